Source: an optimization exercise on an open RTL-to-GDS flow (aim: small area and a short achievable clock period). Production flows keep margins and buffers that such runs may drop.
At most, simulation tests tie the RTL to the original design; equivalence was not proved.
Runs are listed by start time; runs that overlapped did not see each other's results, and the first one shown may already differ from the original design.
Not every run is shown, and edits may drop behaviour that the tests do not exercise.
For runs 2 to 7, only the layout was checked, not whether the RTL still works.
The flow treats the clock pin as an ideal source, which a real chip does not have.
Power figures rest on the tool's default switching activity, not on a simulated workload.

[flow/constraint.sdc]
create_clock -name core_clock -period 10.0 [get_ports {CLK}]
set_input_delay 2.0000 -clock core_clock [delete_from_list [all_inputs] [get_ports {CLK}]]
set_output_delay 2.0000 -clock core_clock [all_outputs]
set_load 0.01 [all_outputs]
[flow/run.sh]
#!/bin/bash
# synth_recipe.tcl (not shown) runs the flow's synth.tcl, then flattens the netlist and writes it again
# the make line also repeats each setting of config.mk as NAME=value (left out here)
make -C /OpenROAD-flow-scripts/flow DESIGN_CONFIG=/design/flow/config.mk WORK_HOME=/design/flow/orfs CLKGATE_MAP_FILE= SYNTH_SCRIPT=/design/flow/synth_recipe.tcl finish
[flow/design.v]
module mem_responder #(
   parameter int          DEPTH_WORDS = 64,
   parameter int          WAIT_CYCLES = 2,
   parameter logic [31:0] PASS_ADR    = 32'd84,
   parameter logic [31:0] PASS_DATA   = 32'd71,
   parameter logic [31:0] ALLOW_ADR   = 32'd80
) (
   input  logic        CLK,
   input  logic        Reset,
   input  logic        MemReq,
   input  logic        MemWrite,
   input  logic [31:0] DataAdr,
   input  logic [31:0] WriteData,
   input  logic [3:0]  ByteEn,
   output logic [31:0] ReadData,
   output logic        MemReady,
   output logic        Done,
   output logic        Pass
);
   localparam int         AW      = $clog2(DEPTH_WORDS);
   localparam logic [3:0] WAIT_LD = 4'(WAIT_CYCLES);
   typedef enum logic [1:0] {
      IDLE = 2'd0,
      WAIT = 2'd1,
      RESP = 2'd2
   } state_t;
   state_t      state;
   state_t      state_nxt;
   logic [3:0]  cnt;
   logic [3:0]  cnt_nxt;
   logic        capture;
   logic        resp;
   logic [31:2] cap_adr;
   logic [31:0] cap_dat;
   logic [3:0]  cap_be;
   logic        cap_wr;
   logic [31:0] mem [DEPTH_WORDS];
   logic [AW-1:0] word_idx;
   logic        commit;
   logic        unused_adr_lsb;
   assign unused_adr_lsb = ^DataAdr[1:0];
   always_ff @(posedge CLK or posedge Reset) begin
      if (Reset) begin
         state   <= IDLE;
         cnt     <= 4'd0;
         cap_adr <= '0;
         cap_dat <= '0;
         cap_be  <= '0;
         cap_wr  <= 1'b0;
      end else begin
         state <= state_nxt;
         cnt   <= cnt_nxt;
         if (capture) begin
            cap_adr <= DataAdr[31:2];
            cap_dat <= WriteData;
            cap_be  <= ByteEn;
            cap_wr  <= MemWrite;
         end
      end
   end
   always_comb begin
      state_nxt = state;
      cnt_nxt   = cnt;
      capture   = 1'b0;
      resp      = 1'b0;
      case (state)
         IDLE: begin
            if (MemReq) begin
               capture = 1'b1;
               cnt_nxt = WAIT_LD;
               state_nxt = (WAIT_CYCLES == 0) ? RESP : WAIT;
            end
         end
         WAIT: begin
            if (cnt <= 4'd1) begin
               cnt_nxt   = 4'd0;
               state_nxt = RESP;
            end else begin
               cnt_nxt = cnt - 4'd1;
            end
         end
         RESP: begin
            resp      = 1'b1;
            state_nxt = IDLE;
         end
         default: begin
            state_nxt = IDLE;
            cnt_nxt   = 4'd0;
         end
      endcase
   end
   assign MemReady = resp;
   assign word_idx = cap_adr[AW+1:2];
   assign commit = resp && cap_wr;
   always_ff @(posedge CLK) begin
      if (commit) begin
         for (int i = 0; i < 4; i++) begin
            if (cap_be[i]) begin
               mem[word_idx][8*i +: 8] <= cap_dat[8*i +: 8];
            end
         end
      end
   end
   assign ReadData = (resp && !cap_wr) ? mem[word_idx] : 32'd0;
   logic done_q;
   logic pass_q;
   logic hit_pass;
   logic hit_allow;
   assign hit_pass  = (cap_adr == PASS_ADR[31:2]) && (cap_dat == PASS_DATA);
   assign hit_allow = (cap_adr == ALLOW_ADR[31:2]);
   always_ff @(posedge CLK or posedge Reset) begin
      if (Reset) begin
         done_q <= 1'b0;
         pass_q <= 1'b0;
      end else if (commit && !done_q) begin
         if (hit_pass) begin
            done_q <= 1'b1;
            pass_q <= 1'b1;
         end else if (!hit_allow) begin
            done_q <= 1'b1;
            pass_q <= 1'b0;
         end
      end
   end
   assign Done = done_q;
   assign Pass = pass_q;
endmodule
[flow/config.mk]
export PLATFORM = sky130hd
export DESIGN_NAME = mem_responder
export DESIGN_NICKNAME = mem_responder
export VERILOG_FILES = /design/flow/design.v
export SDC_FILE = /design/flow/constraint.sdc
export NUM_CORES = 4
export LEC_CHECK = 0
export CAP_MARGIN = 20
export CORE_MARGIN = 2
export CORE_UTILIZATION = 40
export SLEW_MARGIN = 20
==> results of run 1 <==
## worst max-delay path by stage
stage	to	cells after the start	slack, ns	start
finish	ReadData[15]	8	1.95	cap_adr[3]
global route	ReadData[15]	8	1.75	cap_adr[3]
CTS	ReadData[15]	8	1.82	cap_adr[3]
detailed placement	ReadData[15]	8	2.77	cap_adr[3]
global placement	ReadData[10]	8	2.80	cap_adr[3]
floorplan	ReadData[8]	9	5.92	cap_adr[3]
## cell type report
class | count | area (sq um)
antenna | 4 | 10.0
clock buffer | 263 | 5570
clock inverter | 121 | 1350
fill | 17258 | 111000
inverter | 8 | 37.5
multi-input combinational | 1789 | 17700
sequential | 2123 | 63400
tap | 2688 | 3360
timing repair buffer | 206 | 1890
## kinds of logic after synthesis
logic type / count (synthesis)
buffers and inverters: 266
xor gates and xnor gates: 1
DFF: 2123
and+or+nand+nor: 633
adders and majority gates: 2
AOI/OAI and AO/OA: 463
muxes: 690
## state kept, by name, summed over array words and instances, names as in the netlist
| signal | count |
|---|---|
| cap_be | 4 |
| cap_dat | 32 |
| pass_q | 1 |
| mem | 2048 |
| state | 2 |
| cap_wr | 1 |
| cnt | 4 |
| cap_adr | 30 |
| done_q | 1 |
## cells in the mapped netlist, types with 8 or more instances
| cell type | n | area, sq um |
|---|---|---|
| buf_4 | 39 | 293 |
| nand3_1 | 18 | 90.1 |
| o22a_1 | 22 | 193 |
| buf_2 | 90 | 450 |
| nor4_1 | 12 | 75.1 |
| a211oi_1 | 72 | 541 |
| a21oi_1 | 15 | 75.1 |
| nor2b_1 | 14 | 87.6 |
| o21ai_0 | 13 | 65.1 |
| nand2_1 | 125 | 469 |
| nor2_1 | 325 | 1220 |
| and3_1 | 14 | 87.6 |
| a2111oi_0 | 8 | 70.1 |
| o31ai_1 | 17 | 128 |
| a22oi_1 | 22 | 165 |
| a211o_1 | 9 | 78.8 |
| a22o_1 | 17 | 149 |
| o22ai_1 | 110 | 688 |
| nor3_1 | 26 | 130 |
| mux2i_1 | 181 | 1810 |
| nand4_1 | 48 | 300 |
| a21o_1 | 8 | 60.1 |
| a2bb2oi_1 | 9 | 78.8 |
| edfxtp_1 | 2048 | 61500 |
| mux2_2 | 191 | 2150 |
| buf_1 | 11 | 41.3 |
| clkbuf_1 | 102 | 383 |
| dfrtp_1 | 75 | 1880 |
| o221ai_1 | 132 | 1160 |
| buf_6 | 13 | 146 |
| mux4_2 | 314 | 7070 |
## report_power, final
part | switching, mW | internal, mW
clock | 3.34 | 4.60
sequential | 0.260 | 11.3
combinational | 4.61 | 2.28
## critical path: stages (launching register included)
cell	delay (ns)
dfrtp_4	1.07
buf_4	0.75
buf_4	0.84
mux4_2	0.37
o22ai_1	0.14
a2111oi_0	0.45
nand3_1	0.51
nand4_1	0.38
clkdlybuf4s50_1	0.59
## layer usage
layer	wire length, microns	vias to the layer above
met1	89800	22196
met5	45	-
met2	104000	1834
met4	8580	8
li1	-	17569
met3	17800	338
## metrics by stage
step | std cells | worst slack [ns]
final | 7202 | 1.95
after global routing | 7199 | 1.75
after CTS | 7197 | 1.82
after detailed placement | 6813 | 2.77
after global placement | 6813 | 2.80
after floorplan | 4178 | 5.92
==> run notes, run 1 <==
- Status: no timing/DRC/antenna violations
- CP Max Fanout: 59
- Commonest non-fill, non-tap cells in the layout: edfxtp_1 (2,048), nor2_1 (324), mux4_2 (314)
- Detail Route Antenna Nets: 0
- Actual slew at the worst max-slew pin: 1.19 ns
- FMAX: 0.124 GHz
- IO Port Bufs: 104
- Die W: 458 microns
- Finished layout cell area: roughly 93,000 sq um
- Layout cell share with drive strength beyond 1: 21.6%
- Post-Syn Nets: 4,252
- Worst Hold Depth: 1
- Via Count: 41,945
- Cell area after placement: roughly 86,000 sq um
- CTS Buffer Depth: 3
- Met3 Use GR: 4.01%
- Slew HR: approximately 20%
- Synth Instances: 4,178
- Peak supply drop: 282 uV
- Most common flop cell mapped by yosys: edfxtp_1
- Vias in the first global route: 42,017
- Clock Skews: 0.0352 ns
- Core region area: between 200,000 and 250,000 sq um
- DR pass1 iterations: 6
- GRT met2 Usage: 32.9%
- Asr flop ratio synth: roughly 3.5%
- Antenna violations before repair: 11
- Nets: 4,409
- Hold Path End: state[1]
- Worst hold start: state[1]
- FF-to-FF Start: cap_adr[3]
- Post-CTS sizing: 0
- Final hold vios: 0
- Largest family of logic cells by synthesized area: multiplexers
- Critical Path Start Type: flip-flop
- Post-Syn Area: 82,400 sq um
- Yosys Warn Count: 1
- Reg-to-reg slack, setup: approximately 5.0 ns
- Period utilisation layout: between 80 and 90%
- Xor and xnor area share after synthesis: 0.0106%
- PD cells: 282 nW/um^2
- Clk slew on worst S/H paths: roughly 0.060 ns
- CTS tree: done
- Clock latency (worst-skew pair): about 0.86 ns
- Via density: 5.82
- Reg2Reg Depth: 5
- Final core utilization: 45.6%
- CTS buffer count: 207
- FF-to-FF End: mem[23][4]
- Yosys reg bits: 2,123
- Worst Setup Path Type: flip-flop to output pin
- Post-synthesis sequential area ratio: 76.9%
- Mux share of post-synthesis cell area: between 10% and 20%
- CTS root buf: clkbuf_16
- Final Max Tran Viols: 0
- DR DRC count: 0
- Die area: ~210,000 sq um
- Yosys cell types: 67
- Worst min-delay path class: flip-flop to flip-flop
- CP required: 8.00 ns
- Starting Density: 40.2%
- Adder-cell share of the synthesized area: less than 1%
- Clock sink total: about 2,100
- H-Tree Depth: 4
- Grt peak-use layer: met2
- Cts hold-fix bufs: 0
- CP arrival: 6.05 ns
- Avg Synthesized Cell Area: 19.7 sq um
- Routed WL per cell: approximately 30 microns
- Routed wire length: between 200,000 and 250,000 microns
- EDFF count, synth: 2,048
- Largest net degree at the start of global routing: 105
- Die Ht: between 400 and 500 microns
- Crit end category: output pin
- Area grow syn2layout: 13.3%
- Overflow after GRT: 0
- Setup repair bufs after CTS: 0
- Pleak: 28.7 nW
- RSZ-0062 raised after global routing: no
- Total power: about 26 mW
- Iter 0 DRT Violations: approximately 4,800
- Num ports: roughly 110
- Simple-Gate Fraction of Synth Area: 3.54%
- Period minus WS final: 8.05 ns
- Row Count: 166
- Post-synthesis compound-gate area fraction: 4.28%
- Setup violators final: 0
- First-pass GRT wire length: around 310,000 microns
- Commonest non-fill, non-tap cell in the layout: edfxtp_1
- GRT Util Overall: 20.8%
- Max-cap violations: 0
- GR Layer Usage met1: 28.8%
- Hold slack: 0.468 ns
- Gp weighted congestion: 0.846
- Setup TNS: 0 ns
- Hpwl dp: about 140,000 microns
==> inputs of run 2 (changes only) <==
==> flow/design.v (replaced) <==
module mem_responder #(
   parameter int          DEPTH_WORDS = 64,
   parameter int          WAIT_CYCLES = 2,
   parameter logic [31:0] PASS_ADR    = 32'd84,
   parameter logic [31:0] PASS_DATA   = 32'd71,
   parameter logic [31:0] ALLOW_ADR   = 32'd80
) (
   input  logic        CLK,
   input  logic        Reset,
   input  logic        MemReq,
   input  logic        MemWrite,
   input  logic [31:0] DataAdr,
   input  logic [31:0] WriteData,
   input  logic [3:0]  ByteEn,
   output logic [31:0] ReadData,
   output logic        MemReady,
   output logic        Done,
   output logic        Pass
);
   localparam int AW = $clog2(DEPTH_WORDS);
   logic s1, s2, resp;
   logic idle;
   assign idle = ~(s1 | s2 | resp);
   always_ff @(posedge CLK or posedge Reset) begin
      if (Reset) begin
         s1   <= 1'b0;
         s2   <= 1'b0;
         resp <= 1'b0;
      end else begin
         s1   <= idle & MemReq;
         s2   <= s1;
         resp <= s2;
      end
   end
   assign MemReady = resp;
   logic [AW-1:0] cap_idx;
   logic          cap_hi0;      
   logic [31:0]   cap_dat;
   logic [3:0]    cap_be;
   logic          cap_wr;
   logic unused_adr_lsb;
   assign unused_adr_lsb = ^DataAdr[1:0];
   always_ff @(posedge CLK) begin
      if (idle) begin
         cap_idx <= DataAdr[AW+1:2];
         cap_hi0 <= ~|DataAdr[31:AW+2];
         cap_dat <= WriteData;
         cap_be  <= ByteEn;
         cap_wr  <= MemWrite;
      end
   end
   logic                  mem_ph;
   logic [31:0]           mem_q [DEPTH_WORDS];
   logic [DEPTH_WORDS-1:0] word_hit;
   logic [31:0]           col;
   logic                  commit, commit_h;
   logic                  st_commit;    
   always_ff @(posedge CLK) begin
      mem_ph <= ~mem_ph;
   end
   always_comb begin
      for (int w = 0; w < DEPTH_WORDS; w++) word_hit[w] = (cap_idx == AW'(w));
   end
   always_ff @(posedge CLK or posedge Reset) begin
      if (Reset) st_commit <= 1'b0;
      else       st_commit <= s2 & cap_wr;
   end
   assign commit   = st_commit;
   assign commit_h = resp & cap_wr;
   assign col      = cap_dat ^ {32{mem_ph}};
   for (genvar w = 0; w < DEPTH_WORDS; w++) begin : g_word
      logic [3:0]  wr_set;
      logic [3:0]  wr_hold;
      logic [31:0] nxt;
      assign wr_set  =  ({4{commit   & word_hit[w]}} & cap_be);
      assign wr_hold = ~({4{commit_h & word_hit[w]}} & cap_be);
      for (genvar b = 0; b < 32; b++) begin : g_bit
         assign nxt[b] = ~((mem_q[w][b] | wr_set[b/8]) & (col[b] | wr_hold[b/8]));
      end
      always_ff @(posedge CLK) mem_q[w] <= nxt;
   end
   logic        rd_en;
   logic [31:0] rd_mux;
   logic [31:0] rd_q;
   assign rd_en = s2 & ~cap_wr;
   always_comb begin
      rd_mux = '0;
      for (int w = 0; w < DEPTH_WORDS; w++)
         rd_mux = rd_mux | (mem_q[w] & {32{rd_en & word_hit[w]}});
   end
   always_ff @(posedge CLK or posedge Reset) begin
      if (Reset) rd_q <= '0;
      else       rd_q <= rd_mux ^ {32{rd_en & mem_ph}};
   end
   assign ReadData = rd_q;
   logic done_q, pass_q;
   logic hit_pass, hit_allow;
   assign hit_pass  = cap_hi0 && (cap_idx == PASS_ADR[AW+1:2]) && (cap_dat == PASS_DATA);
   assign hit_allow = cap_hi0 && (cap_idx == ALLOW_ADR[AW+1:2]);
   always_ff @(posedge CLK or posedge Reset) begin
      if (Reset) begin
         done_q <= 1'b0;
         pass_q <= 1'b0;
      end else if (commit && !done_q) begin
         if (hit_pass) begin
            done_q <= 1'b1;
            pass_q <= 1'b1;
         end else if (!hit_allow) begin
            done_q <= 1'b1;
            pass_q <= 1'b0;
         end
      end
   end
   assign Done = done_q;
   assign Pass = pass_q;
endmodule
==> run 2 against run 1 <==
- register-to-register slack got worse by 0.65 ns
- fmax rose by 43%
- synthesized area fell by 10%
- critical path depth rose by 2
- worst setup slack improved by 2.4 ns
- hold slack got worse by 0.043 ns
- critical endpoint is now rd_q[28]
- largest power group unchanged
==> run notes, run 2 <==
- Post-synthesis sequential area ratio: 58.6% (was 76.9%)
- Actual slew at the worst max-slew pin: 1.21 ns (was 1.19 ns)
- Antenna violations before repair: 8 (was 11)
- Clock power frac: 38.5% (was 30.1%)
- Overflow after GRT: 0 (unchanged)
- Area grow syn2layout: 14.6% (was 13.3%)
- Row Count: 157 (was 166)
- Via Count: 65,133 (was 41,945)
- Critical Path Start Type: flip-flop (unchanged)
- Cts hold-fix bufs: 0 (unchanged)
- Clock sink total: 2,131 (was 2,123)
- Layout cell share with drive strength beyond 1: 7.92% (was 21.6%)
- Most frequent cells after synthesis: o22ai_1 (2,080), dfxtp_1 (2,049), a22oi_1 (540) (was edfxtp_1 (2,048), nor2_1 (325), mux4_2 (314))
- Core region area: 183,000 sq um (was 205,000 sq um)
- IO Port Bufs: 104 (unchanged)
- Biggest regs: mem_q: 2048 flops, cap_dat: 32 flops, rd_q: 32 flops (was mem: 2048 flops, cap_dat: 32 flops, cap_adr: 30 flops)
- CP Max Fanout: 44 (was 59)
- DR DRC count: 0 (unchanged)
- PD cells: 247 nW/um^2 (was 282 nW/um^2)
- Inst Count DP: 9,181 (was 6,813)
- Commonest non-fill, non-tap cells in the layout: o22ai_1 (2,080), dfxtp_1 (2,048), a22oi_1 (540) (was edfxtp_1 (2,048), nor2_1 (324), mux4_2 (314))
- Die W: 434 microns (was 458 microns)
- Max reg flops: 2,048 (unchanged)
- Largest net degree at the start of global routing: 119 (was 105)
- Setup TNS: 0 ns (unchanged)
- Nets: 7,004 (was 4,409)
- Worst stage delay on the critical path: 0.88 ns (was 1.07 ns)
- H-Tree Depth: 4 (unchanged)
- Crit end category: flip-flop (was output pin)
- Register share of total power: 47.5% (was 43.7%)
- Die Ht: 434 microns (was 458 microns)
- Final Max Tran Viols: 0 (unchanged)
- Starting Density: 40.3% (was 40.2%)
- RSZ-0062 raised after global routing: no (unchanged)
- WP buf/inv: 3 (unchanged)
- DR pass1 iterations: 8 (was 6)
- CTS tree: done (unchanged)
- Count leader, synth: o22ai_1 (was edfxtp_1)
- EDFF count, synth: 44 (was 2,048)
- Dpl ws: 4.63 ns (was 2.77 ns)
- Avg Synthesized Cell Area: 10.4 sq um (was 19.7 sq um)
- Peak supply drop: 189 uV (was 282 uV)
- Via density: 6.80 (was 5.82)
- Post-Syn Area: 73,900 sq um (was 82,400 sq um)
- CP required: 10.65 ns (was 8.00 ns)
- Cells along the critical path: buf_4 -> nand4bb_4 -> buf_4 -> nor2_2 -> buf_4 -> a22oi_1 -> nand4_1 -> or4_1 -> or4_1 -> o21ai_0 (was buf_4 -> buf_4 -> mux4_2 -> o22ai_1 -> a2111oi_0 -> nand3_1 -> nand4_1 -> clkdlybuf4s50_1)
- Crit-path slowest cell: edfxtp_1 (was dfrtp_4)
- CTS root buf: clkbuf_16 (unchanged)
- Final hold vios: 0 (unchanged)
- Clock Skews: 0.0366 ns (was 0.0352 ns)
- Setup repair bufs after CTS: 0 (unchanged)
- GRT Util Overall: 27.7% (was 20.8%)
- Period utilisation layout: 56.4% (was 80.5%)
- Num ports: 107 (unchanged)
- Gp weighted congestion: 0.881 (was 0.846)
- Finished layout cell area: 84,700 sq um (was 93,300 sq um)
- Final core utilization: 46.2% (was 45.6%)
- Cell area after placement: 77,500 sq um (was 86,400 sq um)
- Clock latency (worst-skew pair): 0.84 ns (was 0.86 ns)
- Register area: 43,300 sq um (was 63,400 sq um)
- Status: no timing/DRC/antenna violations (unchanged)
- Int Pwr: 15.1 mW (was 18.1 mW)
- Routed WL per cell: 28.3 microns (was 30.6 microns)
- Top cell type's share of synthesized area: 55.5% (was 74.6%)
- Comb pwr share: 14.0% (was 26.1%)
- Top post-synthesis cells by area: dfxtp_1 (56%), o22ai_1 (18%), a22oi_1 (5.5%), clkbuf_1 (2.5%), edfxtp_1 (1.8%) (was edfxtp_1 (75%), mux4_2 (8.6%), mux2_2 (2.6%), dfrtp_1 (2.3%), mux2i_1 (2.2%))
- Met2 wire length: 123,000 microns (was 104,000 microns)
- Iter 0 DRT Violations: 8,483 (was 4,779)
- Post-Syn Nets: 7,179 (was 4,252)
- CP top delay family: simple AND/OR/NAND/NOR gates (was buffers and inverters)
- Clk slew on worst S/H paths: 0.06 ns (about the same)
- Total power: 20.9 mW (was 26.3 mW)
- Routed wire length: 271,000 microns (was 220,000 microns)
- CTS Buffer Depth: 3 (unchanged)
- Max layer used: met5 (unchanged)
- Worst Setup Path Type: flip-flop to flip-flop (was flip-flop to output pin)
- Pleak: 31.5 nW (was 28.7 nW)
- Worst setup slack after layout: 4.36 ns (was 1.95 ns)
- Setup violators final: 0 (unchanged)
- Asr flop ratio synth: 1.78% (was 3.53%)
- Area of the multi-input gates: 29,100 sq um (was 17,700 sq um)
- CP arrival: 6.29 ns (was 6.05 ns)
- Vias in the first global route: 61,827 (was 42,017)
- Post-CTS sizing: 0 (unchanged)
- Synth area leader: dfxtp_1 (was edfxtp_1)
- Routed wl met3: 24,000 microns (was 17,800 microns)
- Yosys cell types: 52 (was 67)
- Sw Ratio: 27.9% (was 31.1%)
- Synth Instances: 7,107 (was 4,178)
- FMAX: 0.177 GHz (was 0.124 GHz)
- Period minus WS final: 5.64 ns (was 8.05 ns)
- Yosys reg bits: 2,131 (was 2,123)
- CTS buffer count: 212 (was 207)
- Metal-1 WL: 112,000 microns (was 89,800 microns)
- Die area: 188,000 sq um (was 210,000 sq um)
- Worst min-delay path class: flip-flop to flip-flop (unchanged)
- Slew HR: 17.0% (was 20.4%)
- Hpwl dp: 168,000 microns (was 136,000 microns)
- Max-cap violations: 0 (unchanged)
- Commonest non-fill, non-tap cell in the layout: o22ai_1 (was edfxtp_1)
- First-pass GRT wire length: 399,000 microns (was 313,000 microns)
- Critical Path Most Common Cell: buf_4 (unchanged)
- Most flop-heavy register: mem_q (was mem)
- Yosys Warn Count: 2 (was 1)
- Most common flop cell mapped by yosys: dfxtp_1 (was edfxtp_1)
- Fill cells: 16,873 (was 17,258)
- Detail Route Antenna Nets: 0 (unchanged)
- Switch Pwr: 5.85 mW (was 8.20 mW)
- Hold slack: 0.425 ns (was 0.468 ns)
- Non-Filler Instances: 9,576 (was 7,202)
[run 2: cell count changes in the layout (fill, tap and decap cells not counted), sizes merged, moves of 122 or more]
| cell | before | now |
|---|---|---|
| mux2i | 181 | 32 |
| edfxtp | 2048 | 44 |
| and3 | 14 | 136 |
| a22oi | 22 | 540 |
| nand3 | 18 | 226 |
| mux4 | 318 | 0 |
| a221oi | 4 | 126 |
| o22ai | 110 | 2080 |
| dfxtp | 0 | 2049 |
| mux2 | 191 | 1 |
[run 2: layout make-up]
| class | count | share of cell area, % |
|---|---|---|
| Sequential cell | 2131 | 51.1 |
| Multi-Input combinational cell | 4352 | 34.4 |
| Clock buffer | 321 | 7.53 |
| Tap cell | 2464 | 3.64 |
| Timing Repair Buffer | 232 | 2.43 |
| Clock inverter | 61 | 0.822 |
| Antenna cell | 12 | 0.0355 |
| Inverter | 3 | 0.0133 |
[run 2: kinds of logic (layout without fill, tap and decap cells)]
group | after synthesis | after routing | share of synthesized area (%)
xor gates and xnor gates | 32 | 32 | 0.379
and+or+nand+nor | 1021 | 1021 | 7.14
muxes | 33 | 33 | 0.449
DFF | 2131 | 2131 | 58.6
AOI/OAI and AO/OA | 3266 | 3266 | 30.2
other | 0 | 12 | 0
buffers and inverters | 624 | 617 | 3.28
[run 2: path summary, 6_finish.rpt]
kind                                 to  depth (start not counted)  slack [ns]         start
min in group asynchronous      rd_q[27]                          3        1.75         Reset
min                        mem_q[59][9]                          1        0.43  mem_q[59][9]
max in group asynchronous      rd_q[12]                          3        7.66         Reset
max reg2reg                    rd_q[28]                         10        4.36    cap_idx[3]
min reg2reg                mem_q[59][9]                          1        0.43  mem_q[59][9]
max                            rd_q[28]                         10        4.36    cap_idx[3]
[run 2: metal layers]
layer	vias to the layer above	track usage (%)
li1	28548	-
met1	32385	37.5
met2	3554	43.0
met3	644	4.79
met4	2	12.5
met5	-	0
[run 2: power groups by stage]
stage               combinational, mW  sequential, mW  clock [mW]
global route                     3.05            10.0        8.49
detailed placement               2.83            10.1           0
floorplan                        1.82            9.94           0
global placement                 2.77            10.1           0
finish                           2.93            9.95        8.06
CTS                              2.84            9.93        8.12
==> inputs of run 3 (changes only) <==
--- a/flow/design.v
+++ b/flow/design.v
@@ -18,5 +18,6 @@
    output logic        Pass
 );
-   localparam int AW = $clog2(DEPTH_WORDS);
+   localparam int NG = 8;                   
+   localparam int NL = 8;                   
    logic s1, s2, resp;
    logic idle;
@@ -34,5 +35,6 @@
    end
    assign MemReady = resp;
-   logic [AW-1:0] cap_idx;
+   logic [NL-1:0] cap_lo;       
+   logic [NG-1:0] cap_hi;       
    logic          cap_hi0;      
    logic [31:0]   cap_dat;
@@ -43,6 +45,7 @@
    always_ff @(posedge CLK) begin
       if (idle) begin
-         cap_idx <= DataAdr[AW+1:2];
-         cap_hi0 <= ~|DataAdr[31:AW+2];
+         for (int i = 0; i < NL; i++) cap_lo[i] <= (DataAdr[4:2] == 3'(i));
+         for (int i = 0; i < NG; i++) cap_hi[i] <= (DataAdr[7:5] == 3'(i));
+         cap_hi0 <= ~|DataAdr[31:8];
          cap_dat <= WriteData;
          cap_be  <= ByteEn;
@@ -50,15 +53,11 @@
       end
    end
-   logic                  mem_ph;
-   logic [31:0]           mem_q [DEPTH_WORDS];
-   logic [DEPTH_WORDS-1:0] word_hit;
-   logic [31:0]           col;
-   logic                  commit, commit_h;
-   logic                  st_commit;    
+   logic        mem_ph;
+   logic [31:0] mem_q [DEPTH_WORDS];
+   logic [31:0] col;
+   logic        commit, commit_h;
+   logic        st_commit;    
    always_ff @(posedge CLK) begin
       mem_ph <= ~mem_ph;
-   end
-   always_comb begin
-      for (int w = 0; w < DEPTH_WORDS; w++) word_hit[w] = (cap_idx == AW'(w));
    end
    always_ff @(posedge CLK or posedge Reset) begin
@@ -70,9 +69,11 @@
    assign col      = cap_dat ^ {32{mem_ph}};
    for (genvar w = 0; w < DEPTH_WORDS; w++) begin : g_word
+      logic        hit;
       logic [3:0]  wr_set;
       logic [3:0]  wr_hold;
       logic [31:0] nxt;
-      assign wr_set  =  ({4{commit   & word_hit[w]}} & cap_be);
-      assign wr_hold = ~({4{commit_h & word_hit[w]}} & cap_be);
+      assign hit     = cap_hi[w / NL] & cap_lo[w % NL];
+      assign wr_set  =  ({4{commit   & hit}} & cap_be);
+      assign wr_hold = ~({4{commit_h & hit}} & cap_be);
       for (genvar b = 0; b < 32; b++) begin : g_bit
          assign nxt[b] = ~((mem_q[w][b] | wr_set[b/8]) & (col[b] | wr_hold[b/8]));
@@ -80,12 +81,20 @@
       always_ff @(posedge CLK) mem_q[w] <= nxt;
    end
-   logic        rd_en;
-   logic [31:0] rd_mux;
-   logic [31:0] rd_q;
+   logic          rd_en;
+   logic [NG-1:0] hi_rd;
+   logic [31:0]   grp [NG];
+   logic [31:0]   rd_mux;
+   logic [31:0]   rd_q;
    assign rd_en = s2 & ~cap_wr;
+   assign hi_rd = cap_hi & {NG{rd_en}};
    always_comb begin
+      for (int g = 0; g < NG; g++) begin
+         grp[g] = '0;
+         for (int l = 0; l < NL; l++)
+            grp[g] = grp[g] | (mem_q[g*NL + l] & {32{cap_lo[l]}});
+      end
       rd_mux = '0;
-      for (int w = 0; w < DEPTH_WORDS; w++)
-         rd_mux = rd_mux | (mem_q[w] & {32{rd_en & word_hit[w]}});
+      for (int g = 0; g < NG; g++)
+         rd_mux = rd_mux | (grp[g] & {32{hi_rd[g]}});
    end
    always_ff @(posedge CLK or posedge Reset) begin
@@ -96,6 +105,7 @@
    logic done_q, pass_q;
    logic hit_pass, hit_allow;
-   assign hit_pass  = cap_hi0 && (cap_idx == PASS_ADR[AW+1:2]) && (cap_dat == PASS_DATA);
-   assign hit_allow = cap_hi0 && (cap_idx == ALLOW_ADR[AW+1:2]);
+   assign hit_pass  = cap_hi0 && cap_hi[PASS_ADR[7:5]] && cap_lo[PASS_ADR[4:2]]
+                      && (cap_dat == PASS_DATA);
+   assign hit_allow = cap_hi0 && cap_hi[ALLOW_ADR[7:5]] && cap_lo[ALLOW_ADR[4:2]];
    always_ff @(posedge CLK or posedge Reset) begin
       if (Reset) begin
==> flow/flow/run.sh (new file) <==
#!/bin/bash
# Standard synthesis and layout; only the repair target margin differs from
# the default flow (repair_timing -setup_margin). Each tool's output goes
# to its own log in the work folder (ORFS also keeps per-step logs in orfs/logs).
set -euo pipefail
bash standard.sh synth > synth.log 2>&1
bash standard.sh SETUP_SLACK_MARGIN=6 finish > layout.log 2>&1
==> flow/standard.sh (new file) <==
#!/bin/bash
# synth_recipe.tcl (not shown) runs the flow's synth.tcl, then flattens the netlist and writes it again
# the make line also repeats each setting of config.mk as NAME=value (left out here)
make -C /OpenROAD-flow-scripts/flow DESIGN_CONFIG=/design/flow/config.mk WORK_HOME=/design/flow/orfs CLKGATE_MAP_FILE= SYNTH_SCRIPT=/design/flow/synth_recipe.tcl "${@:-finish}"
removed: flow/run.sh
==> run 3 against run 2 <==
- sequential power up 36%
- die area down 0.99%
- hold slack better by 0.0073 ns
- clock power about the same
- sequential share of layout area up 1.5 points
- combinational power up 110%
- critical endpoint is now mem_q[61][21]
- total power up 32%
==> run notes, run 3 <==
- Max reg flops: 2,048 (unchanged)
- H-Tree Depth: 4 (unchanged)
- Gp weighted congestion: 0.891 (was 0.881)
- Top post-synthesis cells by area: dfxtp_1 (56%), o22ai_1 (18%), a22oi_1 (11%), a41oi_1 (2.3%), edfxtp_1 (2.2%) (was dfxtp_1 (56%), o22ai_1 (18%), a22oi_1 (5.5%), clkbuf_1 (2.5%), edfxtp_1 (1.8%))
- Final hold vios: 0 (unchanged)
- Most frequent cells after synthesis: dfxtp_1 (2,049), o22ai_1 (2,048), a22oi_1 (1,025) (was o22ai_1 (2,080), dfxtp_1 (2,049), a22oi_1 (540))
- Hpwl dp: 161,000 microns (was 168,000 microns)
- Routed WL per cell: 29.3 microns (was 28.3 microns)
- Cells along the critical path: buf_12 -> buf_4 -> nand2_1 -> nor2_1 -> o22ai_1 (was buf_4 -> nand4bb_4 -> buf_4 -> nor2_2 -> buf_4 -> a22oi_1 -> nand4_1 -> or4_1 -> or4_1 -> o21ai_0)
- CTS tree: done (unchanged)
- Worst min-delay path class: flip-flop to flip-flop (unchanged)
- Post-synthesis sequential area ratio: 59.6% (was 58.6%)
- Via Count: 63,546 (was 65,133)
- Most common flop cell mapped by yosys: dfxtp_1 (unchanged)
- Top cell type's share of synthesized area: 56.1% (was 55.5%)
- DR DRC count: 0 (unchanged)
- Largest net degree at the start of global routing: 150 (was 119)
- Setup TNS: 0 ns (unchanged)
- PD cells: 334 nW/um^2 (was 247 nW/um^2)
- Biggest regs: mem_q: 2048 flops, cap_dat: 32 flops, rd_q: 32 flops (unchanged)
- Die W: 432 microns (was 434 microns)
- CP required: 10.69 ns (was 10.65 ns)
- Detail Route Antenna Nets: 0 (unchanged)
- Switch Pwr: 9.06 mW (was 5.85 mW)
- Max-cap violations: 0 (unchanged)
- Period utilisation layout: 40.9% (was 56.4%)
- Peak supply drop: 219 uV (was 189 uV)
- Starting Density: 40.4% (was 40.3%)
- Die Ht: 432 microns (was 434 microns)
- IO Port Bufs: 104 (unchanged)
- Most flop-heavy register: mem_q (unchanged)
- FMAX: 0.244 GHz (was 0.177 GHz)
- Asr flop ratio synth: 1.77% (was 1.78%)
- CTS root buf: clkbuf_16 (unchanged)
- Clock Skews: 0.0402 ns (was 0.0366 ns)
- Post-Syn Area: 73,100 sq um (was 73,900 sq um)
- Core region area: 181,000 sq um (was 183,000 sq um)
- Via density: 6.86 (was 6.80)
- Slew HR: 9.24% (was 17.0%)
- Non-Filler Instances: 9,267 (was 9,576)
- Synth area leader: dfxtp_1 (unchanged)
- Nets: 6,795 (was 7,004)
- Yosys reg bits: 2,141 (was 2,131)
- RSZ-0062 raised after global routing: yes (was no)
- Clock power frac: 29.1% (was 38.5%)
- Synth Instances: 6,864 (was 7,107)
- Sw Ratio: 32.8% (was 27.9%)
- Critical Path Start Type: flip-flop (unchanged)
- Crit end category: flip-flop (unchanged)
- CTS buffer count: 205 (was 212)
- GRT Util Overall: 28.0% (was 27.7%)
- Antenna violations before repair: 6 (was 8)
- Met3 Use GR: 5.94% (was 4.79%)
- Reg-to-reg slack, setup: 5.91 ns (was 4.36 ns)
- Period minus WS final: 4.09 ns (was 5.64 ns)
- Crit-path slowest cell: nand2_1 (was edfxtp_1)
- Yosys cell types: 32 (was 52)
- Comb pwr share: 21.9% (was 14.0%)
- Total power: 27.6 mW (was 20.9 mW)
- Row Count: 156 (was 157)
- Cts hold-fix bufs: 0 (unchanged)
- CP Max Fanout: 149 (was 44)
- Grt peak-use layer: met2 (unchanged)
- CTS Buffer Depth: 3 (unchanged)
- Setup violators final: 0 (unchanged)
- Register share of total power: 49.0% (was 47.5%)
- CP top delay family: simple AND/OR/NAND/NOR gates (unchanged)
- Clk slew on worst S/H paths: 0.06 ns (about the same)
- Vias in the first global route: 59,655 (was 61,827)
- Actual slew at the worst max-slew pin: 1.33 ns (was 1.21 ns)
- Worst stage delay on the critical path: 0.79 ns (was 0.88 ns)
- Int Pwr: 18.6 mW (was 15.1 mW)
- DR pass1 iterations: 6 (was 8)
- Hold slack: 0.433 ns (was 0.425 ns)
- Iter 0 DRT Violations: 8,453 (was 8,483)
- Final Max Tran Viols: 0 (unchanged)
- WP buf/inv: 2 (was 3)
- Clock sink total: 2,141 (was 2,131)
- EDFF count, synth: 54 (was 44)
- Count leader, synth: dfxtp_1 (was o22ai_1)
- Clock latency (worst-skew pair): 0.86 ns (was 0.84 ns)
- Commonest non-fill, non-tap cells in the layout: o22ai_1 (2,048), dfxtp_1 (2,048), a22oi_1 (1,025) (was o22ai_1 (2,080), dfxtp_1 (2,048), a22oi_1 (540))
- Pleak: 30.3 nW (was 31.5 nW)
- Yosys Warn Count: 3 (was 2)
- Routed wire length: 272,000 microns (was 271,000 microns)
- Worst Setup Path Type: flip-flop to flip-flop (unchanged)
- GR Layer Usage met1: 38.2% (was 37.5%)
- Layout cell share with drive strength beyond 1: 7.29% (was 7.92%)
- CP arrival: 4.78 ns (was 6.29 ns)
- Overflow after GRT: 0 (unchanged)
- Die area: 186,000 sq um (was 188,000 sq um)
- Post-Syn Nets: 6,936 (was 7,179)
- Avg Synthesized Cell Area: 10.7 sq um (was 10.4 sq um)
- Area grow syn2layout: 13.3% (was 14.6%)
- GRT met2 Usage: 41.3% (was 43.0%)
- Inst Count DP: 8,884 (was 9,181)
- Status: no timing/DRC/antenna violations (unchanged)
- Num ports: 107 (unchanged)
- First-pass GRT wire length: 397,000 microns (was 399,000 microns)
==> run 3: worst register-to-register path, stage by stage, from the launching register on <==
cell and delay (ns):
edfxtp_1 0.73, buf_12 0.57, buf_4 0.89, nand2_1 0.81, nor2_1 0.75, o22ai_1 0.20
==> run 3: path summary, 6_finish.rpt <==
| path | startpoint | to | cells after the start |
|---|---|---|---|
| max | cap_lo[5] | mem_q[61][21] | 5 |
| min | mem_q[9][6] | mem_q[9][6] | 1 |
| max reg2reg | cap_lo[5] | mem_q[61][21] | 5 |
| min reg2reg | mem_q[9][6] | mem_q[9][6] | 1 |
| max in group asynchronous | Reset | rd_q[13] | 3 |
| min in group asynchronous | Reset | pass_q | 3 |
==> run 3: power by group through the flow <==
stage | Combinational (mW) | Sequential (mW) | Clock [mW]
finish | 6.07 | 13.5 | 8.04
global route | 6.42 | 13.9 | 8.43
CTS | 5.89 | 13.5 | 8.09
detailed placement | 5.88 | 13.6 | 0
global placement | 5.71 | 13.5 | 0
floorplan | 3.96 | 13.1 | 0
==> run 3: cell families (layout without fill, tap and decap cells) <==
group	count (synthesis)	count (layout)	synth area share [%]
compound gates	3329	3329	31.1
xor+xnor	64	64	0.766
buf+inv	558	590	4.00
flops	2141	2141	59.6
other cells	0	1	0
simple gates	772	772	4.54
==> run 3: area by class of cell <==
type	instances	area (sq um)
timing repair buffer	208	1940
clock buffer	302	6170
clock inverter	78	821
fill	16663	98300
tap	2370	2970
sequential	2141	43600
inverter	2	7.51
antenna	1	2.50
multi-input combinational	4165	27300
==> run 3: through the flow <==
step                      instance area [sq um]  util (%)  setup WS (ns)
after floorplan                           73200         -           6.87
after global placement                    75800      41.8           5.89
after detailed placement                  75800      41.9           5.84
after CTS                                 82800      45.7           6.00
after global routing                      82800      45.7           6.00
final                                     82800      45.7           5.91
==> run 3: metal layers <==
layer | vias to the layer above | routed length, microns | share of wire [%]
met2 | 3842 | 118000 | 43
li1 | 27470 | - | -
met5 | - | 32 | 0.012
met3 | 706 | 27900 | 10
met1 | 31522 | 111000 | 41
met4 | 6 | 15900 | 5.8
==> run 3: repair_timing <==
item / in CTS / in global routing
setup endpoints to repair: 70 / 125
resized for setup: 5 / 4
setup buffers: 2 / 0
pin swaps: 1 / 0
==> inputs of run 4 (changes only) <==
--- a/flow/flow/run.sh
+++ b/flow/flow/run.sh
@@ -5,3 +5,3 @@
 set -euo pipefail
 bash standard.sh synth > synth.log 2>&1
-bash standard.sh SETUP_SLACK_MARGIN=6 finish > layout.log 2>&1
+bash standard.sh SETUP_SLACK_MARGIN=7 finish > layout.log 2>&1
==> run 4 against run 3 <==
- sequential power is essentially flat
- clock power is 2.7% higher
- highest routed layer unchanged
- fmax grew 16%
- critical path depth is 4 lower
- global-route usage grew 0.31 points
- total power is 1.3% higher
- sequential cell count is the same
- cell count up 0.16%
- register-to-register slack improved by 1.0 ns
- critical path type is now flip-flop to output pin
==> run notes, run 4 <==
- Period minus WS final: 3.52 ns (was 4.09 ns)
- H-Tree Depth: 4 (unchanged)
- Avg Synthesized Cell Area: 10.7 sq um (unchanged)
- Worst hold start: mem_q[9][1] (was mem_q[9][6])
- Die W: 432 microns (unchanged)
- First-pass GRT wire length: 402,000 microns (was 397,000 microns)
- Final core utilization: 46.3% (was 45.7%)
- Yosys cell types: 32 (unchanged)
- Met2 wire length: 121,000 microns (was 118,000 microns)
- Cell area after placement: 75,800 sq um (about the same)
- Clock sink total: 2,141 (unchanged)
- EDFF count, synth: 54 (unchanged)
- CP Max Fanout: 1 (was 149)
- Cells along the critical path: buf_6 (was buf_12 -> buf_4 -> nand2_1 -> nor2_1 -> o22ai_1)
- Clock latency (worst-skew pair): 0.86 ns (about the same)
- IO Port Bufs: 104 (unchanged)
- Vias in the first global route: 60,372 (was 59,655)
- Final Max Tran Viols: 0 (unchanged)
- Finished layout cell area: 83,900 sq um (was 82,800 sq um)
- Setup violators final: 0 (unchanged)
- Gp weighted congestion: 0.860 (was 0.891)
- FMAX: 0.284 GHz (was 0.244 GHz)
- Overflow after GRT: 0 (unchanged)
- Post-Syn Area: 73,100 sq um (unchanged)
- Period utilisation layout: 35.2% (was 40.9%)
- Biggest regs: mem_q: 2048 flops, cap_dat: 32 flops, rd_q: 32 flops (unchanged)
- Die area: 186,000 sq um (unchanged)
- Reg-to-reg slack, setup: 6.92 ns (was 5.91 ns)
- Crit-path slowest cell: dfrtp_2 (was nand2_1)
- Setup TNS: 0 ns (unchanged)
- Num ports: 107 (unchanged)
- DR DRC count: 0 (unchanged)
- Routed WL per cell: 29.6 microns (was 29.3 microns)
- Yosys reg bits: 2,141 (unchanged)
- Nets: 6,805 (was 6,795)
- CTS root buf: clkbuf_16 (unchanged)
- Reg2Reg Depth: 5 (unchanged)
- CTS buffer count: 209 (was 205)
- Area grow syn2layout: 14.7% (was 13.3%)
- Switch Pwr: 9.20 mW (was 9.06 mW)
- Int Pwr: 18.8 mW (was 18.6 mW)
- Die Ht: 432 microns (unchanged)
- Worst min-delay path class: flip-flop to flip-flop (unchanged)
- Via Count: 63,598 (was 63,546)
- Via density: 6.85 (was 6.86)
- Routed wire length: 275,000 microns (was 272,000 microns)
- Metal-1 WL: 111,000 microns (about the same)
- Pleak: 30.6 nW (was 30.3 nW)
- Status: no timing/DRC/antenna violations (unchanged)
- CP startpoint: rd_q[12] (was cap_lo[5])
- Largest net degree at the start of global routing: 145 (was 150)
- CTS Buffer Depth: 3 (unchanged)
- Actual slew at the worst max-slew pin: 1.26 ns (was 1.33 ns)
- Yosys Warn Count: 3 (unchanged)
- Routed wl met3: 28,200 microns (was 27,900 microns)
- Post-Syn Nets: 6,936 (unchanged)
- Antenna violations before repair: 8 (was 6)
- Post-synthesis sequential area ratio: 59.6% (unchanged)
- Total power: 28.0 mW (was 27.6 mW)
- Most flop-heavy register: mem_q (unchanged)
- Top cell type's share of synthesized area: 56.1% (unchanged)
- Row Count: 156 (unchanged)
- CP required: 8.00 ns (was 10.69 ns)
- Asr flop ratio synth: 1.77% (unchanged)
- Most frequent cells after synthesis: dfxtp_1 (2,049), o22ai_1 (2,048), a22oi_1 (1,025) (unchanged)
- CTS tree: done (unchanged)
- Worst stage delay on the critical path: 0.50 ns (was 0.79 ns)
- Clk slew on worst S/H paths: 0.06 ns (about the same)
- Iter 0 DRT Violations: 8,566 (was 8,453)
- CP arrival: 1.52 ns (was 4.78 ns)
- PD cells: 334 nW/um^2 (about the same)
- Final hold vios: 0 (unchanged)
- Hold Path End: mem_q[9][1] (was mem_q[9][6])
- Cts hold-fix bufs: 0 (unchanged)
- Clock power frac: 29.5% (was 29.1%)
- Comb pwr share: 22.2% (was 21.9%)
- RSZ-0062 raised after global routing: yes (unchanged)
- Starting Density: 40.4% (unchanged)
- Critical Path Start Type: flip-flop (unchanged)
- Max-cap violations: 0 (unchanged)
- Sw Ratio: 32.8% (about the same)
- Crit end category: output pin (was flip-flop)
- Hold slack: 0.431 ns (was 0.433 ns)
- Worst Hold Depth: 1 (unchanged)
- Max reg flops: 2,048 (unchanged)
- Peak supply drop: 219 uV (about the same)
- WP buf/inv: 1 (was 2)
- Slew HR: 16.3% (was 9.24%)
- Synth area leader: dfxtp_1 (unchanged)
- Top post-synthesis cells by area: dfxtp_1 (56%), o22ai_1 (18%), a22oi_1 (11%), a41oi_1 (2.3%), edfxtp_1 (2.2%) (unchanged)
- Commonest non-fill, non-tap cells in the layout: o22ai_1 (2,048), dfxtp_1 (2,048), a22oi_1 (1,022) (was o22ai_1 (2,048), dfxtp_1 (2,048), a22oi_1 (1,025))
- Layout cell share with drive strength beyond 1: 10.1% (was 7.29%)
- Core region area: 181,000 sq um (unchanged)
- FF-to-FF End: mem_q[36][7] (was mem_q[61][21])
- DR pass1 iterations: 6 (unchanged)
- GRT Util Overall: 28.3% (was 28.0%)
- Synth Instances: 6,864 (unchanged)
- CP top delay family: flip-flops (was simple AND/OR/NAND/NOR gates)
- Count leader, synth: dfxtp_1 (unchanged)
- Max layer used: met5 (unchanged)
- FF-to-FF Start: cap_lo[4] (was cap_lo[5])
- Register share of total power: 48.4% (was 49.0%)
- Worst Setup Path Type: flip-flop to output pin (was flip-flop to flip-flop)
- Most common flop cell mapped by yosys: dfxtp_1 (unchanged)
- Clock Skews: 0.0422 ns (was 0.0402 ns)
- Hpwl dp: 160,000 microns (was 161,000 microns)
- Detail Route Antenna Nets: 0 (unchanged)
-- run 4: layout make-up --
type	instances	area [sq um]
multi-input cells	4166	28000
repair buffers	213	2090
clock buffers	317	6330
fillers	16585	97200
well taps	2370	2970
diodes	3	7.51
clock inverters	70	916
flip-flops and latches	2141	43600
inverters	2	7.51
-- run 4: logic make-up (layout without fill, tap and decap cells) --
kind of cell / Yosys count / after routing / synth area share (%)
other: 0 / 3 / 0
AND/OR/NAND/NOR: 772 / 773 / 4.54
flip-flops: 2141 / 2141 / 59.6
AO/OA/AOI/OAI: 3329 / 3329 / 31.1
XOR/XNOR: 64 / 64 / 0.766
buffers and inverters: 558 / 602 / 4.00
-- run 4: worst max-delay path by stage --
stage,to,slack [ns],cells after the start
finish,ReadData[12],6.48,1
global route,ReadData[13],6.49,1
CTS,ReadData[12],6.45,1
detailed placement,mem_q[61][21],6.02,5
global placement,mem_q[61][4],6.06,5
floorplan,done_q,7.14,1
-- run 4: per-layer routing --
metal | GRT usage, % | up-vias
met1 | 38.2 | 31655
met4 | 15.2 | 4
met2 | 42.1 | 3815
li1 | - | 27485
met3 | 6.16 | 639
met5 | 0 | -
-- run 4: power by group through the flow --
stage	Clock [mW]	Combinational (mW)	Sequential (mW)
final	8.26	6.21	13.6
after global routing	8.67	6.55	13.9
after CTS	8.30	5.99	13.5
after detailed placement	0	5.88	13.6
after global placement	0	5.69	13.5
after floorplan	0	3.96	13.1
-- run 4: what timing repair did --
item / CTS / global route
pin swaps: 6 / 2
gates resized for setup: 288 / 104
setup buffers: 10 / 1
gates cloned: 4 / 0
setup endpoints to repair: 1889 / 882
-- run 4: per-stage QoR --
stage / setup slack [ns] / cells
after floorplan: 7.14 / 6864
after detailed placement: 6.02 / 8877
after global routing: 6.49 / 9279
after global placement: 6.06 / 8876
final: 6.48 / 9282
after CTS: 6.45 / 9278
-- run 4: worst reg2reg max path: cells and delay by family, from the launching register on --
kind / cells / cell delay [ns]
flip-flops: 1 / 0.51
buffers and inverters: 2 / 0.84
AO/OA/AOI/OAI: 1 / 0.17
AND/OR/NAND/NOR: 2 / 1.39
==> inputs of run 5 (changes only) <==
==> flow/flow/run.sh (replaced) <==
#!/bin/bash
# Standard synthesis (standard.sh), then ORFS's standard layout steps
# with these changes: a larger repair_timing setup margin, clock-tree and
# port-buffer options. Each tool's output goes to its own log in the work
# folder (ORFS also keeps per-step logs in orfs/logs).
set -euo pipefail
bash standard.sh synth > synth.log 2>&1
bash standard.sh SETUP_SLACK_MARGIN=7 \
  CTS_ARGS="-sink_clustering_enable -repair_clock_nets -dont_use_dummy_load -sink_clustering_size 24 -sink_clustering_max_diameter 80" \
  BUFFER_PORTS_ARGS="-buffer_cell sky130_fd_sc_hd__buf_2" \
  finish > layout.log 2>&1
==> run 5 against run 4 <==
- sequential power barely moved
- cell count down 2.7%
- sequential share of layout area grew 3.2 points
- synthesized area did not move
- clock power down 45%
- total power shrank 13%
- die area did not move
- sequential cell count did not move
- global-route usage is 0.66 points lower
- core utilization shrank 2.7 points
- synthesized cell count unchanged
- critical endpoint is now ReadData[14]
==> run notes, run 5 <==
- Most common flop cell mapped by yosys: dfxtp_1 (unchanged)
- Worst min-delay path class: flip-flop to flip-flop (unchanged)
- Fill cells: 16,981 (was 16,585)
- Die W: 432 microns (unchanged)
- Register area: 43,600 sq um (about the same)
- Non-Filler Instances: 9,027 (was 9,282)
- Core region area: 181,000 sq um (unchanged)
- Overflow after GRT: 0 (unchanged)
- Num ports: 107 (unchanged)
- WP buf/inv: 1 (unchanged)
- Antenna violations before repair: 6 (was 8)
- Period minus WS final: 3.44 ns (was 3.52 ns)
- Clk slew on worst S/H paths: 0.09 ns (was 0.06 ns)
- Row Count: 156 (unchanged)
- Post-synthesis sequential area ratio: 59.6% (unchanged)
- Detail Route Antenna Nets: 0 (unchanged)
- Yosys Warn Count: 3 (unchanged)
- Setup TNS: 0 ns (unchanged)
- Max reg flops: 2,048 (unchanged)
- Cts hold-fix bufs: 0 (unchanged)
- Synth area leader: dfxtp_1 (unchanged)
- Most flop-heavy register: mem_q (unchanged)
- Period utilisation layout: 34.4% (was 35.2%)
- Layout cell share with drive strength beyond 1: 7.44% (was 10.1%)
- Post-Syn Area: 73,100 sq um (unchanged)
- DR DRC count: 0 (unchanged)
- Pleak: 28.5 nW (was 30.6 nW)
- Top cell type's share of synthesized area: 56.1% (unchanged)
- FF-to-FF Start: cap_lo[0] (was cap_lo[4])
- EDFF count, synth: 54 (unchanged)
- CTS Buffer Depth: 3 (unchanged)
- RSZ-0062 raised after global routing: yes (unchanged)
- Avg Synthesized Cell Area: 10.7 sq um (unchanged)
- IO Port Bufs: 104 (unchanged)
- Critical Path Start Type: flip-flop (unchanged)
- Via Count: 63,218 (was 63,598)
- Die area: 186,000 sq um (unchanged)
- Hpwl dp: 160,000 microns (about the same)
- Crit end category: output pin (unchanged)
- Nets: 6,728 (was 6,805)
- Gp weighted congestion: 0.871 (was 0.860)
- Largest net degree at the start of global routing: 149 (was 145)
- Peak supply drop: 171 uV (was 219 uV)
- Worst Setup Path Type: flip-flop to output pin (unchanged)
- Worst stage delay on the critical path: 0.50 ns (about the same)
- Inst Count DP: 8,881 (was 8,877)
- DR pass1 iterations: 8 (was 6)
- Die Ht: 432 microns (unchanged)
- Routed WL per cell: 30.4 microns (was 29.6 microns)
- Count leader, synth: dfxtp_1 (unchanged)
- First-pass GRT wire length: 394,000 microns (was 402,000 microns)
- CP Max Fanout: 1 (unchanged)
- Synth Instances: 6,864 (unchanged)
- Commonest non-fill, non-tap cells in the layout: o22ai_1 (2,048), dfxtp_1 (2,048), a22oi_1 (1,020) (was o22ai_1 (2,048), dfxtp_1 (2,048), a22oi_1 (1,022))
- Max-cap violations: 0 (unchanged)
- Clock latency (worst-skew pair): 0.78 ns (was 0.86 ns)
- Final Max Tran Viols: 0 (unchanged)
- Via density: 7.00 (was 6.85)
- CTS tree: done (unchanged)
- Yosys cell types: 32 (unchanged)
- Cells along the critical path: buf_6 (unchanged)
- Area of the multi-input gates: 27,900 sq um (was 28,000 sq um)
- Setup violators final: 0 (unchanged)
- Top post-synthesis cells by area: dfxtp_1 (56%), o22ai_1 (18%), a22oi_1 (11%), a41oi_1 (2.3%), edfxtp_1 (2.2%) (unchanged)
- CP required: 8.00 ns (about the same)
- Asr flop ratio synth: 1.77% (unchanged)
- FMAX: 0.291 GHz (was 0.284 GHz)
- Starting Density: 40.4% (unchanged)
- H-Tree Depth: 3 (was 4)
- CP arrival: 1.44 ns (was 1.52 ns)
- Clock Skews: 0.0951 ns (was 0.0422 ns)
- Area grow syn2layout: 8.16% (was 14.7%)
- CP top delay family: flip-flops (unchanged)
- Most frequent cells after synthesis: dfxtp_1 (2,049), o22ai_1 (2,048), a22oi_1 (1,025) (unchanged)
- Iter 0 DRT Violations: 8,824 (was 8,566)
- Post-Syn Nets: 6,936 (unchanged)
- PD cells: 308 nW/um^2 (was 334 nW/um^2)
- Status: no timing/DRC/antenna violations (unchanged)
- Clock sink total: 2,141 (unchanged)
- CTS buffer count: 105 (was 209)
- Yosys reg bits: 2,141 (unchanged)
- Vias in the first global route: 59,055 (was 60,372)
- Total power: 24.4 mW (was 28.0 mW)
- Actual slew at the worst max-slew pin: 1.21 ns (was 1.26 ns)
- GRT Util Overall: 27.6% (was 28.3%)
- CTS root buf: clkbuf_16 (unchanged)
- Worst hold start: mem_q[41][25] (was mem_q[9][1])
- Biggest regs: mem_q: 2048 flops, cap_dat: 32 flops, rd_q: 32 flops (unchanged)
- Final hold vios: 0 (unchanged)
- Crit-path slowest cell: dfrtp_2 (unchanged)
- Slew HR: 19.4% (was 16.3%)
- CP startpoint: rd_q[14] (was rd_q[12])
- Final core utilization: 43.7% (was 46.3%)
- Routed wire length: 275,000 microns (about the same)
==> run 5: path summary, 6_finish.rpt <==
kind	endpoint	slack, ns	cells past startpoint
min	mem_q[41][25]	0.43	1
min reg2reg	mem_q[41][25]	0.43	1
min in group asynchronous	done_q	1.38	3
max	ReadData[14]	6.56	1
max reg2reg	rd_q[24]	6.85	9
max in group asynchronous	rd_q[19]	8.04	3
==> run 5: cell type report <==
type,instances,share of cell area (%)
clock buffers,105,3.32
multi-input cells,4166,35.2
repair buffers,240,2.59
flip-flops and latches,2141,55.1
inverters,2,0.00949
well taps,2370,3.75
diodes,3,0.00949
==> run 5: report_power, final <==
| part | total, mW | switching [mW] | internal [mW] |
|---|---|---|---|
| Combinational | 6.26 | 4.02 | 2.24 |
| Clock | 4.57 | 2.70 | 1.87 |
| Sequential | 13.5 | 1.77 | 11.8 |
==> run 5: through the flow <==
| stage | area, sq um | setup WS, ns | hold slack (ns) |
|---|---|---|---|
| global route | 79100 | 6.55 | 0.446 |
| floorplan | 73200 | 7.14 | 0.349 |
| global placement | 75300 | 5.91 | 0.417 |
| finish | 79100 | 6.56 | 0.431 |
| detailed placement | 75300 | 5.89 | 0.428 |
| CTS | 78600 | 6.54 | 0.434 |
==> run 5: per-layer routing <==
layer,part of all wire [%],vias up,track usage (%)
li1,-,27161,-
met2,43,3863,40.8
met4,5.9,10,14.6
met1,40,31484,38.1
met3,11,700,5.41
met5,0.026,-,0
==> run 5: repair_timing <==
item,4_1_cts,5_1_grt
setup endpoints to repair,2014,932
setup buffers,23,4
pin swaps,5,5
gates resized for setup,122,75
cloned,2,9
hold endpoints to repair,0,0
==> run 5: kinds of logic after synthesis <==
kind of cell	Yosys count	share of synthesized area, %
and+or+nand+nor	772	4.54
xor gates and xnor gates	64	0.766
buffers and inverters	558	4.00
AOI/OAI and AO/OA	3329	31.1
DFF	2141	59.6
==> inputs of run 6 (changes only) <==
--- a/flow/flow/run.sh
+++ b/flow/flow/run.sh
@@ -7,5 +7,5 @@
 bash standard.sh synth > synth.log 2>&1
 bash standard.sh SETUP_SLACK_MARGIN=7 \
-  CTS_ARGS="-sink_clustering_enable -repair_clock_nets -dont_use_dummy_load -sink_clustering_size 24 -sink_clustering_max_diameter 80" \
+  CTS_ARGS="-sink_clustering_enable -repair_clock_nets -dont_use_dummy_load -buf_list sky130_fd_sc_hd__clkbuf_8 -sink_clustering_size 16" \
   BUFFER_PORTS_ARGS="-buffer_cell sky130_fd_sc_hd__buf_2" \
   finish > layout.log 2>&1
==> run 6 against run 5 <==
- wire length increased by 1.3%
- fmax fell by 6.8%
- clock-buffer cell count grew 243
- via count grew 1.7%
- worst setup slack worse by 0.25 ns
- combinational power about the same
- hold slack gained 0.0018 ns
- total power increased by 6.8%
- synthesized cell count did not move
- cell area increased by 2.5%
- die area did not move
- critical path type unchanged
==> run notes, run 6 <==
- Clock sink total: 2,141 (unchanged)
- Nets: 6,968 (was 6,728)
- Comb pwr share: 24.0% (was 25.7%)
- Clock latency (worst-skew pair): 1.09 ns (was 0.78 ns)
- Clk slew on worst S/H paths: 0.06 ns (was 0.09 ns)
- Commonest non-fill, non-tap cells in the layout: o22ai_1 (2,048), dfxtp_1 (2,048), a22oi_1 (1,023) (was o22ai_1 (2,048), dfxtp_1 (2,048), a22oi_1 (1,020))
- CP arrival: 1.69 ns (was 1.44 ns)
- GRT Util Overall: 28.2% (was 27.6%)
- CTS tree: done (unchanged)
- CP startpoint: rd_q[12] (was rd_q[14])
- Routed WL per cell: 30.0 microns (was 30.4 microns)
- Antenna violations before repair: 6 (unchanged)
- CTS buffer count: 348 (was 105)
- Vias in the first global route: 61,137 (was 59,055)
- Layout cell share with drive strength beyond 1: 10.2% (was 7.44%)
- EDFF count, synth: 54 (unchanged)
- Max reg flops: 2,048 (unchanged)
- Clock power frac: 23.9% (was 18.8%)
- Grt peak-use layer: met2 (unchanged)
- CP top delay family: flip-flops (unchanged)
- Starting Density: 40.4% (unchanged)
- Most flop-heavy register: mem_q (unchanged)
- Yosys cell types: 32 (unchanged)
- FF-to-FF End: mem_q[28][0] (was rd_q[24])
- Detail Route Antenna Nets: 0 (unchanged)
- Gp weighted congestion: 0.871 (unchanged)
- Via Count: 64,280 (was 63,218)
- Hpwl dp: 160,000 microns (unchanged)
- Register share of total power: 52.1% (was 55.5%)
- GR Layer Usage met1: 38.1% (about the same)
- Area grow syn2layout: 10.9% (was 8.16%)
- Pleak: 29.7 nW (was 28.5 nW)
- CTS root buf: clkbuf_8 (was clkbuf_16)
- Top cell type's share of synthesized area: 56.1% (unchanged)
- Worst hold start: mem_q[16][3] (was mem_q[41][25])
- Synth area leader: dfxtp_1 (unchanged)
- Crit. path cell count: 1 (unchanged)
- Sw Ratio: 34.3% (was 34.8%)
- Most frequent cells after synthesis: dfxtp_1 (2,049), o22ai_1 (2,048), a22oi_1 (1,025) (unchanged)
- Reg2Reg Depth: 5 (was 9)
- Synth Instances: 6,864 (unchanged)
- Post-Syn Area: 73,100 sq um (unchanged)
- WP buf/inv: 1 (unchanged)
- PD cells: 321 nW/um^2 (was 308 nW/um^2)
- Crit end category: output pin (unchanged)
- CTS Buffer Depth: 4 (was 3)
- CP Capture Point: ReadData[12] (was ReadData[14])
- Clock Skews: 0.0849 ns (was 0.0951 ns)
- Via density: 6.93 (was 7.00)
- Cts hold-fix bufs: 0 (unchanged)
- Yosys Warn Count: 3 (unchanged)
- FF-to-FF Start: cap_lo[4] (was cap_lo[0])
- Peak supply drop: 191 uV (was 171 uV)
- Top post-synthesis cells by area: dfxtp_1 (56%), o22ai_1 (18%), a22oi_1 (11%), a41oi_1 (2.3%), edfxtp_1 (2.2%) (unchanged)
- Crit-path slowest cell: dfrtp_2 (unchanged)
- Non-Filler Instances: 9,270 (was 9,027)
- Num ports: 107 (unchanged)
- H-Tree Depth: 5 (was 3)
- First-pass GRT wire length: 401,000 microns (was 394,000 microns)
- Critical Path Start Type: flip-flop (unchanged)
- Routed wire length: 278,000 microns (was 275,000 microns)
- Overflow after GRT: 0 (unchanged)
- Die Ht: 432 microns (unchanged)
- Switch Pwr: 8.92 mW (was 8.49 mW)
- Max-cap violations: 0 (unchanged)
- Worst Setup Path Type: flip-flop to output pin (unchanged)
- Avg Synthesized Cell Area: 10.7 sq um (unchanged)
- Row Count: 156 (unchanged)
- Worst min-delay path class: flip-flop to flip-flop (unchanged)
- Iter 0 DRT Violations: 8,169 (was 8,824)
- Count leader, synth: dfxtp_1 (unchanged)
- Cells along the critical path: buf_6 (unchanged)
- Status: no timing/DRC/antenna violations (unchanged)
- Reg-to-reg slack, setup: 6.90 ns (was 6.85 ns)
- Post-synthesis sequential area ratio: 59.6% (unchanged)
- Largest net degree at the start of global routing: 149 (unchanged)
- GRT met2 Usage: 41.5% (was 40.8%)
- Die area: 186,000 sq um (unchanged)
- Biggest regs: mem_q: 2048 flops, cap_dat: 32 flops, rd_q: 32 flops (unchanged)
- Int Pwr: 17.1 mW (was 15.9 mW)
- Met3 Use GR: 6.60% (was 5.41%)
- Final hold vios: 0 (unchanged)
- Actual slew at the worst max-slew pin: 1.22 ns (was 1.21 ns)
- Final Max Tran Viols: 0 (unchanged)
- DR DRC count: 0 (unchanged)
- IO Port Bufs: 104 (unchanged)
- RSZ-0062 raised after global routing: yes (unchanged)
- CP required: 8.00 ns (about the same)
- Slew HR: 18.4% (was 19.4%)
- DR pass1 iterations: 7 (was 8)
- Most common flop cell mapped by yosys: dfxtp_1 (unchanged)
- Setup violators final: 0 (unchanged)
- FMAX: 0.271 GHz (was 0.291 GHz)
- Period minus WS final: 3.69 ns (was 3.44 ns)
- Period utilisation layout: 36.9% (was 34.4%)
- Yosys reg bits: 2,141 (unchanged)
- Asr flop ratio synth: 1.77% (unchanged)
- Die W: 432 microns (unchanged)
- Setup TNS: 0 ns (unchanged)
- Core region area: 181,000 sq um (unchanged)
- CP Max Fanout: 1 (unchanged)
- Inst Count DP: 8,881 (unchanged)
- Post-Syn Nets: 6,936 (unchanged)
- Worst stage delay on the critical path: 0.48 ns (was 0.50 ns)
[run 6: cell counts after synthesis]
Identical to the previous run, type by type.
[run 6: worst register-to-register path, stage by stage (launching register included)]
cell      delay (ns)
edfxtp_1        0.32
buf_4           0.18
buf_12          0.40
nand2_1         1.16
nor2_1          0.76
o22ai_1         0.19
[run 6: kinds of logic (layout without fill, tap and decap cells)]
group | count (synthesis) | in the layout | share of synthesized area (%)
AOI/OAI and AO/OA | 3329 | 3329 | 31.1
DFF | 2141 | 2141 | 59.6
and+or+nand+nor | 772 | 772 | 4.54
buffers and inverters | 558 | 588 | 4.00
xor gates and xnor gates | 64 | 64 | 0.766
other | 0 | 6 | 0
[run 6: timing repair]
item / CTS / global route
gates cloned: 3 / 6
pin swaps: 5 / 3
endpoints found under the setup margin: 1909 / 532
gates resized for setup: 87 / 62
setup buffers: 23 / 3
[run 6: metal layers]
layer,vias to the layer above,share of wire [%]
met3,747,11
li1,27636,-
met2,4122,43
met4,4,5.8
met1,31771,40
met5,-,0.0097
[run 6: per-stage QoR]
step	hold WS [ns]	util (%)	worst slack (ns)	instance area [sq um]	total power [mW]
floorplan	0.349	-	7.14	73200	17.1
global route	0.441	44.8	6.28	81100	27.1
detailed placement	0.428	41.6	5.89	75300	19.4
CTS	0.435	44.6	6.24	80700	25.7
finish	0.433	44.8	6.31	81100	26.0
global placement	0.417	41.6	5.91	75300	19.1
[run 6: layout make-up]
cell class | count | area [sq um]
antenna | 6 | 15.0
inverter | 2 | 7.51
sequential | 2141 | 43600
timing repair buffer | 238 | 2030
multi-input combinational | 4165 | 27700
tap | 2370 | 2970
fill | 16833 | 100000
clock buffer | 348 | 4790
[run 6: power by group through the flow]
| stage | combinational [mW] | clock [mW] | sequential [mW] |
|---|---|---|---|
| 3_5_place_dp | 5.81 | 0 | 13.6 |
| 3_3_place_gp | 5.64 | 0 | 13.5 |
| 5_1_grt | 6.61 | 6.63 | 13.8 |
| 2_1_floorplan | 3.96 | 0 | 13.1 |
| 4_1_cts | 5.96 | 6.27 | 13.5 |
| 6_report | 6.25 | 6.22 | 13.5 |
[run 6: worst min path at each step]
stage,endpoint,slack [ns],cells past startpoint
2_1_floorplan,resp,0.35,0
3_3_place_gp,mem_q[35][31],0.42,1
3_5_place_dp,mem_q[20][23],0.43,1
4_1_cts,mem_q[5][19],0.43,1
5_1_grt,mem_q[53][14],0.44,1
6_report,mem_q[16][3],0.43,1
==> inputs of run 7 (changes only) <==
--- a/flow/flow/run.sh
+++ b/flow/flow/run.sh
@@ -7,5 +7,5 @@
 bash standard.sh synth > synth.log 2>&1
 bash standard.sh SETUP_SLACK_MARGIN=7 \
-  CTS_ARGS="-sink_clustering_enable -repair_clock_nets -dont_use_dummy_load -buf_list sky130_fd_sc_hd__clkbuf_8 -sink_clustering_size 16" \
+  CTS_ARGS="-sink_clustering_enable -repair_clock_nets -dont_use_dummy_load -sink_clustering_size 30 -sink_clustering_max_diameter 100" \
   BUFFER_PORTS_ARGS="-buffer_cell sky130_fd_sc_hd__buf_2" \
   finish > layout.log 2>&1
--- a/flow/config.mk
+++ b/flow/config.mk
@@ -8,4 +8,5 @@
 export CAP_MARGIN = 20
 export CORE_MARGIN = 2
-export CORE_UTILIZATION = 40
+export CORE_UTILIZATION = 65
+export PLACE_DENSITY = 0.75
 export SLEW_MARGIN = 20
==> run 7 against run 6 <==
- still clean on timing, DRC and antenna
- global-route usage grew 13 points
- sequential power about the same
- sequential cell count unchanged
- critical path depth is the same
- sequential share of layout area rose by 2.8 points
- fmax is 10% higher
- clock power is 35% lower
- critical endpoint is now ReadData[31]
==> run notes, run 7 <==
- Status: no timing/DRC/antenna violations (unchanged)
- Die Ht: 339 microns (was 432 microns)
- Largest net degree at the start of global routing: 139 (was 149)
- Slew HR: 15.5% (was 18.4%)
- Setup TNS: 0 ns (unchanged)
- Post-Syn Area: 73,100 sq um (unchanged)
- Final Max Tran Viols: 0 (unchanged)
- Period minus WS final: 3.34 ns (was 3.69 ns)
- Count leader, synth: dfxtp_1 (unchanged)
- Synth area leader: dfxtp_1 (unchanged)
- CTS root buf: clkbuf_16 (was clkbuf_8)
- Iter 0 DRT Violations: 10,642 (was 8,169)
- Die area: 115,000 sq um (was 186,000 sq um)
- CTS Buffer Depth: 3 (was 4)
- Cells along the critical path: buf_6 (unchanged)
- Hpwl dp: 150,000 microns (was 160,000 microns)
- GRT Util Overall: 41.5% (was 28.2%)
- Worst stage delay on the critical path: 0.49 ns (was 0.48 ns)
- CP Max Fanout: 1 (unchanged)
- Row Count: 123 (was 156)
- CP required: 8.00 ns (about the same)
- WP buf/inv: 1 (unchanged)
- Worst Setup Path Type: flip-flop to output pin (unchanged)
- Via Count: 63,819 (was 64,280)
- Nets: 6,687 (was 6,968)
- Synth Instances: 6,864 (unchanged)
- Commonest non-fill, non-tap cells in the layout: o22ai_1 (2,048), dfxtp_1 (2,048), a22oi_1 (1,025) (was o22ai_1 (2,048), dfxtp_1 (2,048), a22oi_1 (1,023))
- Crit-path slowest cell: dfrtp_2 (unchanged)
- CP arrival: 1.34 ns (was 1.69 ns)
- Routed WL per cell: 31.3 microns (was 30.0 microns)
- CP top delay family: flip-flops (unchanged)
- CTS buffer count: 81 (was 348)
- Peak supply drop: 211 uV (was 191 uV)
- H-Tree Depth: 3 (was 5)
- Via density: 7.86 (was 6.93)
- Detail Route Antenna Nets: 0 (unchanged)
- Hold slack: 0.437 ns (was 0.433 ns)
- Post-Syn Nets: 6,936 (unchanged)
- Period utilisation layout: 33.4% (was 36.9%)
- Yosys Warn Count: 3 (unchanged)
- Pleak: 28.1 nW (was 29.7 nW)
- Routed wire length: 254,000 microns (was 278,000 microns)
- Layout cell share with drive strength beyond 1: 7.24% (was 10.2%)
- Setup violators final: 0 (unchanged)
- CTS tree: done (unchanged)
- Max reg flops: 2,048 (unchanged)
- Crit end category: output pin (unchanged)
- Die W: 339 microns (was 432 microns)
- Actual slew at the worst max-slew pin: 1.27 ns (was 1.22 ns)
- Post-synthesis sequential area ratio: 59.6% (unchanged)
- Clock Skews: 0.0607 ns (was 0.0849 ns)
- EDFF count, synth: 54 (unchanged)
- Gp weighted congestion: 0.903 (was 0.871)
- DR pass1 iterations: 7 (unchanged)
- Area grow syn2layout: 5.40% (was 10.9%)
- Most flop-heavy register: mem_q (unchanged)
- FMAX: 0.299 GHz (was 0.271 GHz)
- Worst min-delay path class: flip-flop to flip-flop (unchanged)
- Critical Path Start Type: flip-flop (unchanged)
- Avg Synthesized Cell Area: 10.7 sq um (unchanged)
- Top post-synthesis cells by area: dfxtp_1 (56%), o22ai_1 (18%), a22oi_1 (11%), a41oi_1 (2.3%), edfxtp_1 (2.2%) (unchanged)
- Antenna violations before repair: 10 (was 6)
- Final core utilization: 68.8% (was 44.8%)
- Clk slew on worst S/H paths: 0.10 ns (was 0.06 ns)
- DR DRC count: 0 (unchanged)
- Yosys reg bits: 2,141 (unchanged)
- Core region area: 112,000 sq um (was 181,000 sq um)
- PD cells: 307 nW/um^2 (was 321 nW/um^2)
- Vias in the first global route: 58,192 (was 61,137)
- First-pass GRT wire length: 370,000 microns (was 401,000 microns)
- RSZ-0062 raised after global routing: yes (unchanged)
- Num ports: 107 (unchanged)
- Yosys cell types: 32 (unchanged)
- Max-cap violations: 0 (unchanged)
- Asr flop ratio synth: 1.77% (unchanged)
- Most frequent cells after synthesis: dfxtp_1 (2,049), o22ai_1 (2,048), a22oi_1 (1,025) (unchanged)
- Starting Density: 65.3% (was 40.4%)
- Final hold vios: 0 (unchanged)
- Most common flop cell mapped by yosys: dfxtp_1 (unchanged)
- Biggest regs: mem_q: 2048 flops, cap_dat: 32 flops, rd_q: 32 flops (unchanged)
- Top cell type's share of synthesized area: 56.1% (unchanged)
- Clock latency (worst-skew pair): 0.73 ns (was 1.09 ns)
- IO Port Bufs: 104 (unchanged)
- Clock sink total: 2,141 (unchanged)
- Overflow after GRT: 0 (unchanged)
-- run 7: layout make-up --
| class | instances | area (sq um) |
|---|---|---|
| multi-input combinational | 4165 | 27700 |
| fill | 8650 | 34900 |
| sequential | 2141 | 43600 |
| antenna | 5 | 12.5 |
| inverter | 2 | 7.51 |
| clock buffer | 81 | 2030 |
| tap | 1500 | 1880 |
| timing repair buffer | 224 | 1830 |
-- run 7: power breakdown --
group	switching [mW]	total, mW	leakage, nW	internal [mW]
Sequential	1.77	13.5	18.1	11.8
Combinational	3.94	6.12	8.97	2.18
Clock	2.55	4.02	0.998	1.47
Total	8.27	23.7	28.1	15.4
-- run 7: final timing paths --
| kind | from | to | slack, ns | depth (start not counted) |
|---|---|---|---|---|
| min | mem_q[7][27] | mem_q[7][27] | 0.44 | 1 |
| max in group asynchronous | Reset | rd_q[31] | 7.80 | 3 |
| min reg2reg | mem_q[7][27] | mem_q[7][27] | 0.44 | 1 |
| min in group asynchronous | Reset | done_q | 1.50 | 3 |
| max reg2reg | cap_lo[4] | mem_q[12][18] | 6.91 | 5 |
| max | rd_q[31] | ReadData[31] | 6.66 | 1 |
-- run 7: cell families after synthesis --
family                    share of synthesized area [%]
xor gates and xnor gates                          0.766
buffers and inverters                              4.00
and+or+nand+nor                                    4.54
AOI/OAI and AO/OA                                  31.1
DFF                                                59.6
-- run 7: what timing repair did --
action	4_1_cts	5_1_grt
gates resized for setup	129	60
hold buffers	0	0
endpoints found under the hold margin	0	0
cloned	4	3
endpoints found under the setup margin	1906	804
pin swaps	4	0
setup buffers	9	2
-- run 7: routing by layer --
metal,wire length (microns),GRT usage (%),up-vias,share of wire (%)
li1,-,-,27048,-
met1,96200,57.5,31102,38
met2,107000,59.2,4849,42
met3,36000,12.1,795,14
met4,13900,20.7,25,5.5
met5,368,0,-,0.14
-- run 7: per-stage QoR --
step / total power, mW / worst slack, ns / cell area (sq um) / cells
2_1_floorplan: 17.1 / 7.14 / 73200 / 6864
3_3_place_gp: 18.9 / 6.13 / 74100 / 8012
3_5_place_dp: 19.3 / 6.10 / 74200 / 8014
4_1_cts: 23.2 / 6.66 / 76800 / 8108
5_1_grt: 24.5 / 6.66 / 77100 / 8113
6_report: 23.7 / 6.66 / 77100 / 8118
==> inputs of run 8 (changes only) <==
--- a/flow/design.v
+++ b/flow/design.v
@@ -38,7 +38,9 @@
    logic [NG-1:0] cap_hi;       
    logic          cap_hi0;      
-   logic [31:0]   cap_dat;
+   logic [31:0]   cap_col;      
+   logic          cap_d_pass;   
    logic [3:0]    cap_be;
    logic          cap_wr;
+   logic          mem_ph;       
    logic unused_adr_lsb;
    assign unused_adr_lsb = ^DataAdr[1:0];
@@ -48,10 +50,10 @@
          for (int i = 0; i < NG; i++) cap_hi[i] <= (DataAdr[7:5] == 3'(i));
          cap_hi0 <= ~|DataAdr[31:8];
-         cap_dat <= WriteData;
+         cap_col    <= WriteData ^ {32{~mem_ph}};
+         cap_d_pass <= (WriteData == PASS_DATA);
          cap_be  <= ByteEn;
          cap_wr  <= MemWrite;
       end
    end
-   logic        mem_ph;
    logic [31:0] mem_q [DEPTH_WORDS];
    logic [31:0] col;
@@ -67,5 +69,5 @@
    assign commit   = st_commit;
    assign commit_h = resp & cap_wr;
-   assign col      = cap_dat ^ {32{mem_ph}};
+   assign col      = cap_col;
    for (genvar w = 0; w < DEPTH_WORDS; w++) begin : g_word
       logic        hit;
@@ -106,5 +108,5 @@
    logic hit_pass, hit_allow;
    assign hit_pass  = cap_hi0 && cap_hi[PASS_ADR[7:5]] && cap_lo[PASS_ADR[4:2]]
-                      && (cap_dat == PASS_DATA);
+                      && cap_d_pass;
    assign hit_allow = cap_hi0 && cap_hi[ALLOW_ADR[7:5]] && cap_lo[ALLOW_ADR[4:2]];
    always_ff @(posedge CLK or posedge Reset) begin
==> run 8 against run 7 <==
- still clean
- combinational power down 1%
- cell area down 0.90%
- total power down 0.58%
- wire length down 0.69%
- register-to-register slack worse by 0.05 ns
- synthesized area down 0.18%
- via count about the same
- highest routed layer unchanged
==> run notes, run 8 <==
- Commonest non-fill, non-tap cells in the layout: o22ai_1 (2,048), dfxtp_1 (2,048), a22oi_1 (1,025) (unchanged)
- Cells along the critical path: buf_6 (unchanged)
- Yosys Warn Count: 3 (unchanged)
- GRT Util Overall: 41.5% (about the same)
- Iter 0 DRT Violations: 10,763 (was 10,642)
- Area grow syn2layout: 4.65% (was 5.40%)
- Mux share of post-synthesis cell area: 0% (unchanged)
- Routed wire length: 252,000 microns (was 254,000 microns)
- FMAX: 0.302 GHz (was 0.299 GHz)
- Num ports: 107 (unchanged)
- Post-synthesis compound-gate area fraction: 31.2% (was 31.1%)
- Die Ht: 339 microns (about the same)
- Simple-Gate Fraction of Synth Area: 4.55% (was 4.54%)
- Worst min-delay path class: flip-flop to flip-flop (unchanged)
- CTS Buffer Depth: 3 (unchanged)
- Post-Syn Area: 73,000 sq um (was 73,100 sq um)
- DR DRC count: 0 (unchanged)
- Final core utilization: 68.9% (was 68.8%)
- Setup TNS: 0 ns (unchanged)
- Synth Instances: 6,898 (was 6,864)
- CTS root buf: clkbuf_16 (unchanged)
- EDFF count, synth: 55 (was 54)
- Detail Route Antenna Nets: 0 (unchanged)
- H-Tree Depth: 3 (unchanged)
- Via density: 7.87 (was 7.86)
- Routed WL per cell: 31.1 microns (was 31.3 microns)
- CTS buffer count: 81 (unchanged)
- Vias in the first global route: 58,979 (was 58,192)
- WP buf/inv: 1 (unchanged)
- Layout cell share with drive strength beyond 1: 6.31% (was 7.24%)
- Die area: 115,000 sq um (about the same)
- Synth area leader: dfxtp_1 (unchanged)
- Crit end category: output pin (unchanged)
- Total power: 23.5 mW (was 23.7 mW)
- Asr flop ratio synth: 1.77% (about the same)
- Biggest regs: mem_q: 2048 flops, cap_col: 32 flops, rd_q: 32 flops (was mem_q: 2048 flops, cap_dat: 32 flops, rd_q: 32 flops)
- Largest family of logic cells by synthesized area: compound AO/OA/AOI/OAI gates (unchanged)
- CP Max Fanout: 2 (was 1)
- Overflow after GRT: 0 (unchanged)
- Core region area: 111,000 sq um (was 112,000 sq um)
- Slew HR: 10.2% (was 15.5%)
- Gp weighted congestion: 0.892 (was 0.903)
- CP top delay family: flip-flops (unchanged)
- Critical Path Start Type: flip-flop (unchanged)
- Clk slew on worst S/H paths: 0.11 ns (was 0.10 ns)
- Nets: 6,678 (was 6,687)
- PD cells: 308 nW/um^2 (was 307 nW/um^2)
- Via Count: 63,795 (was 63,819)
- Period minus WS final: 3.31 ns (was 3.34 ns)
- Most frequent cells after synthesis: dfxtp_1 (2,049), o22ai_1 (2,048), a22oi_1 (1,025) (unchanged)
- Final Max Tran Viols: 0 (unchanged)
- Clock latency (worst-skew pair): 0.73 ns (about the same)
- CP required: 8.00 ns (about the same)
- Starting Density: 65.8% (was 65.3%)
- Count leader, synth: dfxtp_1 (unchanged)
- Top post-synthesis cells by area: dfxtp_1 (56%), o22ai_1 (18%), a22oi_1 (11%), a41oi_1 (2.3%), edfxtp_1 (2.3%) (was dfxtp_1 (56%), o22ai_1 (18%), a22oi_1 (11%), a41oi_1 (2.3%), edfxtp_1 (2.2%))
- Actual slew at the worst max-slew pin: 1.35 ns (was 1.27 ns)
- CP arrival: 1.31 ns (was 1.34 ns)
- Antenna violations before repair: 10 (unchanged)
- Final hold vios: 0 (unchanged)
- Setup violators final: 0 (unchanged)
- Status: no timing/DRC/antenna violations (unchanged)
- CTS tree: done (unchanged)
- Yosys cell types: 32 (unchanged)
- Pleak: 27.8 nW (was 28.1 nW)
- Max reg flops: 2,048 (unchanged)
- IO Port Bufs: 104 (unchanged)
- Crit-path slowest cell: dfrtp_2 (unchanged)
- Top cell type's share of synthesized area: 56.2% (was 56.1%)
- Most flop-heavy register: mem_q (unchanged)
- Worst Setup Path Type: flip-flop to output pin (unchanged)
- Peak supply drop: 194 uV (was 211 uV)
- Clock sink total: 2,142 (was 2,141)
- Finished layout cell area: 76,400 sq um (was 77,100 sq um)
- Die W: 339 microns (about the same)
- Period utilisation layout: 33.1% (was 33.4%)
- Row Count: 122 (was 123)
- Post-synthesis sequential area ratio: 59.7% (was 59.6%)
- RSZ-0062 raised after global routing: yes (unchanged)
- Avg Synthesized Cell Area: 10.6 sq um (was 10.7 sq um)
- Clock Skews: 0.0472 ns (was 0.0607 ns)
- First-pass GRT wire length: 371,000 microns (was 370,000 microns)
- Largest net degree at the start of global routing: 143 (was 139)
- Most common flop cell mapped by yosys: dfxtp_1 (unchanged)
- Cell area after placement: 73,500 sq um (was 74,200 sq um)
- Max-cap violations: 0 (unchanged)
- Adder-cell share of the synthesized area: 0% (unchanged)
- DR pass1 iterations: 9 (was 7)
- Xor and xnor area share after synthesis: 0.768% (was 0.766%)
- Post-Syn Nets: 6,970 (was 6,936)
- Hpwl dp: 147,000 microns (was 150,000 microns)
- Worst stage delay on the critical path: 0.43 ns (was 0.49 ns)
- Yosys reg bits: 2,142 (was 2,141)
- Fill cells: 8,570 (was 8,650)
run 8: worst paths after layout:
| check | from | end | slack, ns | cells after the start |
|---|---|---|---|---|
| worst max-delay path | resp | MemReady | 6.69 | 1 |
| worst min-delay path | mem_q[25][29] | mem_q[25][29] | 0.43 | 1 |
| worst max register to register | cap_lo[7] | rd_q[23] | 6.86 | 7 |
| worst min register to register | mem_q[25][29] | mem_q[25][29] | 0.43 | 1 |
| max in group asynchronous | Reset | st_commit | 7.91 | 3 |
| min in group asynchronous | Reset | s1 | 1.52 | 3 |
run 8: layer usage:
| layer | GRT usage (%) | share of wire (%) | vias up |
|---|---|---|---|
| met5 | 0.408 | 0.027 | - |
| met4 | 21.5 | 5.7 | 8 |
| met3 | 12.9 | 15 | 787 |
| met2 | 58.3 | 42 | 4928 |
| met1 | 57.4 | 38 | 31025 |
| li1 | - | - | 27047 |
run 8: stage by stage:
| stage | worst slack [ns] | hold slack [ns] | std cells |
|---|---|---|---|
| 2_1_floorplan | 7.14 | 0.349 | 6898 |
| 3_3_place_gp | 6.25 | 0.417 | 8001 |
| 3_5_place_dp | 6.20 | 0.428 | 8001 |
| 4_1_cts | 6.68 | 0.437 | 8087 |
| 5_1_grt | 6.67 | 0.441 | 8092 |
| 6_report | 6.69 | 0.434 | 8107 |
run 8: what timing repair did:
item | in CTS | in global routing
setup buffers | 3 | 3
hold buffers | 0 | 0
gates resized for setup | 139 | 64
pin swaps | 2 | 0
cloned | 2 | 2
setup endpoints to repair | 1585 | 848
run 8: report_power, final:
| group | switching (mW) | internal (mW) |
|---|---|---|
| combinational | 3.93 | 2.13 |
| clock | 2.54 | 1.47 |
| sequential | 1.70 | 11.8 |
run 8: area by class of cell:
cell class / instances / area (sq um) / area share, %
clock buffer: 81 / 2030 / 2.65
sequential: 2142 / 43600 / 57.1
timing repair buffer: 213 / 1680 / 2.20
antenna: 15 / 37.5 / 0.0491
inverter: 2 / 7.51 / 0.00983
tap: 1488 / 1860 / 2.44
multi-input combinational: 4166 / 27200 / 35.6
run 8: cells by family after synthesis:
logic type      after synthesis
flops                      2142
xor+xnor                     64
buf+inv                     590
compound gates             3330
simple gates                772
==> inputs of run 9 (changes only) <==
--- a/flow/design.v
+++ b/flow/design.v
@@ -35,5 +35,5 @@
    end
    assign MemReady = resp;
-   logic [NL-1:0] cap_lo;       
+   logic [NL-1:0] cap_nlo;      
    logic [NG-1:0] cap_hi;       
    logic          cap_hi0;      
@@ -47,8 +47,9 @@
    always_ff @(posedge CLK) begin
       if (idle) begin
-         for (int i = 0; i < NL; i++) cap_lo[i] <= (DataAdr[4:2] == 3'(i));
+         for (int i = 0; i < NL; i++) cap_nlo[i] <= (DataAdr[4:2] != 3'(i));
          for (int i = 0; i < NG; i++) cap_hi[i] <= (DataAdr[7:5] == 3'(i));
          cap_hi0 <= ~|DataAdr[31:8];
-         cap_col    <= WriteData ^ {32{~mem_ph}};
+         for (int i = 0; i < 32; i++)
+            cap_col[i] <= (WriteData[i] ^ ~mem_ph) | ~ByteEn[i/8];
          cap_d_pass <= (WriteData == PASS_DATA);
          cap_be  <= ByteEn;
@@ -73,41 +74,43 @@
       logic        hit;
       logic [3:0]  wr_set;
-      logic [3:0]  wr_hold;
+      logic        wr_hold;
       logic [31:0] nxt;
-      assign hit     = cap_hi[w / NL] & cap_lo[w % NL];
+      assign hit     = cap_hi[w / NL] & ~cap_nlo[w % NL];
       assign wr_set  =  ({4{commit   & hit}} & cap_be);
-      assign wr_hold = ~({4{commit_h & hit}} & cap_be);
+      assign wr_hold = ~(commit_h & hit);
       for (genvar b = 0; b < 32; b++) begin : g_bit
-         assign nxt[b] = ~((mem_q[w][b] | wr_set[b/8]) & (col[b] | wr_hold[b/8]));
+         assign nxt[b] = ~((mem_q[w][b] | wr_set[b/8]) & (col[b] | wr_hold));
       end
       always_ff @(posedge CLK) mem_q[w] <= nxt;
    end
    logic          rd_en;
-   logic [NG-1:0] hi_rd;
+   logic [NG-1:0] nhi_rd;
+   logic          rd_flip;
    logic [31:0]   grp [NG];
    logic [31:0]   rd_mux;
    logic [31:0]   rd_q;
    assign rd_en = s2 & ~cap_wr;
-   assign hi_rd = cap_hi & {NG{rd_en}};
+   assign nhi_rd  = ~(cap_hi & {NG{rd_en}});
+   assign rd_flip = mem_ph | ~rd_en;
    always_comb begin
       for (int g = 0; g < NG; g++) begin
-         grp[g] = '0;
+         grp[g] = '1;
          for (int l = 0; l < NL; l++)
-            grp[g] = grp[g] | (mem_q[g*NL + l] & {32{cap_lo[l]}});
+            grp[g] = grp[g] & (mem_q[g*NL + l] | {32{cap_nlo[l]}});
       end
-      rd_mux = '0;
+      rd_mux = '1;
       for (int g = 0; g < NG; g++)
-         rd_mux = rd_mux | (grp[g] & {32{hi_rd[g]}});
+         rd_mux = rd_mux & (grp[g] | {32{nhi_rd[g]}});
    end
    always_ff @(posedge CLK or posedge Reset) begin
       if (Reset) rd_q <= '0;
-      else       rd_q <= rd_mux ^ {32{rd_en & mem_ph}};
+      else       rd_q <= rd_mux ^ {32{rd_flip}};
    end
    assign ReadData = rd_q;
    logic done_q, pass_q;
    logic hit_pass, hit_allow;
-   assign hit_pass  = cap_hi0 && cap_hi[PASS_ADR[7:5]] && cap_lo[PASS_ADR[4:2]]
+   assign hit_pass  = cap_hi0 && cap_hi[PASS_ADR[7:5]] && !cap_nlo[PASS_ADR[4:2]]
                       && cap_d_pass;
-   assign hit_allow = cap_hi0 && cap_hi[ALLOW_ADR[7:5]] && cap_lo[ALLOW_ADR[4:2]];
+   assign hit_allow = cap_hi0 && cap_hi[ALLOW_ADR[7:5]] && !cap_nlo[ALLOW_ADR[4:2]];
    always_ff @(posedge CLK or posedge Reset) begin
       if (Reset) begin
==> run 9 against run 8 <==
- cell area down 1.3%
- via count about the same
- hold slack about the same
- sequential share of layout area up 0.76 points
- non-clock buffer count up 58
- synthesized area down 1.8%
- clock skew up 0.018 ns
- still clean
- cell count down 1.2%
==> run notes, run 9 <==
- DR pass1 iterations: 7 (was 9)
- CTS tree: done (unchanged)
- Die Ht: 336 microns (was 339 microns)
- Cell area after placement: 72,000 sq um (was 73,500 sq um)
- Worst Hold Depth: 1 (unchanged)
- Starting Density: 65.7% (was 65.8%)
- Actual slew at the worst max-slew pin: 1.23 ns (was 1.35 ns)
- CTS buffer count: 81 (unchanged)
- Most flop-heavy register: mem_q (unchanged)
- Reg-to-reg slack, setup: 6.88 ns (was 6.86 ns)
- Detail Route Antenna Nets: 0 (unchanged)
- Yosys cell types: 34 (was 32)
- Num ports: 107 (unchanged)
- Routed WL per cell: 32.8 microns (was 31.1 microns)
- Avg Synthesized Cell Area: 10.4 sq um (was 10.6 sq um)
- Yosys Warn Count: 3 (unchanged)
- Post-Syn Nets: 6,972 (was 6,970)
- Die area: 113,000 sq um (was 115,000 sq um)
- Row Count: 121 (was 122)
- Clock Skews: 0.0655 ns (was 0.0472 ns)
- CTS Buffer Depth: 3 (unchanged)
- Post-synthesis sequential area ratio: 60.9% (was 59.7%)
- Reg2Reg Depth: 7 (unchanged)
- Via Count: 63,798 (was 63,795)
- Critical Path Start Type: flip-flop (unchanged)
- H-Tree Depth: 3 (unchanged)
- Most common flop cell mapped by yosys: dfxtp_1 (unchanged)
- Overflow after GRT: 0 (unchanged)
- Max-cap violations: 0 (unchanged)
- Setup violators final: 0 (unchanged)
- Post-Syn Area: 71,700 sq um (was 73,000 sq um)
- Hold Path End: mem_q[9][28] (was mem_q[25][29])
- PD cells: 279 nW/um^2 (was 308 nW/um^2)
- Worst Setup Path Type: flip-flop to output pin (unchanged)
- Worst hold start: mem_q[9][28] (was mem_q[25][29])
- Period utilisation layout: 33.8% (was 33.1%)
- Commonest non-fill, non-tap cell in the layout: o22ai_1
- Status: no timing/DRC/antenna violations (unchanged)
- FF-to-FF End: rd_q[30] (was rd_q[23])
- FF-to-FF Start: cap_nlo[7] (was cap_lo[7])
- Crit-path slowest cell: dfrtp_2 (unchanged)
- Iter 0 DRT Violations: 9,573 (was 10,763)
- Hold slack: 0.434 ns (about the same)
- Period minus WS final: 3.38 ns (was 3.31 ns)
- Cells along the critical path: buf_6 (unchanged)
- Met3 Use GR: 16.4% (was 12.9%)
- Antenna violations before repair: 5 (was 10)
- Routed wire length: 263,000 microns (was 252,000 microns)
- GR Layer Usage met1: 58.3% (was 57.4%)
- Pleak: 26.6 nW (was 27.8 nW)
- Fill cells: 8,247 (was 8,570)
- Commonest non-fill, non-tap cells in the layout: o22ai_1 (3,117), dfxtp_1 (2,048), nor2_1 (264) (was o22ai_1 (2,048), dfxtp_1 (2,048), a22oi_1 (1,025))
- Slew HR: 18.3% (was 10.2%)
- DR DRC count: 0 (unchanged)
- WP buf/inv: 1 (unchanged)
- Setup TNS: 0 ns (unchanged)
- Grt peak-use layer: met2 (unchanged)
- Final hold vios: 0 (unchanged)
- Hpwl dp: 148,000 microns (was 147,000 microns)
- IO Port Bufs: 104 (unchanged)
- Biggest regs: mem_q: 2048 flops, cap_col: 32 flops, rd_q: 32 flops (unchanged)
- Inst Count DP: 7,899 (was 8,001)
- Most frequent cells after synthesis: o22ai_1 (3,137), dfxtp_1 (2,049), clkbuf_1 (438) (was dfxtp_1 (2,049), o22ai_1 (2,048), a22oi_1 (1,025))
- Worst min-delay path class: flip-flop to flip-flop (unchanged)
- Top post-synthesis cells by area: dfxtp_1 (57%), o22ai_1 (27%), edfxtp_1 (2.3%), clkbuf_1 (2.3%), o41ai_1 (1.4%) (was dfxtp_1 (56%), o22ai_1 (18%), a22oi_1 (11%), a41oi_1 (2.3%), edfxtp_1 (2.3%))
- FMAX: 0.296 GHz (was 0.302 GHz)
- Count leader, synth: o22ai_1 (was dfxtp_1)
- Clock latency (worst-skew pair): 0.73 ns (about the same)
- First-pass GRT wire length: 378,000 microns (was 371,000 microns)
- Worst stage delay on the critical path: 0.50 ns (was 0.43 ns)
- Core region area: 109,000 sq um (was 111,000 sq um)
- EDFF count, synth: 55 (unchanged)
- GRT Util Overall: 44.5% (was 41.5%)
- Vias in the first global route: 58,904 (was 58,979)
- Top cell type's share of synthesized area: 57.2% (was 56.2%)
- Clk slew on worst S/H paths: 0.11 ns (about the same)
- GRT met2 Usage: 61.5% (was 58.3%)
- Layout cell share with drive strength beyond 1: 7.75% (was 6.31%)
- CTS root buf: clkbuf_16 (unchanged)
- Final Max Tran Viols: 0 (unchanged)
- Synth Instances: 6,900 (was 6,898)
- Area grow syn2layout: 5.21% (was 4.65%)
- Non-Filler Instances: 8,010 (was 8,107)
- CP Max Fanout: 1 (was 2)
- Finished layout cell area: 75,400 sq um (was 76,400 sq um)
- Die W: 336 microns (was 339 microns)
- Crit end category: output pin (unchanged)
- Synth area leader: dfxtp_1 (unchanged)
- Clock sink total: 2,142 (unchanged)
- Yosys reg bits: 2,142 (unchanged)
- Largest net degree at the start of global routing: 85 (was 143)
- Gp weighted congestion: 0.924 (was 0.892)
- Final core utilization: 69.1% (was 68.9%)
- Peak supply drop: 191 uV (was 194 uV)
- Asr flop ratio synth: 1.77% (unchanged)
- RSZ-0062 raised after global routing: yes (unchanged)
- CP top delay family: flip-flops (unchanged)
- Via density: 7.96 (was 7.87)
- CP required: 8.00 ns (about the same)
- Max reg flops: 2,048 (unchanged)
- Nets: 6,601 (was 6,678)
- CP arrival: 1.38 ns (was 1.31 ns)
## run 9: cell count changes in the layout (fill, tap and decap cells not counted), sizes merged, moves of 15 or more
cell	change
xor2	+32
nand4	-65
and2	-34
and3	-15
xnor2	-32
a2111oi	-62
nand2	-149
a22oi	-1025
nor4	+159
o22ai	+1089
buf	+51
nand2b	+22
o41ai	+128
a41oi	-192
## run 9: how the worst max path moves through the flow
stage                          start           end  slack [ns]  cells after the start
after detailed placement  cap_nlo[7]      rd_q[21]        5.96                      7
after global routing        rd_q[30]  ReadData[30]        6.64                      1
after floorplan                Reset        done_q        7.14                      1
final                       rd_q[30]  ReadData[30]        6.62                      1
after global placement    cap_nlo[7]      rd_q[17]        5.99                      7
after CTS                   rd_q[10]  ReadData[10]        6.64                      1
## run 9: area by class of cell
type / instances / area [sq um] / area share [%]
Antenna cell: 7 / 17.5 / 0.0232
Tap cell: 1476 / 1850 / 2.45
Clock buffer: 81 / 2030 / 2.69
Inverter: 3 / 12.5 / 0.0166
Multi-Input combinational cell: 4030 / 25400 / 33.7
Sequential cell: 2142 / 43600 / 57.9
Timing Repair Buffer: 271 / 2440 / 3.24
## run 9: stage by stage
step	power [mW]	setup WS [ns]
final	21.0	6.62
after CTS	20.6	6.64
after global placement	16.4	5.99
after detailed placement	16.7	5.96
after global routing	21.7	6.64
after floorplan	15.3	7.14
## run 9: worst reg2reg max path: stages, from the launching register on
cell and delay [ns]:
edfxtp_1 0.45, buf_4 0.40, bufbuf_16 0.65, o22ai_1 0.16, nor4_1 0.70, o22ai_1 0.26, nor4_2 0.29, xnor2_1 0.10
## run 9: cells by family after synthesis
family,after synthesis,synth area share (%)
and+or+nand+nor,699,4.78
DFF,2142,60.9
buffers and inverters,728,4.50
AOI/OAI and AO/OA,3267,29.1
xor gates and xnor gates,64,0.782
## run 9: routing by layer
layer,up-vias,routed length (microns)
li1,26723,-
met1,30833,93800
met4,8,20400
met3,1129,42800
met5,-,291
met2,5105,106000
## run 9: what timing repair did
action,4_1_cts,5_1_grt
hold buffers,0,0
cloned,9,2
endpoints found under the setup margin,1512,257
pin swaps,0,1
gates resized for setup,119,53
setup buffers,6,6
## run 9: power by group
| part | internal (mW) | total (mW) | switching (mW) |
|---|---|---|---|
| sequential | 11.4 | 13.0 | 1.56 |
| combinational | 1.56 | 3.99 | 2.43 |
| clock | 1.47 | 4.02 | 2.55 |
| total | 14.5 | 21.0 | 6.54 |
==> inputs of run 10 (changes only) <==
==> flow/flow/run.sh (replaced) <==
#!/bin/bash
# Standard synthesis (standard.sh), then ORFS's standard layout steps
# with these changes: a larger repair_timing setup margin, clock-tree and
# port-buffer options, and a pre-CTS step (flow/pre_cts.tcl) that moves the
# registers driving output ports next to their port buffers. Each tool's
# output goes to its own log in the work folder (ORFS also keeps per-step
# logs in orfs/logs).
set -euo pipefail
bash standard.sh synth > synth.log 2>&1
bash standard.sh SETUP_SLACK_MARGIN=7 \
  CTS_ARGS="-sink_clustering_enable -repair_clock_nets -dont_use_dummy_load -sink_clustering_size 30 -sink_clustering_max_diameter 100" \
  BUFFER_PORTS_ARGS="-buffer_cell sky130_fd_sc_hd__buf_2" \
  PRE_CTS_TCL="$PWD/flow/pre_cts.tcl" \
  finish > layout.log 2>&1
==> flow/flow/pre_cts.tcl (new file) <==
# Move each register that drives an output port next to that port's output
# buffer (which placement puts at the pin), so the register drives a short
# wire; the path into the register has slack to spare. Placement is then
# legalised again.
set block [ord::get_db_block]
set moved 0
foreach bterm [$block getBTerms] {
  if {[$bterm getIoType] != "OUTPUT"} { continue }
  set net [$bterm getNet]
  if {$net == "NULL"} { continue }
  set buf ""
  foreach it [$net getITerms] {
    if {[$it isOutputSignal]} { set buf [$it getInst] }
  }
  if {$buf == ""} { continue }
  set ff ""
  foreach it [$buf getITerms] {
    if {[$it isInputSignal] && [$it getNet] != "NULL"} {
      foreach d [[$it getNet] getITerms] {
        if {[$d isOutputSignal]} { set ff [$d getInst] }
      }
    }
  }
  if {$ff == ""} { continue }
  if {![[$ff getMaster] isSequential]} { continue }
  set loc [$buf getLocation]
  $ff setLocation [lindex $loc 0] [lindex $loc 1]
  $ff setPlacementStatus PLACED
  incr moved
}
puts "pre_cts: moved $moved output registers next to their port buffers"
detailed_placement
--- a/flow/config.mk
+++ b/flow/config.mk
@@ -8,5 +8,5 @@
 export CAP_MARGIN = 20
 export CORE_MARGIN = 2
-export CORE_UTILIZATION = 65
-export PLACE_DENSITY = 0.75
+export CORE_UTILIZATION = 75
+export PLACE_DENSITY = 0.85
 export SLEW_MARGIN = 20
==> run 10 against run 9 <==
- largest power group unchanged
- critical endpoint is now rd_q[16]
- combinational power increased by 7.3%
- wire length increased by 5.2%
- clock power about the same
- critical path type is now flip-flop to flip-flop
- cell count decreased by 2.3%
- cell area increased by 0.57%
==> run notes, run 10 <==
- Asr flop ratio synth: 1.77% (unchanged)
- Count leader, synth: o22ai_1 (unchanged)
- CP arrival: 4.00 ns (was 1.38 ns)
- Die area: 98,000 sq um (was 113,000 sq um)
- Hold Path End: mem_q[7][18] (was mem_q[9][28])
- Die W: 313 microns (was 336 microns)
- Peak supply drop: 210 uV (was 191 uV)
- Layout cell share with drive strength beyond 1: 8.42% (was 7.75%)
- Clock Skews: 0.0561 ns (was 0.0655 ns)
- Worst Setup Path Type: flip-flop to flip-flop (was flip-flop to output pin)
- Overflow after GRT: 0 (unchanged)
- Biggest regs: mem_q: 2048 flops, cap_col: 32 flops, rd_q: 32 flops (unchanged)
- Iter 0 DRT Violations: 14,000 (was 9,573)
- Post-Syn Area: 71,700 sq um (unchanged)
- Row Count: 113 (was 121)
- Via density: 8.59 (was 7.96)
- Largest net degree at the start of global routing: 84 (was 85)
- Area grow syn2layout: 5.81% (was 5.21%)
- Setup violators final: 0 (unchanged)
- Core region area: 94,900 sq um (was 109,000 sq um)
- Clock sink total: 2,142 (unchanged)
- Die Ht: 313 microns (was 336 microns)
- Num ports: 107 (unchanged)
- Status: no timing/DRC/antenna violations (unchanged)
- Commonest non-fill, non-tap cell in the layout: o22ai_1 (unchanged)
- Yosys Warn Count: 3 (unchanged)
- Max-cap violations: 0 (unchanged)
- Most frequent cells after synthesis: o22ai_1 (3,137), dfxtp_1 (2,049), clkbuf_1 (438) (unchanged)
- Final core utilization: 79.9% (was 69.1%)
- First-pass GRT wire length: 391,000 microns (was 378,000 microns)
- Vias in the first global route: 62,705 (was 58,904)
- Top cell type's share of synthesized area: 57.2% (unchanged)
- Final hold vios: 0 (unchanged)
- Routed WL per cell: 35.3 microns (was 32.8 microns)
- Cells along the critical path: nor2b_1 -> nand2_1 -> buf_4 -> o22ai_1 -> nor4_2 -> xnor2_1 (was buf_6)
- Worst hold start: mem_q[7][18] (was mem_q[9][28])
- Via Count: 67,237 (was 63,798)
- Final Max Tran Viols: 0 (unchanged)
- Max reg flops: 2,048 (unchanged)
- Period utilisation layout: 34.3% (was 33.8%)
- Detail Route Antenna Nets: 0 (unchanged)
- Commonest non-fill, non-tap cells in the layout: o22ai_1 (3,120), dfxtp_1 (2,048), nor2_1 (259) (was o22ai_1 (3,117), dfxtp_1 (2,048), nor2_1 (264))
- FF-to-FF Start: s2 (was cap_nlo[7])
- Crit end category: flip-flop (was output pin)
- GRT Util Overall: 52.7% (was 44.5%)
- Synth area leader: dfxtp_1 (unchanged)
- Most flop-heavy register: mem_q (unchanged)
- Slew HR: 18.5% (was 18.3%)
- WP buf/inv: 1 (unchanged)
- Crit-path slowest cell: o22ai_1 (was dfrtp_2)
- PD cells: 282 nW/um^2 (was 279 nW/um^2)
- IO Port Bufs: 104 (unchanged)
- Pleak: 27.0 nW (was 26.6 nW)
- Crit. path cell count: 6 (was 1)
- Clk slew on worst S/H paths: 0.12 ns (was 0.11 ns)
- Non-Filler Instances: 7,826 (was 8,010)
- Routed wire length: 276,000 microns (was 263,000 microns)
- Actual slew at the worst max-slew pin: 1.22 ns (was 1.23 ns)
- Starting Density: 75.5% (was 65.7%)
- Hpwl dp: 147,000 microns (was 148,000 microns)
- EDFF count, synth: 55 (unchanged)
- DR pass1 iterations: 14 (was 7)
- Period minus WS final: 3.43 ns (was 3.38 ns)
- Worst min-delay path class: flip-flop to flip-flop (unchanged)
- CP required: 10.57 ns (was 8.00 ns)
- Worst stage delay on the critical path: 0.89 ns (was 0.50 ns)
- DR DRC count: 0 (unchanged)
- Yosys cell types: 34 (unchanged)
- Yosys reg bits: 2,142 (unchanged)
- CTS buffer count: 81 (unchanged)
- Setup TNS: 0 ns (unchanged)
- FMAX: 0.292 GHz (was 0.296 GHz)
- Synth Instances: 6,900 (unchanged)
- Worst Hold Depth: 1 (unchanged)
- Top post-synthesis cells by area: dfxtp_1 (57%), o22ai_1 (27%), edfxtp_1 (2.3%), clkbuf_1 (2.3%), o41ai_1 (1.4%) (unchanged)
- CP top delay family: simple AND/OR/NAND/NOR gates (was flip-flops)
- Reg2Reg Depth: 6 (was 7)
- FF-to-FF End: rd_q[16] (was rd_q[30])
- Gp weighted congestion: 0.978 (was 0.924)
- Most common flop cell mapped by yosys: dfxtp_1 (unchanged)
- Critical Path Start Type: flip-flop (unchanged)
- Avg Synthesized Cell Area: 10.4 sq um (unchanged)
- Reg-to-reg slack, setup: 6.57 ns (was 6.88 ns)
- CP Max Fanout: 26 (was 1)
- CTS tree: done (unchanged)
- Inst Count DP: 7,683 (was 7,899)
- Nets: 6,617 (was 6,601)
- Post-synthesis sequential area ratio: 60.9% (unchanged)
- RSZ-0062 raised after global routing: yes (unchanged)
- Post-Syn Nets: 6,972 (unchanged)
- Antenna violations before repair: 17 (was 5)
- Clock latency (worst-skew pair): 0.72 ns (was 0.73 ns)
-- run 10: cell types whose count changed in the layout (fill, tap and decap cells not counted), moves of 4 or more --
cell       previous run  this run
o41ai_4               1        19
nor4_2               40        53
o41ai_1              90        77
diode_2               7        18
nor4_1              127       116
buf_16               11        20
clkbuf_16            83        89
nor2_2                2         8
nor2_1              264       259
o41ai_2              37        32
buf_4               130       134
-- run 10: kinds of logic (layout without fill, tap and decap cells) --
group                  Yosys count  after routing  synth area share [%]
AO/OA/AOI/OAI                 3267           3267                  29.1
XOR/XNOR                        64             64                 0.782
buffers and inverters          728            371                  4.50
flip-flops                    2142           2142                  60.9
other                            0             18                     0
AND/OR/NAND/NOR                699            699                  4.78
-- run 10: how the worst max path moves through the flow --
stage	to	from	slack [ns]
final	rd_q[16]	s2	6.57
after floorplan	done_q	Reset	7.14
after global placement	rd_q[28]	cap_nlo[2]	5.77
after detailed placement	rd_q[29]	cap_nlo[2]	5.73
after CTS	ReadData[12]	rd_q[12]	6.73
after global routing	ReadData[12]	rd_q[12]	6.73
-- run 10: timing repair --
item / in CTS / in global routing
cloned: 16 / 8
pin swaps: 1 / 4
hold buffers: 0 / 0
setup endpoints to repair: 312 / 434
gates resized for setup: 100 / 104
setup buffers: 11 / 8
-- run 10: metal layers --
layer | share of wire, % | track usage, %
met5 | 0.12 | 2.22
met4 | 10 | 40.1
met3 | 19 | 24.1
met2 | 39 | 72.1
met1 | 32 | 64.5
-- run 10: cell type report --
class | instances | area [sq um]
Timing Repair Buffer | 287 | 2750
Clock buffer | 81 | 2030
Antenna cell | 18 | 45.0
Multi-Input combinational cell | 4030 | 25800
Fill cell | 5789 | 19000
Inverter | 3 | 11.3
Tap cell | 1265 | 1580
Sequential cell | 2142 | 43600
-- run 10: where the power goes --
part | total [mW] | internal (mW) | switching, mW
Sequential | 13.1 | 11.4 | 1.62
Clock | 4.01 | 1.47 | 2.54
Combinational | 4.28 | 1.59 | 2.70
Total | 21.4 | 14.5 | 6.86
-- run 10: stage by stage --
stage | power [mW] | hold WS (ns) | cell area, sq um | setup WS, ns
3_5_place_dp | 16.8 | 0.427 | 71800 | 5.73
2_1_floorplan | 15.3 | 0.412 | 71700 | 7.14
5_1_grt | 21.9 | 0.445 | 75800 | 6.73
3_3_place_gp | 16.4 | 0.417 | 71800 | 5.77
6_report | 21.4 | 0.440 | 75800 | 6.57
4_1_cts | 20.7 | 0.439 | 75000 | 6.73
==> inputs of run 11 (changes only) <==
--- a/flow/config.mk
+++ b/flow/config.mk
@@ -8,5 +8,5 @@
 export CAP_MARGIN = 20
 export CORE_MARGIN = 2
-export CORE_UTILIZATION = 75
-export PLACE_DENSITY = 0.85
+export CORE_UTILIZATION = 65
+export PLACE_DENSITY = 0.75
 export SLEW_MARGIN = 20
==> run 11 against run 10 <==
- clock skew shrank 0.014 ns
- worst setup slack better by 0.16 ns
- core utilization decreased by 11 points
- wire length decreased by 3.3%
- clock power barely moved
- critical path type is now flip-flop to output pin
- non-clock buffer count shrank 4
- total power down 1.5%
- cell area decreased by 0.19%
- sequential power barely moved
==> run notes, run 11 <==
- Yosys Warn Count: 3 (unchanged)
- Post-synthesis sequential area ratio: 60.9% (unchanged)
- Row Count: 121 (was 113)
- Die Ht: 336 microns (was 313 microns)
- Non-Filler Instances: 8,019 (was 7,826)
- Top cell type's share of synthesized area: 57.2% (unchanged)
- Biggest regs: mem_q: 2048 flops, cap_col: 32 flops, rd_q: 32 flops (unchanged)
- Reg2Reg Depth: 7 (was 6)
- Nets: 6,613 (was 6,617)
- Avg Synthesized Cell Area: 10.4 sq um (unchanged)
- Synth area leader: dfxtp_1 (unchanged)
- Slew HR: 19.0% (was 18.5%)
- Worst min-delay path class: flip-flop to flip-flop (unchanged)
- Vias in the first global route: 58,773 (was 62,705)
- Iter 0 DRT Violations: 10,187 (was 14,000)
- CTS tree: done (unchanged)
- CP arrival: 1.26 ns (was 4.00 ns)
- Hpwl dp: 148,000 microns (was 147,000 microns)
- Antenna violations before repair: 12 (was 17)
- Synth Instances: 6,900 (unchanged)
- Setup violators final: 0 (unchanged)
- Inst Count DP: 7,899 (was 7,683)
- FF-to-FF Start: cap_wr (was s2)
- GRT Util Overall: 44.7% (was 52.7%)
- FMAX: 0.306 GHz (was 0.292 GHz)
- Most frequent cells after synthesis: o22ai_1 (3,137), dfxtp_1 (2,049), clkbuf_1 (438) (unchanged)
- CP top delay family: flip-flops (was simple AND/OR/NAND/NOR gates)
- Starting Density: 65.7% (was 75.5%)
- Final Max Tran Viols: 0 (unchanged)
- Detail Route Antenna Nets: 0 (unchanged)
- DR pass1 iterations: 6 (was 14)
- Actual slew at the worst max-slew pin: 1.21 ns (was 1.22 ns)
- Die W: 336 microns (was 313 microns)
- Register area: 43,600 sq um (about the same)
- Asr flop ratio synth: 1.77% (unchanged)
- DR DRC count: 0 (unchanged)
- EDFF count, synth: 55 (unchanged)
- Peak supply drop: 148 uV (was 210 uV)
- PD cells: 278 nW/um^2 (was 282 nW/um^2)
- Area grow syn2layout: 5.61% (was 5.81%)
- Post-Syn Area: 71,700 sq um (unchanged)
- Yosys cell types: 34 (unchanged)
- Pleak: 26.8 nW (was 27.0 nW)
- Core region area: 109,000 sq um (was 94,900 sq um)
- Area of the multi-input gates: 25,500 sq um (was 25,800 sq um)
- Largest net degree at the start of global routing: 85 (was 84)
- Commonest non-fill, non-tap cell in the layout: o22ai_1 (unchanged)
- Via Count: 64,304 (was 67,237)
- Clock latency (worst-skew pair): 0.73 ns (was 0.72 ns)
- Setup TNS: 0 ns (unchanged)
- RSZ-0062 raised after global routing: yes (unchanged)
- Clock Skews: 0.0423 ns (was 0.0561 ns)
- Clk slew on worst S/H paths: 0.11 ns (was 0.12 ns)
- CTS buffer count: 81 (unchanged)
- WP buf/inv: 1 (unchanged)
- IO Port Bufs: 104 (unchanged)
- Fill cells: 8,217 (was 5,789)
- Hold Path End: mem_q[15][24] (was mem_q[7][18])
- Final hold vios: 0 (unchanged)
- Worst stage delay on the critical path: 0.44 ns (was 0.89 ns)
- Reg-to-reg slack, setup: 6.83 ns (was 6.57 ns)
- CP Max Fanout: 2 (was 26)
- Most flop-heavy register: mem_q (unchanged)
- Via density: 8.02 (was 8.59)
- Most common flop cell mapped by yosys: dfxtp_1 (unchanged)
- Cells along the critical path: buf_6 (was nor2b_1 -> nand2_1 -> buf_4 -> o22ai_1 -> nor4_2 -> xnor2_1)
- Gp weighted congestion: 0.924 (was 0.978)
- Clock sink total: 2,142 (unchanged)
- Worst Setup Path Type: flip-flop to output pin (was flip-flop to flip-flop)
- Cts hold-fix bufs: 0 (unchanged)
- Layout cell share with drive strength beyond 1: 8.07% (was 8.42%)
- Worst hold start: mem_q[15][24] (was mem_q[7][18])
- Post-Syn Nets: 6,972 (unchanged)
- Overflow after GRT: 0 (unchanged)
- Yosys reg bits: 2,142 (unchanged)
- Routed WL per cell: 33.3 microns (was 35.3 microns)
- Worst Hold Depth: 1 (unchanged)
- Critical Path Start Type: flip-flop (unchanged)
- First-pass GRT wire length: 379,000 microns (was 391,000 microns)
- FF-to-FF End: rd_q[4] (was rd_q[16])
- Routed wire length: 267,000 microns (was 276,000 microns)
- Count leader, synth: o22ai_1 (unchanged)
- Period utilisation layout: 32.6% (was 34.3%)
- Die area: 113,000 sq um (was 98,000 sq um)
- Top post-synthesis cells by area: dfxtp_1 (57%), o22ai_1 (27%), edfxtp_1 (2.3%), clkbuf_1 (2.3%), o41ai_1 (1.4%) (unchanged)
- Commonest non-fill, non-tap cells in the layout: o22ai_1 (3,117), dfxtp_1 (2,048), nor2_1 (259) (was o22ai_1 (3,120), dfxtp_1 (2,048), nor2_1 (259))
- Crit-path slowest cell: dfrtp_2 (was o22ai_1)
- Num ports: 107 (unchanged)
- Crit end category: output pin (was flip-flop)
- CP required: 8.00 ns (was 10.57 ns)
- Max-cap violations: 0 (unchanged)
- Period minus WS final: 3.26 ns (was 3.43 ns)
- Status: no timing/DRC/antenna violations (unchanged)
- Max reg flops: 2,048 (unchanged)
==> run 11: cell types whose count changed in the layout (fill, tap and decap cells not counted), sizes merged <==
| cell | delta |
|---|---|
| bufbuf | -3 |
| inv | -1 |
| buf | -1 |
| diode | -14 |
| clkinv | +1 |
==> run 11: cell type report <==
class                      instances  area share [%]
inverter                           3          0.0165
clock buffer                      81            2.68
tap                             1476            2.44
multi-input combinational       4030            33.7
timing repair buffer             283            3.48
sequential                      2142            57.6
antenna                            4          0.0132
==> run 11: routing by layer <==
layer | global-route usage (%) | wire length, microns | part of all wire (%)
met1 | 58.7 | 95400 | 36
met2 | 62.2 | 107000 | 40
met3 | 16.3 | 43600 | 16
met4 | 28.2 | 20800 | 7.8
met5 | 0 | 237 | 0.089
==> run 11: repair_timing <==
item,4_1_cts,5_1_grt
setup buffers,9,8
endpoints found under the setup margin,1528,223
pin swaps,0,3
cloned,9,9
resized for setup,126,74
==> run 11: power by group <==
| part | internal [mW] | switching [mW] | total, mW | leakage, nW |
|---|---|---|---|---|
| combinational | 1.57 | 2.50 | 4.08 | 7.67 |
| clock | 1.47 | 2.52 | 3.99 | 0.998 |
| sequential | 11.4 | 1.53 | 13.0 | 18.1 |
==> run 11: worst max-delay path by stage <==
| stage | from | to | slack (ns) | cells past startpoint |
|---|---|---|---|---|
| floorplan | Reset | done_q | 7.14 | 1 |
| global placement | cap_nlo[7] | rd_q[17] | 5.99 | 7 |
| detailed placement | cap_nlo[7] | rd_q[21] | 5.96 | 7 |
| CTS | pass_q | Pass | 6.73 | 1 |
| global route | done_q | Done | 6.72 | 1 |
| finish | resp | MemReady | 6.74 | 1 |
==> run 11: metrics by stage <==
step	setup slack, ns	hold WS (ns)	power, mW	util, %	area [sq um]
3_5_place_dp	5.96	0.425	16.7	66.0	72000
2_1_floorplan	7.14	0.412	15.3	-	71700
6_report	6.74	0.438	21.0	69.3	75700
5_1_grt	6.72	0.448	21.8	69.3	75700
3_3_place_gp	5.99	0.417	16.4	66.0	72000
4_1_cts	6.73	0.439	20.6	68.8	75100
==> run 11: logic make-up after synthesis <==
| family | after synthesis | share of synthesized area (%) |
|---|---|---|
| buffers and inverters | 728 | 4.50 |
| AND/OR/NAND/NOR | 699 | 4.78 |
| XOR/XNOR | 64 | 0.782 |
| flip-flops | 2142 | 60.9 |
| AO/OA/AOI/OAI | 3267 | 29.1 |
==> run 11: worst register-to-register path, stage by stage (launching register included) <==
cell and delay (ns):
edfxtp_1 0.54, buf_4 0.27, nor2b_4 0.30, nand2_2 0.36, buf_4 0.40, o22ai_1 0.77
nor4_2 0.19, xnor2_1 0.18
==> inputs of run 12 (changes only) <==
--- a/flow/config.mk
+++ b/flow/config.mk
@@ -8,5 +8,5 @@
 export CAP_MARGIN = 20
 export CORE_MARGIN = 2
-export CORE_UTILIZATION = 65
-export PLACE_DENSITY = 0.75
+export CORE_UTILIZATION = 70
+export PLACE_DENSITY = 0.8
 export SLEW_MARGIN = 20
==> run 12 against run 11 <==
- clock power hardly changed
- synthesized area unchanged
- sequential power about the same
- sequential share of layout area fell by 0.075 points
- worst setup slack got worse by 0.024 ns
- global-route usage up 3.8 points
- cell count down 1.3%
- non-clock buffer count fell by 8
- sequential cell count is the same
- critical path type unchanged
- largest cell class unchanged
- highest routed layer unchanged
==> run notes, run 12 <==
- Post-Syn Nets: 6,972 (unchanged)
- Num ports: 107 (unchanged)
- Final Max Tran Viols: 0 (unchanged)
- Clock power frac: 18.8% (was 19.0%)
- Setup TNS: 0 ns (unchanged)
- Routed WL per cell: 33.8 microns (was 33.3 microns)
- Switch Pwr: 6.70 mW (was 6.56 mW)
- Critical Path Start Type: flip-flop (unchanged)
- Sw Ratio: 31.5% (was 31.2%)
- Register share of total power: 61.3% (was 61.6%)
- Die Ht: 324 microns (was 336 microns)
- Commonest non-fill, non-tap cells in the layout: o22ai_1 (3,116), dfxtp_1 (2,048), nor2_1 (241) (was o22ai_1 (3,117), dfxtp_1 (2,048), nor2_1 (259))
- Top cell type's share of synthesized area: 57.2% (unchanged)
- Gp weighted congestion: 0.947 (was 0.924)
- Nets: 6,605 (was 6,613)
- Hold slack: 0.436 ns (was 0.438 ns)
- Max-cap violations: 0 (unchanged)
- Overflow after GRT: 0 (unchanged)
- CP Max Fanout: 1 (was 2)
- Commonest non-fill, non-tap cell in the layout: o22ai_1 (unchanged)
- Actual slew at the worst max-slew pin: 1.25 ns (was 1.21 ns)
- CTS tree: done (unchanged)
- Comb pwr share: 20.0% (was 19.4%)
- Routed wire length: 267,000 microns (about the same)
- Post-synthesis sequential area ratio: 60.9% (unchanged)
- CTS buffer count: 81 (unchanged)
- DR pass1 iterations: 10 (was 6)
- Reg-to-reg slack, setup: 6.78 ns (was 6.83 ns)
- FMAX: 0.304 GHz (was 0.306 GHz)
- Area grow syn2layout: 5.75% (was 5.61%)
- Clock latency (worst-skew pair): 0.73 ns (about the same)
- Period utilisation layout: 32.9% (was 32.6%)
- First-pass GRT wire length: 382,000 microns (was 379,000 microns)
- Top post-synthesis cells by area: dfxtp_1 (57%), o22ai_1 (27%), edfxtp_1 (2.3%), clkbuf_1 (2.3%), o41ai_1 (1.4%) (unchanged)
- Synth Instances: 6,900 (unchanged)
- Biggest regs: mem_q: 2048 flops, cap_col: 32 flops, rd_q: 32 flops (unchanged)
- Largest net degree at the start of global routing: 92 (was 85)
- Yosys reg bits: 2,142 (unchanged)
- Yosys Warn Count: 3 (unchanged)
- Pleak: 26.8 nW (about the same)
- Crit end category: output pin (unchanged)
- Period minus WS final: 3.29 ns (was 3.26 ns)
- Non-Filler Instances: 7,916 (was 8,019)
- Total power: 21.2 mW (was 21.0 mW)
- Max reg flops: 2,048 (unchanged)
- GRT Util Overall: 48.5% (was 44.7%)
- RSZ-0062 raised after global routing: yes (unchanged)
- Int Pwr: 14.5 mW (about the same)
- Worst min-delay path class: flip-flop to flip-flop (unchanged)
- CP required: 8.00 ns (about the same)
- Avg Synthesized Cell Area: 10.4 sq um (unchanged)
- Slew HR: 16.8% (was 19.0%)
- Via Count: 65,156 (was 64,304)
- CP arrival: 1.29 ns (was 1.26 ns)
- Worst Setup Path Type: flip-flop to output pin (unchanged)
- Most frequent cells after synthesis: o22ai_1 (3,137), dfxtp_1 (2,049), clkbuf_1 (438) (unchanged)
- Yosys cell types: 34 (unchanged)
- Core region area: 102,000 sq um (was 109,000 sq um)
- Most common flop cell mapped by yosys: dfxtp_1 (unchanged)
- Iter 0 DRT Violations: 11,461 (was 10,187)
- Hpwl dp: 153,000 microns (was 148,000 microns)
- Antenna violations before repair: 20 (was 12)
- Via density: 8.23 (was 8.02)
- Die area: 105,000 sq um (was 113,000 sq um)
- Inst Count DP: 7,789 (was 7,899)
- Post-Syn Area: 71,700 sq um (unchanged)
- Peak supply drop: 217 uV (was 148 uV)
- Worst stage delay on the critical path: 0.42 ns (was 0.44 ns)
- PD cells: 280 nW/um^2 (was 278 nW/um^2)
- Asr flop ratio synth: 1.77% (unchanged)
- EDFF count, synth: 55 (unchanged)
- Clock Skews: 0.0634 ns (was 0.0423 ns)
- Crit-path slowest cell: dfrtp_1 (was dfrtp_2)
- Row Count: 117 (was 121)
- Clock sink total: 2,142 (unchanged)
- Detail Route Antenna Nets: 0 (unchanged)
- Most flop-heavy register: mem_q (unchanged)
- Vias in the first global route: 60,273 (was 58,773)
- Final hold vios: 0 (unchanged)
- Cells along the critical path: buf_6 (unchanged)
- Die W: 324 microns (was 336 microns)
- DR DRC count: 0 (unchanged)
- Synth area leader: dfxtp_1 (unchanged)
- CP top delay family: flip-flops (unchanged)
- WP buf/inv: 1 (unchanged)
- Layout cell share with drive strength beyond 1: 8.28% (was 8.07%)
- Setup violators final: 0 (unchanged)
- Status: no timing/DRC/antenna violations (unchanged)
- IO Port Bufs: 104 (unchanged)
- Starting Density: 70.5% (was 65.7%)
- Count leader, synth: o22ai_1 (unchanged)
- Clk slew on worst S/H paths: 0.11 ns (about the same)
==> run 12: cell counts after synthesis <==
No cell type changed its count.
==> run 12: cell families after synthesis <==
logic type                Yosys count  share of synthesized area, %
xor gates and xnor gates           64                         0.782
and+or+nand+nor                   699                          4.78
AOI/OAI and AO/OA                3267                          29.1
buffers and inverters             728                          4.50
DFF                              2142                          60.9
==> run 12: power by group through the flow <==
stage               clock [mW]  sequential, mW  combinational, mW
floorplan                    0            12.7               2.59
global placement             0            13.0               3.46
detailed placement           0            13.1               3.65
CTS                       3.93            12.9               3.86
global route              4.23            13.3               4.41
finish                    3.98            13.0               4.24
==> run 12: cell type report <==
class	instances	area (sq um)
multi-input cells	4030	25700
inverters	3	12.5
clock buffers	81	2030
fillers	7033	25800
flip-flops and latches	2142	43600
repair buffers	275	2630
diodes	17	42.5
well taps	1368	1710
==> run 12: what timing repair did <==
| action | CTS | global route |
|---|---|---|
| pin swaps | 0 | 7 |
| endpoints found under the setup margin | 956 | 729 |
| hold buffers | 0 | 0 |
| setup buffers | 9 | 5 |
| gates resized for setup | 143 | 123 |
| cloned | 7 | 5 |
==> run 12: final timing paths <==
kind | startpoint | to | cells past startpoint
max | rd_q[30] | ReadData[30] | 1
min | mem_q[49][22] | mem_q[49][22] | 1
max reg2reg | cap_hi[2] | rd_q[13] | 4
min reg2reg | mem_q[49][22] | mem_q[49][22] | 1
max in group asynchronous | Reset | rd_q[17] | 3
min in group asynchronous | Reset | rd_q[27] | 2
==> run 12: stage by stage <==
step / instance area [sq um] / setup WS [ns] / utilization, %
final: 75800 / 6.71 / 74.6
after CTS: 74900 / 6.73 / 73.8
after global routing: 75800 / 6.70 / 74.6
after global placement: 71900 / 6.02 / 70.8
after detailed placement: 71900 / 6.00 / 70.8
after floorplan: 71700 / 7.14 / -
==> run 12: per-layer routing <==
metal  global-route usage, %  part of all wire [%]
met4                    34.6                   8.6
met2                    66.7                    40
met1                    61.7                    34
met3                    19.4                    17
met5                    1.44                  0.15
==> run 12: worst register-to-register path, delay by kind of cell, from the launching register on <==
kind	cells	cell delay [ns]
AND/OR/NAND/NOR	2	0.80
flip-flops	1	1.00
AO/OA/AOI/OAI	1	0.74
XOR/XNOR	1	0.48

-- static timing again, ports no longer ideal --
How much do the figures lean on ideal ports? The routed layouts below were timed once more, with nothing changed but the port constraints.
Step 1: set_driving_cell puts a clkbuf_16 on CLK and a buf_2 on each other input, an assumption about the parent block.
Step 2 times the ports against the registers' clock, not the clock port: input delays grow and output delays shrink by t, the midpoint of the rising clock arrivals with the driver on.
a / b / c = no drivers / after step 1 / after step 2; a / b = the first two.
| run | shift t [ns] | setup WS [ns] | hold WS [ns] | worst data-port slew with drivers (ns) | pins driven straight from the clock port |
|---|---|---|---|---|---|
| run 1 | 0.920 | 1.947 / 1.867 / 2.787 | 0.468 / 0.468 / 0.468 | 0.07 | 1 |
| run 2 | 0.917 | 4.360 / 4.360 / 4.360 | 0.425 / 0.425 / 0.425 | 0.08 | 1 |
| run 3 | 0.930 | 5.906 / 5.906 / 5.906 | 0.433 / 0.433 / 0.433 | 0.07 | 1 |
| run 4 | 0.929 | 6.484 / 6.401 / 6.437 | 0.431 / 0.431 / 0.431 | 0.06 | 1 |
| run 5 | 0.817 | 6.560 / 6.473 / 6.819 | 0.431 / 0.431 / 0.431 | 0.06 | 1 |
| run 6 | 1.122 | 6.310 / 6.230 / 6.737 | 0.433 / 0.433 / 0.433 | 0.06 | 1 |
| run 7 | 0.785 | 6.655 / 6.572 / 6.908 | 0.437 / 0.437 / 0.437 | 0.08 | 1 |
| run 8 | 0.782 | 6.694 / 6.618 / 6.663 | 0.434 / 0.434 / 0.434 | 0.04 | 1 |
| run 9 | 0.774 | 6.618 / 6.543 / 6.688 | 0.434 / 0.434 / 0.434 | 0.10 | 1 |
| run 10 | 0.776 | 6.572 / 6.572 / 6.452 | 0.440 / 0.440 / 0.440 | 0.09 | 1 |
| run 11 | 0.786 | 6.736 / 6.655 / 6.788 | 0.438 / 0.438 / 0.438 | 0.09 | 1 |
| run 12 | 0.781 | 6.711 / 6.636 / 6.519 | 0.436 / 0.436 / 0.436 | 0.11 | 1 |
After both steps setup and hold are still met in every run listed. For run 12, which loses most, drivers alone change the setup slack by -0.075 ns; drivers and shift together by -0.192 ns.
